Background: an optimization exercise with open tools, aiming at small area, a short achievable clock period and few clock cycles per item. Do not read the settings as production practice.
Where RTL was checked, it was by simulation tests only, not by an equivalence proof against the original.
Order is by start time. A run may have started before the one above it ended, and the first run may already hold edits.
Not every run is shown, and edits may drop behaviour that the tests do not exercise.
Function not checked in runs 1 and 2: the RTL went through the layout flow alone.
Power figures rest on the tool's default switching activity, not on a simulated workload.

`flow/config.mk`:
```
export PLATFORM = sky130hd
export DESIGN_NAME = rv_core_top
export DESIGN_NICKNAME = rv_core_top
export VERILOG_FILES = /design/flow/design.v
export SDC_FILE = /design/flow/constraint.sdc
export NUM_CORES = 4
export LEC_CHECK = 0
export CAP_MARGIN = 20
export CORE_MARGIN = 2
export CORE_UTILIZATION = 30
export SLEW_MARGIN = 20
```
`flow/constraint.sdc`:
```
create_clock -name core_clock -period 6.0 [get_ports {clk}]
set_input_delay 1.2000 -clock core_clock [delete_from_list [all_inputs] [get_ports {clk}]]
set_output_delay 1.2000 -clock core_clock [all_outputs]
set_load 0.01 [all_outputs]
```
`flow/design.v`:
```
package rv_pkg;
    typedef logic [32-1:0]   word_t;
    typedef logic [5-1:0] reg_addr_t;
    typedef enum logic [3:0] {
        ALU_ADD    = 4'd0,
        ALU_SUB    = 4'd1,
        ALU_SLL    = 4'd2,
        ALU_SLT    = 4'd3,
        ALU_SLTU   = 4'd4,
        ALU_XOR    = 4'd5,
        ALU_SRL    = 4'd6,
        ALU_SRA    = 4'd7,
        ALU_OR     = 4'd8,
        ALU_AND    = 4'd9,
        ALU_PASS_B = 4'd10
    } alu_op_e;
    typedef struct packed {
        alu_op_e   alu_op;
        word_t     operand_a;
        word_t     operand_b;
        reg_addr_t rd;
        logic      wen;
    } dec_pkt_t;
    typedef struct packed {
        reg_addr_t rd;
        word_t     data;
        logic      wen;
    } wb_pkt_t;
endpackage
`timescale 1ns/1ps
module pipe_reg #(
    parameter int W = 1
) (
    input  logic     clk,
    input  logic     arst_n,
    input  logic     in_valid,
    output logic     in_ready,
    input  logic [W-1:0] in_data,
    output logic     out_valid,
    input  logic     out_ready,
    output logic [W-1:0] out_data
);
    logic [W-1:0] data_q;
    assign in_ready = !out_valid || out_ready;
    always_ff @(posedge clk or negedge arst_n) begin
        if (!arst_n) begin
            out_valid <= 1'b0;
        end else if (in_ready) begin
            out_valid <= in_valid;
        end
    end
    always_ff @(posedge clk) begin
        if (in_valid && in_ready) begin
            data_q <= in_data;
        end
    end
    assign out_data = data_q;
endmodule
`timescale 1ns/1ps
module regfile (
    input  logic              clk,
    input  logic              arst_n,
    input  rv_pkg::reg_addr_t rs1_addr,
    input  rv_pkg::reg_addr_t rs2_addr,
    output rv_pkg::word_t     rs1_data,
    output rv_pkg::word_t     rs2_data,
    input  logic              wb_wen,
    input  rv_pkg::reg_addr_t wb_rd,
    input  rv_pkg::word_t     wb_data,
    input  logic              wb_fire
);
    rv_pkg::word_t regs [32];
    always_ff @(posedge clk or negedge arst_n) begin
        if (!arst_n) begin
            for (int i = 0; i < 32; i++) begin
                regs[i] <= '0;
            end
        end else if (wb_fire && wb_wen && (wb_rd != '0)) begin
            regs[wb_rd] <= wb_data;
        end
    end
    assign rs1_data = regs[rs1_addr];
    assign rs2_data = regs[rs2_addr];
endmodule
`timescale 1ns/1ps
module decode_stage (
    input  rv_pkg::word_t     instr,
    output rv_pkg::reg_addr_t rs1_addr,
    output rv_pkg::reg_addr_t rs2_addr,
    input  rv_pkg::word_t     rs1_data,
    input  rv_pkg::word_t     rs2_data,
    input  logic              x_byp_valid,
    input  logic              x_byp_wen,
    input  rv_pkg::reg_addr_t x_byp_rd,
    input  rv_pkg::word_t     x_byp_data,
    input  logic              wb_byp_valid,
    input  logic              wb_byp_wen,
    input  rv_pkg::reg_addr_t wb_byp_rd,
    input  rv_pkg::word_t     wb_byp_data,
    output rv_pkg::dec_pkt_t  pkt
);
    localparam logic [6:0] OPC_OP     = 7'b0110011;
    localparam logic [6:0] OPC_OP_IMM = 7'b0010011;
    localparam logic [6:0] OPC_LUI    = 7'b0110111;
    logic [6:0]    opcode;
    logic [2:0]    funct3;
    logic [6:0]    funct7;
    logic          f7_zero;
    logic          f7_alt;
    logic          legal;
    rv_pkg::word_t imm_i;
    rv_pkg::word_t imm_u;
    rv_pkg::word_t rs1_val;
    rv_pkg::word_t rs2_val;
    logic          x_ok;
    logic          wb_ok;
    assign opcode   = instr[6:0];
    assign funct3   = instr[14:12];
    assign funct7   = instr[31:25];
    assign rs1_addr = instr[19:15];
    assign rs2_addr = instr[24:20];
    assign f7_zero  = (funct7 == 7'b0000000);
    assign f7_alt   = (funct7 == 7'b0100000);
    assign imm_i = {{(32-12){instr[31]}}, instr[31:20]};
    assign imm_u = {instr[31:12], 12'b0};
    assign x_ok  = x_byp_valid && x_byp_wen && (x_byp_rd != '0);
    assign wb_ok = wb_byp_valid && wb_byp_wen && (wb_byp_rd != '0);
    assign rs1_val = (x_ok && (x_byp_rd == rs1_addr))   ? x_byp_data  :
                     (wb_ok && (wb_byp_rd == rs1_addr)) ? wb_byp_data : rs1_data;
    assign rs2_val = (x_ok && (x_byp_rd == rs2_addr))   ? x_byp_data  :
                     (wb_ok && (wb_byp_rd == rs2_addr)) ? wb_byp_data : rs2_data;
    always_comb begin
        pkt.operand_a = rs1_val;
        pkt.operand_b = (opcode == OPC_OP) ? rs2_val : imm_i;
        case (funct3)
            3'b000:  pkt.alu_op = (opcode == OPC_OP && funct7[5]) ? rv_pkg::ALU_SUB
                                                                  : rv_pkg::ALU_ADD;
            3'b001:  pkt.alu_op = rv_pkg::ALU_SLL;
            3'b010:  pkt.alu_op = rv_pkg::ALU_SLT;
            3'b011:  pkt.alu_op = rv_pkg::ALU_SLTU;
            3'b100:  pkt.alu_op = rv_pkg::ALU_XOR;
            3'b101:  pkt.alu_op = funct7[5] ? rv_pkg::ALU_SRA : rv_pkg::ALU_SRL;
            3'b110:  pkt.alu_op = rv_pkg::ALU_OR;
            default: pkt.alu_op = rv_pkg::ALU_AND;
        endcase
        case (opcode)
            OPC_OP:     legal = f7_zero || (f7_alt && (funct3 == 3'b000 || funct3 == 3'b101));
            OPC_OP_IMM: legal = (funct3 == 3'b001) ? f7_zero :
                                (funct3 == 3'b101) ? (f7_zero || f7_alt) : 1'b1;
            OPC_LUI:    legal = 1'b1;
            default:    legal = 1'b0;
        endcase
        if (opcode == OPC_LUI) begin
            pkt.alu_op    = rv_pkg::ALU_PASS_B;
            pkt.operand_b = imm_u;
        end
        pkt.rd  = legal ? instr[11:7] : '0;
        pkt.wen = legal;
    end
endmodule
`timescale 1ns/1ps
module execute_stage (
    input  rv_pkg::dec_pkt_t pkt,
    input  logic             pkt_valid,
    output logic             x_byp_valid,
    output logic             x_byp_wen,
    output rv_pkg::reg_addr_t x_byp_rd,
    output rv_pkg::word_t    x_byp_data,
    output rv_pkg::wb_pkt_t  wb_pkt
);
    rv_pkg::word_t a;
    rv_pkg::word_t b;
    rv_pkg::word_t result;
    logic [4:0]    shamt;
    assign a     = pkt.operand_a;
    assign b     = pkt.operand_b;
    assign shamt = b[4:0];
    always_comb begin
        case (pkt.alu_op)
            rv_pkg::ALU_ADD:    result = a + b;
            rv_pkg::ALU_SUB:    result = a - b;
            rv_pkg::ALU_SLL:    result = a << shamt;
            rv_pkg::ALU_SLT:    result = rv_pkg::word_t'($signed(a) < $signed(b));
            rv_pkg::ALU_SLTU:   result = rv_pkg::word_t'(a < b);
            rv_pkg::ALU_XOR:    result = a ^ b;
            rv_pkg::ALU_SRL:    result = a >> shamt;
            rv_pkg::ALU_SRA:    result = $signed(a) >>> shamt;
            rv_pkg::ALU_OR:     result = a | b;
            rv_pkg::ALU_AND:    result = a & b;
            rv_pkg::ALU_PASS_B: result = b;
            default:            result = '0;
        endcase
    end
    assign wb_pkt.rd   = pkt.rd;
    assign wb_pkt.wen  = pkt.wen;
    assign wb_pkt.data = pkt.wen ? result : '0;
    assign x_byp_valid = pkt_valid;
    assign x_byp_wen   = pkt.wen;
    assign x_byp_rd    = pkt.rd;
    assign x_byp_data  = wb_pkt.data;
endmodule
`timescale 1ns/1ps
module rv_core_top (
    input  logic              clk,
    input  logic              arst_n,
    input  logic              instr_valid,
    output logic              instr_ready,
    input  rv_pkg::word_t     instr,
    output logic              retire_valid,
    input  logic              retire_ready,
    output rv_pkg::reg_addr_t retire_rd,
    output rv_pkg::word_t     retire_data
);
    rv_pkg::reg_addr_t rs1_addr;
    rv_pkg::reg_addr_t rs2_addr;
    rv_pkg::word_t     rs1_data;
    rv_pkg::word_t     rs2_data;
    rv_pkg::dec_pkt_t  dec_pkt;
    rv_pkg::dec_pkt_t  id_x_pkt;
    rv_pkg::wb_pkt_t   x_pkt;
    rv_pkg::wb_pkt_t   x_wb_pkt;
    logic              id_x_valid;
    logic              x_wb_ready;
    logic              wb_fire;
    logic              x_byp_valid;
    logic              x_byp_wen;
    rv_pkg::reg_addr_t x_byp_rd;
    rv_pkg::word_t     x_byp_data;
    logic              wb_byp_valid;
    logic              wb_byp_wen;
    rv_pkg::reg_addr_t wb_byp_rd;
    rv_pkg::word_t     wb_byp_data;
    regfile u_regfile (
        .clk      (clk),
        .arst_n   (arst_n),
        .rs1_addr (rs1_addr),
        .rs2_addr (rs2_addr),
        .rs1_data (rs1_data),
        .rs2_data (rs2_data),
        .wb_wen   (wb_byp_wen),
        .wb_rd    (wb_byp_rd),
        .wb_data  (wb_byp_data),
        .wb_fire  (wb_fire)
    );
    decode_stage u_decode (
        .instr    (instr),
        .rs1_addr (rs1_addr),
        .rs2_addr (rs2_addr),
        .rs1_data (rs1_data),
        .rs2_data (rs2_data),
        .x_byp_valid  (x_byp_valid),
        .x_byp_wen    (x_byp_wen),
        .x_byp_rd     (x_byp_rd),
        .x_byp_data   (x_byp_data),
        .wb_byp_valid (wb_byp_valid),
        .wb_byp_wen   (wb_byp_wen),
        .wb_byp_rd    (wb_byp_rd),
        .wb_byp_data  (wb_byp_data),
        .pkt      (dec_pkt)
    );
    pipe_reg #(.W($bits(dec_pkt))) id_x (
        .clk       (clk),
        .arst_n    (arst_n),
        .in_valid  (instr_valid),
        .in_ready  (instr_ready),
        .in_data   (dec_pkt),
        .out_valid (id_x_valid),
        .out_ready (x_wb_ready),
        .out_data  (id_x_pkt)
    );
    execute_stage u_execute (
        .pkt       (id_x_pkt),
        .pkt_valid (id_x_valid),
        .x_byp_valid (x_byp_valid),
        .x_byp_wen   (x_byp_wen),
        .x_byp_rd    (x_byp_rd),
        .x_byp_data  (x_byp_data),
        .wb_pkt    (x_pkt)
    );
    pipe_reg #(.W($bits(x_pkt))) x_wb (
        .clk       (clk),
        .arst_n    (arst_n),
        .in_valid  (id_x_valid),
        .in_ready  (x_wb_ready),
        .in_data   (x_pkt),
        .out_valid (retire_valid),
        .out_ready (retire_ready),
        .out_data  (x_wb_pkt)
    );
    assign wb_fire     = retire_valid && retire_ready;
    assign retire_rd   = x_wb_pkt.rd;
    assign retire_data = x_wb_pkt.data;
    assign wb_byp_valid = retire_valid;
    assign wb_byp_wen   = x_wb_pkt.wen;
    assign wb_byp_rd    = x_wb_pkt.rd;
    assign wb_byp_data  = x_wb_pkt.data;
endmodule
```
`flow/run.sh`:
```
#!/bin/bash
# synth_recipe.tcl (not shown) runs the flow's synth.tcl, then flattens the netlist and writes it again
# the make line also repeats each setting of config.mk as NAME=value (left out here)
make -C /OpenROAD-flow-scripts/flow DESIGN_CONFIG=/design/flow/config.mk WORK_HOME=/design/flow/orfs CLKGATE_MAP_FILE= SYNTH_SCRIPT=/design/flow/synth_recipe.tcl finish
```
==> out/metrics.cfg, run 1 <==
[power_and_ir_drop]
power.leakage_nw=33.30
internal_power_w=0.01474
combPwrFrac_pct=16.2
power_density_mw_per_mm2=285.5
p_sw_share_pct=31.21
power_frac_seq_pct=45.0
ir_worst_vdd_v=0.0002648
switchingPower_w=0.006687
clkPwrFrac_pct=38.8

[sta]
max_slew_margin_pct=11.53
whs_ps=408.6
finalCriticalPeriod_ps=5298
finalMaxSlewViolations=0
setup_slack_ps=702.1
worstMarginPinSlew_ps=1327
tns_ps=0
post-route-period-util_pct=88.30
fin_worst_skew_ps=46.39
finalSetupViolCount=0
fmax_ghz=0.1888
hold_viol=0
grt_setup_unrepaired=no

[logic_synthesis]
async_reset_ff_share_pct=90.16
avgSynthCellArea_um2=10.72
syn_inst=6045
yosys_warnings=6
synth_edf_count=112
ys_seq_elements=1138
ys_dominant_reg_cell=dfrtp_1
netlist_area_mm2=0.06479
synth_cell_types=95
synth_fp_nets=6197
ys_seq_area_share_pct=44.82

[critical_path]
critPathArrivalTime_ps=5970
crit_start=instr[15]
critPathLaunchType=input port
required_ps=6670
critPathCaptureType=register
rr_startpoint=id_x.data_q[43]$_DFFE_PP_
path_class=in -> reg
cp_max_fo=17

[floorplan]
fp.dieH_um=468.7
core_mm2=0.2146
io_pins=75
rows=170
initial_utilization_pct=30.19
fp.dieW_um=468.7
design.die.area_mm2=0.2197

[final_layout]
drive_above_1_share_pct=28.89
areaGrowthSynthToFinish_pct=15.80
num-nets-final=6181
fill_cells=21220
final_cell_count_no_fill=8984

[clocking]
clk-insertion-delay-late_ps=810
cts_tree=built
postCtsHoldBufs=0
cts_setup_buffers=0
cts.sinks=1138
clk_pin_slew_ps=60
cts_root_buf=clkbuf_16
cts_max_level=3
max-clock-path-buffers=3
cts_buffers=121
cts_resized=0

[route]
post_drt_wl_per_cell_um=40.20
drt-met1-wl_mm=131.0
vias=61860
first_pass_iters=12
first_iter_violations=12410
drc=0
ant_nets=0
drt_wl_total_mm=361.2
dr_wl_met3_mm=53.68
vias_per_cell=6.886
top_layer=met5
wl_met2_mm=144.3

[place]
hpwlAfterDp_mm=236.0
place_inst=8740
port_buffers=74
dpl_worst_slack_ps=205.6
gp_congestion=1.082

[global_route]
grt_max_degree=143
antenna_found_initial=27
grt-ovfl-total=0
grt_pass1_wl_mm=489.6
grt_pass1_vias=58810
grt_usage_pct=31.80

[min_path]
hp-start=u_regfile.regs[0][11]$_DFFE_PN0P_
hold_class=reg -> reg

[status]
status=complete, no violations

[run]
max_cap_viol_count=0

==> state kept, by name (all words and copies together) (netlist names) <==
register	count
u_regfile.regs	1024
id_x.data_q	74
x_wb.data_q	38
id_x.out_valid	1
x_wb.out_valid	1
==> stage by stage <==
stage / util (%) / cell area (um^2) / power, W
6_report: 34.96 / 75030 / 0.02142
5_1_grt: 34.95 / 75010 / 0.02186
3_3_place_gp: 32.83 / 70470 / 0.01294
4_1_cts: 34.91 / 74930 / 0.02119
3_5_place_dp: 32.88 / 70560 / 0.01300
2_1_floorplan: - / 64790 / 0.01119
==> power by group through the flow <==
stage	Clock [W]	Combinational (W)	Sequential [W]
finish	0.00831	0.00348	0.00963
global route	0.00861	0.00361	0.00964
CTS	0.00831	0.00333	0.00955
detailed placement	0	0.00331	0.00968
global placement	0	0.00326	0.00968
floorplan	0	0.00195	0.00924
==> cells in the final DEF (no fill, tap or decap), types with 32 or more instances in the layout <==
| master | count |
|---|---|
| dfrtp_1 | 1026 |
| mux2_2 | 1018 |
| a22oi_1 | 643 |
| nand2_1 | 429 |
| buf_4 | 330 |
| a21oi_1 | 240 |
| nor2_1 | 223 |
| a221oi_1 | 176 |
| a22o_1 | 164 |
| o21ai_0 | 127 |
| clkbuf_16 | 124 |
| ha_1 | 114 |
| edfxtp_1 | 112 |
| inv_1 | 108 |
| nand3_1 | 104 |
| nand4_1 | 88 |
| nor2_4 | 78 |
| nor4_1 | 75 |
| clkdlybuf4s50_1 | 73 |
| mux2i_1 | 69 |
| nor3_1 | 52 |
| a211oi_1 | 38 |
| buf_12 | 33 |
| o211ai_1 | 32 |
| clkbuf_8 | 32 |
==> routing by layer <==
metal  vias up  track usage, %
li1      23080               -
met1     30890           39.17
met2      5883           44.62
met3      1969           13.78
met4        38           21.28
met5         -          0.9524
==> synthesized netlist by cell type (19+ instances only) <==
master    count  share of area (%)
xnor2_1      25               0.34
o21ai_0     127               0.98
buf_1        46               0.27
mux4_2       25               0.87
clkbuf_1    376                2.2
nand4_1      88               0.85
a21o_1       27               0.31
a31oi_1      29               0.28
a21oi_1     240                1.9
a211oi_1     38               0.44
o31ai_1      20               0.23
ha_1        114                2.2
a22o_1      164                2.2
nor4_1       76               0.73
mux2i_1      69                1.1
nor3_1       54               0.42
buf_2       153                1.2
edfxtp_1    112                5.2
dfrtp_1    1026                 40
a221oi_1    176                2.4
a22oi_1     643                7.5
nand2_1     440                2.5
mux2_2     1018                 18
o21ai_1      29               0.22
nand3_1     110               0.85
and2_1       19               0.18
nor2_1      302                1.7
o211ai_1     32               0.37
nand2b_1     26               0.25
inv_1       110               0.64
==> kinds of logic after synthesis <==
group                      share of synthesized area, %
DFF                                               44.82
muxes                                             19.69
AOI/OAI and AO/OA                                 19.75
adders and majority gates                         2.263
xor gates and xnor gates                         0.5407
buffers and inverters                             4.420
and+or+nand+nor                                   8.522
==> final timing paths <==
path / end / slack [ps] / cells after the start
min in group asynchronous: u_regfile.regs[26][6]$_DFFE_PN0P_ / 470 / 1
hold / removal: u_regfile.regs[0][11]$_DFFE_PN0P_ / 410 / 0
setup reg to reg: id_x.data_q[33]$_DFFE_PP_ / 960 / 12
hold reg to reg: u_regfile.regs[0][11]$_DFFE_PN0P_ / 410 / 0
setup / recovery: id_x.data_q[61]$_DFFE_PP_ / 700 / 11
max in group asynchronous: u_regfile.regs[17][24]$_DFFE_PN0P_ / 4000 / 2
==> layout make-up <==
| class | instances | area, um^2 | area share [%] |
|---|---|---|---|
| multi-input combinational | 4206 | 33610 | 44.80 |
| inverter | 119 | 446.7 | 0.5953 |
| sequential | 1138 | 29040 | 38.70 |
| clock buffer | 177 | 3622 | 4.827 |
| timing repair buffer | 443 | 3991 | 5.319 |
| clock inverter | 54 | 749.5 | 0.9988 |
| antenna | 9 | 22.52 | 0.03002 |
| tap | 2838 | 3551 | 4.732 |
==> worst max-delay path, stage by stage <==
cell and delay, ps:
clkdlybuf4s50_1 860, nand2b_1 660, nor2_4 1010, buf_4 620
a22o_1 230, a221oi_1 50, nand4_1 120, o32a_1 220
nand2_1 80, a21oi_1 720, a21o_1 170
==> run 2, diff against run 1 <==
==> flow/design.v (replaced) <==
package rv_pkg;
    typedef logic [32-1:0]   word_t;
    typedef logic [5-1:0] reg_addr_t;
    typedef enum logic [3:0] {
        ALU_ADD    = 4'd0,
        ALU_SUB    = 4'd1,
        ALU_SLL    = 4'd2,
        ALU_SLT    = 4'd3,
        ALU_SLTU   = 4'd4,
        ALU_XOR    = 4'd5,
        ALU_SRL    = 4'd6,
        ALU_SRA    = 4'd7,
        ALU_OR     = 4'd8,
        ALU_AND    = 4'd9,
        ALU_PASS_B = 4'd10
    } alu_op_e;
    typedef struct packed {
        alu_op_e   alu_op;
        word_t     operand_a;
        word_t     operand_b;
        reg_addr_t rd;
        logic      wen;
    } dec_pkt_t;
    typedef struct packed {
        reg_addr_t rd;
        word_t     data;
        logic      wen;
    } wb_pkt_t;
endpackage
`timescale 1ns/1ps
module regfile (
    input  logic        clk,
    input  logic        clr,
    input  logic [4:0]  rs1_addr,
    input  logic [4:0]  rs2_addr,
    output logic [31:0] rs1_data,
    output logic [31:0] rs2_data,
    input  logic        wen,
    input  logic [4:0]  wd_addr,
    input  logic [31:0] wd_data
);
    logic [31:0] regs [1:31];
    logic [31:0] wd;
    assign wd = clr ? 32'd0 : wd_data;
    for (genvar i = 1; i < 32; i++) begin : g_reg
        always_ff @(posedge clk) begin
            if (clr || (wen && wd_addr == 5'(i))) regs[i] <= wd;
        end
    end
    always_comb begin
        rs1_data = '0;
        rs2_data = '0;
        for (int i = 1; i < 32; i++) begin
            rs1_data = rs1_data | ({32{rs1_addr == 5'(i)}} & regs[i]);
            rs2_data = rs2_data | ({32{rs2_addr == 5'(i)}} & regs[i]);
        end
    end
endmodule
`timescale 1ns/1ps
module execute_stage (
    input  logic [31:0] r_a,        
    input  logic [31:0] r_b,        
    input  logic        fwd_a,      
    input  logic        fwd_b,      
    input  logic [31:0] prev,       
    input  logic        sub,        
    input  logic        sll,        
    input  logic        sra,        
    input  logic        sel_add,
    input  logic        sel_slt,
    input  logic        sel_sltu,
    input  logic        sel_sl,
    input  logic        sel_sr,
    input  logic        sel_xor,
    input  logic        sel_or,
    input  logic        sel_and,
    output logic [31:0] result
);
    logic [31:0] a, b, a_sh, prev_rev, sh, sum, rev_sh;
    logic [4:0]  shamt;
    logic        cout, slt, sltu;
    always_comb begin
        for (int i = 0; i < 32; i++) prev_rev[i] = prev[31-i];
    end
    assign a     = fwd_a ? prev : r_a;
    assign a_sh  = fwd_a ? (sll ? prev_rev : prev) : r_a;
    assign b     = fwd_b ? (prev ^ {32{sub}}) : r_b;
    assign shamt = fwd_b ? prev[4:0] : r_b[4:0];
    assign {cout, sum} = {1'b0, a} + {1'b0, b} + {32'd0, sub};
    assign sltu = ~cout;
    assign slt  = a[31] ^ b[31] ^ cout;
    assign sh = 32'($signed({sra & a_sh[31], a_sh}) >>> shamt);
    always_comb begin
        for (int i = 0; i < 32; i++) rev_sh[i] = sh[31-i];
    end
    assign result = ({32{sel_add}} & sum)
                  | ({32{sel_sl}}  & rev_sh)
                  | ({32{sel_sr}}  & sh)
                  | ({32{sel_xor}} & (a ^ b))
                  | ({32{sel_or}}  & (a | b))
                  | ({32{sel_and}} & (a & b))
                  | {31'd0, (sel_slt & slt) | (sel_sltu & sltu)};
endmodule
`timescale 1ns/1ps
module rv_core_top (
    input  logic              clk,
    input  logic              arst_n,
    input  logic              instr_valid,
    output logic              instr_ready,
    input  rv_pkg::word_t     instr,
    output logic              retire_valid,
    input  logic              retire_ready,
    output rv_pkg::reg_addr_t retire_rd,
    output rv_pkg::word_t     retire_data
);
    localparam logic [6:0] OPC_OP     = 7'b0110011;
    localparam logic [6:0] OPC_OP_IMM = 7'b0010011;
    localparam logic [6:0] OPC_LUI    = 7'b0110111;
    logic        adv;
    logic        clr;
    logic        f_valid;
    logic [31:0] f_instr;
    logic        r_valid;
    logic        r_wen;
    logic [4:0]  r_rd;
    logic [31:0] r_a;
    logic [31:0] r_b;
    logic        r_fwd_a, r_fwd_b;
    logic        r_sub, r_sll, r_sra;
    logic        r_sel_add, r_sel_slt, r_sel_sltu, r_sel_sl, r_sel_sr;
    logic        r_sel_xor, r_sel_or, r_sel_and;
    logic        o_valid;
    logic        o_wen;
    logic [4:0]  o_rd;
    logic [31:0] o_data;
    assign adv         = !o_valid || retire_ready;
    assign instr_ready = adv;
    always_ff @(posedge clk or negedge arst_n) begin
        if (!arst_n) clr <= 1'b1;
        else         clr <= 1'b0;
    end
    always_ff @(posedge clk or negedge arst_n) begin
        if (!arst_n)  f_valid <= 1'b0;
        else if (adv) f_valid <= instr_valid;
    end
    always_ff @(posedge clk) begin
        if (adv) f_instr <= instr;
    end
    logic [6:0]  opcode;
    logic [2:0]  funct3;
    logic [6:0]  funct7;
    logic [4:0]  rs1, rs2, rd;
    logic        is_op, is_imm, is_lui, f7_zero, f7_alt, legal;
    logic [31:0] rf1, rf2, v1, v2, bval, a_n, b_n;
    logic        o_hit1, o_hit2, r_hit1, r_hit2;
    logic        sub_n, sll_n, sra_n;
    logic        s_add, s_slt, s_sltu, s_sl, s_sr, s_xor, s_or, s_and;
    assign opcode  = f_instr[6:0];
    assign funct3  = f_instr[14:12];
    assign funct7  = f_instr[31:25];
    assign rd      = f_instr[11:7];
    assign rs1     = f_instr[19:15];
    assign rs2     = f_instr[24:20];
    assign is_op   = (opcode == OPC_OP);
    assign is_imm  = (opcode == OPC_OP_IMM);
    assign is_lui  = (opcode == OPC_LUI);
    assign f7_zero = (funct7 == 7'b0000000);
    assign f7_alt  = (funct7 == 7'b0100000);
    always_comb begin
        if (is_op)       legal = f7_zero || (f7_alt && (funct3 == 3'b000 || funct3 == 3'b101));
        else if (is_imm) legal = (funct3 == 3'b001) ? f7_zero :
                                 (funct3 == 3'b101) ? (f7_zero || f7_alt) : 1'b1;
        else             legal = is_lui;
    end
    regfile u_regfile (
        .clk      (clk),
        .clr      (clr),
        .rs1_addr (rs1),
        .rs2_addr (rs2),
        .rs1_data (rf1),
        .rs2_data (rf2),
        .wen      (o_valid && o_wen),
        .wd_addr  (o_rd),
        .wd_data  (o_data)
    );
    assign o_hit1 = o_valid && o_wen && (o_rd == rs1);
    assign o_hit2 = o_valid && o_wen && (o_rd == rs2);
    assign r_hit1 = r_valid && r_wen && (r_rd == rs1);
    assign r_hit2 = r_valid && r_wen && (r_rd == rs2);
    assign v1 = o_hit1 ? o_data : rf1;
    assign v2 = o_hit2 ? o_data : rf2;
    always_comb begin
        s_add  = 1'b0; s_slt = 1'b0; s_sltu = 1'b0; s_sl  = 1'b0;
        s_sr   = 1'b0; s_xor = 1'b0; s_or   = 1'b0; s_and = 1'b0;
        sub_n  = 1'b0; sll_n = 1'b0; sra_n  = 1'b0;
        if (legal && !is_lui) begin
            case (funct3)
                3'b000:  begin s_add = 1'b1; sub_n = is_op && funct7[5]; end
                3'b001:  begin s_sl = 1'b1; sll_n = 1'b1; end
                3'b010:  begin s_slt = 1'b1; sub_n = 1'b1; end
                3'b011:  begin s_sltu = 1'b1; sub_n = 1'b1; end
                3'b100:  s_xor = 1'b1;
                3'b101:  begin s_sr = 1'b1; sra_n = funct7[5]; end
                3'b110:  s_or = 1'b1;
                default: s_and = 1'b1;
            endcase
        end else begin
            s_add = 1'b1;
        end
    end
    always_comb begin
        logic [31:0] a_raw;
        a_raw = (legal && !is_lui) ? v1 : 32'd0;
        for (int i = 0; i < 32; i++) a_n[i] = sll_n ? a_raw[31-i] : a_raw[i];
    end
    always_comb begin
        if (!legal)      bval = 32'd0;
        else if (is_lui) bval = {f_instr[31:12], 12'b0};
        else if (is_op)  bval = v2;
        else             bval = {{20{f_instr[31]}}, f_instr[31:20]};
        b_n = bval ^ {32{sub_n}};
    end
    always_ff @(posedge clk or negedge arst_n) begin
        if (!arst_n)  r_valid <= 1'b0;
        else if (adv) r_valid <= f_valid;
    end
    always_ff @(posedge clk) begin
        if (adv) begin
            r_wen      <= legal && (rd != 5'd0);
            r_rd       <= legal ? rd : 5'd0;
            r_a        <= a_n;
            r_b        <= b_n;
            r_fwd_a    <= legal && !is_lui && r_hit1;
            r_fwd_b    <= legal && is_op && r_hit2;
            r_sub      <= sub_n;
            r_sll      <= sll_n;
            r_sra      <= sra_n;
            r_sel_add  <= s_add;
            r_sel_slt  <= s_slt;
            r_sel_sltu <= s_sltu;
            r_sel_sl   <= s_sl;
            r_sel_sr   <= s_sr;
            r_sel_xor  <= s_xor;
            r_sel_or   <= s_or;
            r_sel_and  <= s_and;
        end
    end
    logic [31:0] result;
    execute_stage u_execute (
        .r_a      (r_a),
        .r_b      (r_b),
        .fwd_a    (r_fwd_a),
        .fwd_b    (r_fwd_b),
        .prev     (o_data),
        .sub      (r_sub),
        .sll      (r_sll),
        .sra      (r_sra),
        .sel_add  (r_sel_add),
        .sel_slt  (r_sel_slt),
        .sel_sltu (r_sel_sltu),
        .sel_sl   (r_sel_sl),
        .sel_sr   (r_sel_sr),
        .sel_xor  (r_sel_xor),
        .sel_or   (r_sel_or),
        .sel_and  (r_sel_and),
        .result   (result)
    );
    always_ff @(posedge clk or negedge arst_n) begin
        if (!arst_n)  o_valid <= 1'b0;
        else if (adv) o_valid <= r_valid;
    end
    always_ff @(posedge clk) begin
        if (adv) begin
            o_wen  <= r_wen;
            o_rd   <= r_rd;
            o_data <= result;
        end
    end
    assign retire_valid = o_valid;
    assign retire_rd    = o_rd;
    assign retire_data  = o_data;
endmodule
==> run 2 against run 1 <==
  * Still clean
  * Synthesized cell count shrank 26%
  * Hold slack gained 67 ps
  * Clock skew is 32 ps higher
  * Critical path type is now reg -> reg
  * Largest cell class is now registers
  * Largest power group unchanged
==> out/metrics.cfg, run 2 <==
[critical_path]
cpMostUsedCell=a211oi_1
required_ps=6480  ; -190 ps
crit_slowest_cell=nor2_4
cp_max_fo=16  ; -1
slowest_delay_ps=960  ; -50 ps
critPathCaptureType=register
critPathLaunchType=register
critPathArrivalTime_ps=5190  ; -780 ps
worstPathCellList=nand3_1 > nor2_4 > buf_4 > a22oi_1 > nand2_1 > nor3_1 > a211oi_1 > a211oi_1 > xnor2_1
path_class=reg -> reg
critPathTopFamily=simple AND/OR/NAND/NOR gates
worst-path-buf-inv=1  ; -1

[place]
port_buffers=74  ; unchanged
place_inst=6884  ; -21%
placed_cell_area_mm2=0.06081  ; -14%
hpwlAfterDp_mm=167.3  ; -29%
gp_congestion=0.9968  ; -7.8%

[route]
first_pass_iters=14  ; +2
vias_per_cell=6.844  ; -0.60%
drt_wl_total_mm=275.9  ; -24%
first_iter_violations=11980  ; -3.4%
vias=48720  ; -21%
ant_nets=0  ; unchanged
post_drt_wl_per_cell_um=38.77  ; -3.6%
drc=0  ; unchanged

[sta]
whs_ps=475.6  ; +66.98 ps
worstMarginPinSlew_ps=1269  ; -57.88 ps
fin_worst_skew_ps=78.66  ; +32.27 ps
hold_viol=0  ; unchanged
tns_ps=0  ; unchanged
finalSetupViolCount=0  ; unchanged
max_slew_margin_pct=15.19  ; +3.7 points
finalCriticalPeriod_ps=4717  ; -581.2 ps
fmax_ghz=0.2120  ; +12%
post-route-period-util_pct=78.61  ; -9.7 points
finalMaxSlewViolations=0  ; unchanged
grt_setup_unrepaired=no

[clocking]
cts.sinks=1148  ; +0.88%
cts_resized=0  ; unchanged
cts_max_level=3  ; unchanged
postCtsHoldBufs=0  ; unchanged
clk_pin_slew_ps=70  ; about the same
cts_buffers=118  ; -2.5%
cts_tree=built
cts_root_buf=clkbuf_16
clk-insertion-delay-late_ps=810  ; about the same
max-clock-path-buffers=3  ; unchanged
cts_setup_buffers=0  ; unchanged

[final_layout]
stdcell_area_mm2=0.06496  ; -13%
fill_cells=17890  ; -16%
final_core_util_pct=35.07  ; +0.11 points
mostFrequentLayoutCells=1,144 x edfxtp_1, 558 x a22oi_1, 234 x nand2_1
final_cell_count_no_fill=7118  ; -21%
areaGrowthSynthToFinish_pct=16.26
num-nets-final=4629  ; -25%
regMostFlops=u_regfile.regs
ff_latch_area_mm2=0.03446  ; +19%
largest_reg_flops=992  ; -3.1%
multi_input_area_mm2=0.02037  ; -39%
final_common_cell=edfxtp_1
drive_above_1_share_pct=13.16  ; -16 points

[global_route]
grt_usage_pct=27.82  ; -4.0 points
grt_pass1_wl_mm=371.1  ; -24%
grt-ovfl-total=0  ; unchanged
antenna_found_initial=20  ; -26%
grt_pass1_vias=44700  ; -24%
grt_max_degree=82  ; -43%

[power_and_ir_drop]
power.leakage_nw=22.33  ; -33%
clkPwrFrac_pct=27.9  ; -11 points
internal_power_w=0.01762  ; +20%
power_frac_seq_pct=46.1  ; +1.1 points
power_density_mw_per_mm2=423.1  ; +48%
p_sw_share_pct=35.88  ; +4.7 points
switchingPower_w=0.009863  ; +47%
ir_worst_vdd_v=0.0002836  ; +7.1%
combPwrFrac_pct=25.9  ; +9.7 points

[floorplan]
core_mm2=0.1852  ; -14%
fp.dieW_um=435.6  ; -7.1%
initial_utilization_pct=30.17  ; about the same
rows=158  ; -7.1%
io_pins=75  ; unchanged
design.die.area_mm2=0.1897  ; -14%
fp.dieH_um=435.6  ; -7.1%

[logic_synthesis]
synthTopCellsByCount=1,144 x edfxtp_1, 558 x a22oi_1, 256 x nand2_1
ys_seq_elements=1148  ; +0.88%
async_reset_ff_share_pct=0.3484  ; -90 points
synth_fp_nets=4557  ; -26%
synth_cell_types=85  ; -11%
synth_edf_count=1144  ; +920%
avgSynthCellArea_um2=12.54  ; +17%
yosysTopAreaCell=edfxtp_1
yosys_warnings=4  ; -2
synth_top_area_share_pct=61.48  ; +22 points
ys_top_cells_by_area=edfxtp_1 61%, a22oi_1 7.5%, a22o_1 2.9%
ys_seq_area_share_pct=61.66  ; +17 points
netlist_area_mm2=0.05588  ; -14%
synth.most_common_cell=edfxtp_1
ys_dominant_reg_cell=edfxtp_1
syn_inst=4455  ; -26%

[min_path]
hold_class=reg -> reg

[run]
max_cap_viol_count=0  ; unchanged

[status]
status=complete, no violations

## run 2: cell types whose count changed in the layout (fill, tap and decap cells not counted), moves of 47 or more
cell,before,now
nand3_1,104,171
mux2_2,1018,53
nand2_1,429,234
dfrtp_1,1026,3
edfxtp_1,112,1144
a21oi_1,240,181
nor4_1,75,26
ha_1,114,64
buf_4,330,211
a22oi_1,643,558
xnor2_1,25,72
## run 2: final timing paths
path | from | endpoint | slack, ps | depth (start not counted)
worst max-delay path | f_instr[23]$_DFFE_PP_ | r_b[14]$_DFFE_PP_ | 1280 | 9
worst min-delay path | r_wen$_DFFE_PP_ | o_wen$_DFFE_PP_ | 480 | 0
worst max register to register | f_instr[23]$_DFFE_PP_ | r_b[14]$_DFFE_PP_ | 1280 | 9
worst min register to register | r_wen$_DFFE_PP_ | o_wen$_DFFE_PP_ | 480 | 0
max in group asynchronous | arst_n | clr$_DFF_PN1_ | 5100 | 1
min in group asynchronous | arst_n | o_valid$_DFFE_PN0P_ | 650 | 1
## run 2: layer usage
layer	track usage, %	vias up	share of wire, %	wire, um
met4	17.06	36	8.3	22830
met2	40.02	5423	41	112500
met3	13.73	1515	18	49160
met1	33.13	23450	33	91180
li1	-	18300	-	-
met5	0	-	0.086	236
## run 2: power groups by stage
stage	combinational [W]	clock (W)	sequential (W)
after floorplan	0.00392	0	0.0118
after global placement	0.00665	0	0.0127
after detailed placement	0.00669	0	0.0127
after CTS	0.00673	0.00766	0.0125
after global routing	0.00740	0.00797	0.0127
final	0.00713	0.00768	0.0127
## run 2: kinds of logic after synthesis
group	count (synthesis)	share of synthesized area [%]
xor gates and xnor gates	86	1.348
muxes	128	2.548
adders and majority gates	66	1.505
buffers and inverters	442	3.213
AOI/OAI and AO/OA	1499	20.20
and+or+nand+nor	1085	9.523
other	1	0.006711
DFF	1148	61.66
## run 2: layout make-up
class | instances | area share (%)
inverter | 92 | 0.5316
timing repair buffer | 302 | 4.102
sequential | 1148 | 53.04
tap | 2480 | 4.776
multi-input combinational | 2865 | 31.35
clock inverter | 73 | 1.331
antenna | 11 | 0.04237
clock buffer | 147 | 4.823
## run 2: through the flow
stage	total power, W	worst slack, ps
floorplan	0.01575	1585
global placement	0.01933	1703
detailed placement	0.01936	1596
CTS	0.02692	1560
global route	0.02806	1475
finish	0.02749	1283
==> run 3, diff against run 2 <==
--- a/flow/design.v
+++ b/flow/design.v
@@ -43,14 +43,19 @@
     logic [31:0] wd;
+    logic [31:1] we;
+    logic        hit1, hit2;
     assign wd = clr ? 32'd0 : wd_data;
     for (genvar i = 1; i < 32; i++) begin : g_reg
+        assign we[i] = clr || (wen && wd_addr == 5'(i));
         always_ff @(posedge clk) begin
-            if (clr || (wen && wd_addr == 5'(i))) regs[i] <= wd;
-        end
-    end
-    always_comb begin
-        rs1_data = '0;
-        rs2_data = '0;
+            if (we[i]) regs[i] <= wd;
+        end
+    end
+    assign hit1 = wen && (wd_addr == rs1_addr) && !clr;
+    assign hit2 = wen && (wd_addr == rs2_addr) && !clr;
+    always_comb begin
+        rs1_data = {32{hit1}} & wd_data;
+        rs2_data = {32{hit2}} & wd_data;
         for (int i = 1; i < 32; i++) begin
-            rs1_data = rs1_data | ({32{rs1_addr == 5'(i)}} & regs[i]);
-            rs2_data = rs2_data | ({32{rs2_addr == 5'(i)}} & regs[i]);
+            rs1_data = rs1_data | ({32{rs1_addr == 5'(i) && !we[i]}} & regs[i]);
+            rs2_data = rs2_data | ({32{rs2_addr == 5'(i) && !we[i]}} & regs[i]);
         end
@@ -62,7 +67,11 @@
     input  logic [31:0] r_b,        
+    input  logic        keep_a,     
     input  logic        fwd_a,      
-    input  logic        fwd_b,      
+    input  logic        fwd_ap,     
+    input  logic        fwd_ar,     
+    input  logic        keep_b,     
+    input  logic        fwd_bp,     
+    input  logic        fwd_bn,     
     input  logic [31:0] prev,       
     input  logic        sub,        
-    input  logic        sll,        
     input  logic        sra,        
@@ -76,2 +85,3 @@
     input  logic        sel_and,
+    input  logic        sel_b,
     output logic [31:0] result
@@ -84,7 +94,22 @@
     end
-    assign a     = fwd_a ? prev : r_a;
-    assign a_sh  = fwd_a ? (sll ? prev_rev : prev) : r_a;
-    assign b     = fwd_b ? (prev ^ {32{sub}}) : r_b;
-    assign shamt = fwd_b ? prev[4:0] : r_b[4:0];
-    assign {cout, sum} = {1'b0, a} + {1'b0, b} + {32'd0, sub};
+    assign a     = ({32{fwd_a}} & prev) | ({32{keep_a}} & r_a);
+    assign a_sh  = ({32{fwd_ap}} & prev) | ({32{fwd_ar}} & prev_rev) | ({32{keep_a}} & r_a);
+    assign b     = ({32{fwd_bp}} & prev) | ({32{fwd_bn}} & ~prev) | ({32{keep_b}} & r_b);
+    assign shamt = fwd_bp ? prev[4:0] : r_b[4:0];
+    logic [31:0] p, g, gk, pk, c;
+    always_comb begin
+        p  = a ^ b;
+        g  = a & b;
+        gk = g;
+        pk = p;
+        for (int k = 1; k < 32; k = k * 2) begin
+            for (int i = 31; i >= k; i--) begin
+                gk[i] = gk[i] | (pk[i] & gk[i-k]);
+                pk[i] = pk[i] & pk[i-k];
+            end
+        end
+        c = {gk[30:0] | (pk[30:0] & {31{sub}}), sub};
+    end
+    assign sum  = p ^ c;
+    assign cout = gk[31] | (pk[31] & sub);
     assign sltu = ~cout;
@@ -101,2 +126,3 @@
                   | ({32{sel_and}} & (a & b))
+                  | ({32{sel_b}}   & b)
                   | {31'd0, (sel_slt & slt) | (sel_sltu & sltu)};
@@ -120,4 +146,2 @@
     logic        clr;
-    logic        f_valid;
-    logic [31:0] f_instr;
     logic        r_valid;
@@ -127,6 +151,7 @@
     logic [31:0] r_b;
-    logic        r_fwd_a, r_fwd_b;
-    logic        r_sub, r_sll, r_sra;
+    logic        r_keep_a, r_fwd_a, r_fwd_ap, r_fwd_ar;
+    logic        r_keep_b, r_fwd_bp, r_fwd_bn;
+    logic        r_sub, r_sra;
     logic        r_sel_add, r_sel_slt, r_sel_sltu, r_sel_sl, r_sel_sr;
-    logic        r_sel_xor, r_sel_or, r_sel_and;
+    logic        r_sel_xor, r_sel_or, r_sel_and, r_sel_b;
     logic        o_valid;
@@ -141,9 +166,2 @@
     end
-    always_ff @(posedge clk or negedge arst_n) begin
-        if (!arst_n)  f_valid <= 1'b0;
-        else if (adv) f_valid <= instr_valid;
-    end
-    always_ff @(posedge clk) begin
-        if (adv) f_instr <= instr;
-    end
     logic [6:0]  opcode;
@@ -153,12 +171,12 @@
     logic        is_op, is_imm, is_lui, f7_zero, f7_alt, legal;
-    logic [31:0] rf1, rf2, v1, v2, bval, a_n, b_n;
-    logic        o_hit1, o_hit2, r_hit1, r_hit2;
-    logic        sub_n, sll_n, sra_n;
-    logic        s_add, s_slt, s_sltu, s_sl, s_sr, s_xor, s_or, s_and;
-    assign opcode  = f_instr[6:0];
-    assign funct3  = f_instr[14:12];
-    assign funct7  = f_instr[31:25];
-    assign rd      = f_instr[11:7];
-    assign rs1     = f_instr[19:15];
-    assign rs2     = f_instr[24:20];
+    logic [31:0] v1, v2, a_n, b_n;
+    logic        r_hit1, r_hit2;
+    logic        use_rs2, sll_n, sub_n;
+    logic        s_add, s_slt, s_sltu, s_sl, s_sr, s_xor, s_or, s_and, s_b;
+    assign opcode  = instr[6:0];
+    assign funct3  = instr[14:12];
+    assign funct7  = instr[31:25];
+    assign rd      = instr[11:7];
+    assign rs1     = instr[19:15];
+    assign rs2     = instr[24:20];
     assign is_op   = (opcode == OPC_OP);
@@ -179,4 +197,4 @@
         .rs2_addr (rs2),
-        .rs1_data (rf1),
-        .rs2_data (rf2),
+        .rs1_data (v1),
+        .rs2_data (v2),
         .wen      (o_valid && o_wen),
@@ -185,38 +203,34 @@
     );
-    assign o_hit1 = o_valid && o_wen && (o_rd == rs1);
-    assign o_hit2 = o_valid && o_wen && (o_rd == rs2);
     assign r_hit1 = r_valid && r_wen && (r_rd == rs1);
     assign r_hit2 = r_valid && r_wen && (r_rd == rs2);
-    assign v1 = o_hit1 ? o_data : rf1;
-    assign v2 = o_hit2 ? o_data : rf2;
-    always_comb begin
-        s_add  = 1'b0; s_slt = 1'b0; s_sltu = 1'b0; s_sl  = 1'b0;
-        s_sr   = 1'b0; s_xor = 1'b0; s_or   = 1'b0; s_and = 1'b0;
-        sub_n  = 1'b0; sll_n = 1'b0; sra_n  = 1'b0;
-        if (legal && !is_lui) begin
+    assign use_rs2 = instr[5] && !instr[2];                  
+    assign sll_n   = (funct3 == 3'b001);
+    assign sub_n   = !instr[2] && ((funct3 == 3'b010) || (funct3 == 3'b011) ||
+                                   ((funct3 == 3'b000) && instr[5] && instr[30]));
+    always_comb begin
+        for (int i = 0; i < 32; i++) a_n[i] = sll_n ? v1[31-i] : v1[i];
+    end
+    always_comb begin
+        if (use_rs2)       b_n = v2;
+        else if (instr[2]) b_n = {instr[31:12], 12'b0};
+        else               b_n = {{20{instr[31]}}, instr[31:20]};
+        b_n = b_n ^ {32{sub_n}};
+    end
+    always_comb begin
+        s_add  = 1'b0; s_slt = 1'b0; s_sltu = 1'b0; s_sl  = 1'b0; s_sr = 1'b0;
+        s_xor  = 1'b0; s_or  = 1'b0; s_and  = 1'b0; s_b   = 1'b0;
+        if (legal && is_lui) begin
+            s_b = 1'b1;
+        end else if (legal) begin
             case (funct3)
-                3'b000:  begin s_add = 1'b1; sub_n = is_op && funct7[5]; end
-                3'b001:  begin s_sl = 1'b1; sll_n = 1'b1; end
-                3'b010:  begin s_slt = 1'b1; sub_n = 1'b1; end
-                3'b011:  begin s_sltu = 1'b1; sub_n = 1'b1; end
-                3'b100:  s_xor = 1'b1;
-                3'b101:  begin s_sr = 1'b1; sra_n = funct7[5]; end
-                3'b110:  s_or = 1'b1;
-                default: s_and = 1'b1;
+                3'b000:  s_add  = 1'b1;
+                3'b001:  s_sl   = 1'b1;
+                3'b010:  s_slt  = 1'b1;
+                3'b011:  s_sltu = 1'b1;
+                3'b100:  s_xor  = 1'b1;
+                3'b101:  s_sr   = 1'b1;
+                3'b110:  s_or   = 1'b1;
+                default: s_and  = 1'b1;
             endcase
-        end else begin
-            s_add = 1'b1;
-        end
-    end
-    always_comb begin
-        logic [31:0] a_raw;
-        a_raw = (legal && !is_lui) ? v1 : 32'd0;
-        for (int i = 0; i < 32; i++) a_n[i] = sll_n ? a_raw[31-i] : a_raw[i];
-    end
-    always_comb begin
-        if (!legal)      bval = 32'd0;
-        else if (is_lui) bval = {f_instr[31:12], 12'b0};
-        else if (is_op)  bval = v2;
-        else             bval = {{20{f_instr[31]}}, f_instr[31:20]};
-        b_n = bval ^ {32{sub_n}};
+        end
     end
@@ -224,3 +238,3 @@
         if (!arst_n)  r_valid <= 1'b0;
-        else if (adv) r_valid <= f_valid;
+        else if (adv) r_valid <= instr_valid;
     end
@@ -232,7 +246,11 @@
             r_b        <= b_n;
-            r_fwd_a    <= legal && !is_lui && r_hit1;
-            r_fwd_b    <= legal && is_op && r_hit2;
+            r_keep_a   <= !r_hit1;
+            r_fwd_a    <= r_hit1;
+            r_fwd_ap   <= r_hit1 && !sll_n;
+            r_fwd_ar   <= r_hit1 && sll_n;
+            r_keep_b   <= !(use_rs2 && r_hit2);
+            r_fwd_bp   <= use_rs2 && r_hit2 && !sub_n;
+            r_fwd_bn   <= use_rs2 && r_hit2 && sub_n;
             r_sub      <= sub_n;
-            r_sll      <= sll_n;
-            r_sra      <= sra_n;
+            r_sra      <= instr[30];
             r_sel_add  <= s_add;
@@ -245,2 +263,3 @@
             r_sel_and  <= s_and;
+            r_sel_b    <= s_b;
         end
@@ -251,7 +270,11 @@
         .r_b      (r_b),
+        .keep_a   (r_keep_a),
         .fwd_a    (r_fwd_a),
-        .fwd_b    (r_fwd_b),
+        .fwd_ap   (r_fwd_ap),
+        .fwd_ar   (r_fwd_ar),
+        .keep_b   (r_keep_b),
+        .fwd_bp   (r_fwd_bp),
+        .fwd_bn   (r_fwd_bn),
         .prev     (o_data),
         .sub      (r_sub),
-        .sll      (r_sll),
         .sra      (r_sra),
@@ -265,2 +288,3 @@
         .sel_and  (r_sel_and),
+        .sel_b    (r_sel_b),
         .result   (result)
--- a/flow/config.mk
+++ b/flow/config.mk
@@ -9,3 +9,4 @@
 export CORE_MARGIN = 2
-export CORE_UTILIZATION = 30
+export CORE_UTILIZATION = 50
+export SETUP_SLACK_MARGIN = 2.5
 export SLEW_MARGIN = 20
==> run 3 against run 2 <==
  * Still clean on timing, DRC and antenna
  * Total power decreased by 11%
  * Clock-buffer cell count decreased by 1
  * Design area about the same
  * Worst setup slack improved by 920 ps
  * Cell count shrank 18%
  * Highest routed layer unchanged
==> out/metrics.cfg, run 3 <==
[status]
status=complete, no violations

[logic_synthesis]
synthTopCellsByCount=1,118 x edfxtp_1, 425 x a22oi_1, 339 x a22o_1
syn_inst=4012  ; -9.9%
synth_edf_count=1118  ; -2.3%
yosysTopAreaCell=edfxtp_1
ys_seq_elements=1121  ; -2.4%
avgSynthCellArea_um2=13.40  ; +6.8%
ys_seq_area_share_pct=62.59  ; +0.93 points
ys_top_cells_by_area=edfxtp_1 62%, a22oi_1 5.9%, a22o_1 5.5%
synth_top_area_share_pct=62.45  ; +0.97 points
ys_dominant_reg_cell=edfxtp_1
yosys_warnings=4  ; unchanged
synth.most_common_cell=edfxtp_1
synth_cell_types=78  ; -8.2%
netlist_area_mm2=0.05376  ; -3.8%
async_reset_ff_share_pct=0.2676  ; -0.081 points
synth_fp_nets=4113  ; -9.7%

[final_layout]
fill_cells=8071  ; -55%
areaGrowthSynthToFinish_pct=20.83
regMostFlops=u_regfile.regs
final_common_cell=edfxtp_1
num-nets-final=4381  ; -5.4%
mostFrequentLayoutCells=1,118 x edfxtp_1, 420 x a22oi_1, 337 x a22o_1
multi_input_area_mm2=0.02033  ; -0.17%
drive_above_1_share_pct=21.37  ; +8.2 points
final_core_util_pct=60.76  ; +26 points
largest_reg_flops=992  ; unchanged
ff_latch_area_mm2=0.03365  ; -2.3%

[sta]
grt_setup_unrepaired=yes
finalSetupViolCount=0  ; unchanged
fmax_ghz=0.2634  ; +24%
fin_worst_skew_ps=36.41  ; -42.26 ps
setup_slack_ps=2203  ; +920.0 ps
post-route-period-util_pct=63.28  ; -15 points
finalCriticalPeriod_ps=3797  ; -920.0 ps
max_slew_margin_pct=14.59  ; -0.61 points
worstMarginPinSlew_ps=1281  ; +12.10 ps
tns_ps=0  ; unchanged
finalMaxSlewViolations=0  ; unchanged
hold_viol=0  ; unchanged

[global_route]
grt_max_degree=50  ; -39%
antenna_found_initial=27  ; +35%
grt-ovfl-total=0  ; unchanged
grt_pass1_wl_mm=371.5  ; +0.12%
grt_pass1_vias=44140  ; -1.3%
grt_usage_pct=49.34  ; +22 points

[clocking]
cts.sinks=1121  ; -2.4%
cts_buffers=116  ; -1.7%
cts_tree=built
cts_root_buf=clkbuf_16
postCtsHoldBufs=0  ; unchanged
max-clock-path-buffers=3  ; unchanged
cts_max_level=3  ; unchanged
clk-insertion-delay-late_ps=770  ; -40 ps
clk_pin_slew_ps=60  ; about the same

[critical_path]
crit_slowest_cell=edfxtp_1
endpoint=o_data[30]$_DFFE_PP_
cpMostUsedCell=o211ai_1
slowest_delay_ps=460  ; -500 ps
rrSetupSlack_ps=2200  ; +920 ps
critPathArrivalTime_ps=4300  ; -890 ps
rr_startpoint=r_fwd_bp$_DFFE_PP_
critPathLaunchType=register
critPathCaptureType=register
path_class=reg -> reg
worstPathCellList=buf_12 > a22oi_2 > o21ai_4 > ha_4 > o211ai_1 > o211ai_1 > a221oi_4 > a21oi_4 > o41ai_4 > o21ai_2 > xnor2_1 > a221o_1
r2r_cells=12  ; +3
required_ps=6500  ; +20 ps
cp_max_fo=5  ; -11
reg2reg_to=o_data[30]$_DFFE_PP_
crit_start=r_fwd_bp$_DFFE_PP_

[place]
port_buffers=74  ; unchanged
hpwlAfterDp_mm=155.4  ; -7.1%
dpl_worst_slack_ps=861.9  ; -734.0 ps
gp_congestion=0.9836  ; -1.3%

[route]
post_drt_wl_per_cell_um=48.58  ; +25%
vias_per_cell=8.452  ; +23%
first_pass_iters=10  ; -4
ant_nets=0  ; unchanged
vias=49120  ; +0.83%
drc=0  ; unchanged
first_iter_violations=12240  ; +2.2%
drt_wl_total_mm=282.4  ; +2.3%

[run]
max_cap_viol_count=0  ; unchanged

[power_and_ir_drop]
power_density_mw_per_mm2=377.2  ; -11%
p_total_w=0.02450  ; -11%
power.leakage_nw=22.58  ; +1.1%
ir_worst_vdd_v=0.0002220  ; -22%

[floorplan]
core_mm2=0.1069  ; -42%
rows=120  ; -24%
initial_utilization_pct=50.29  ; +20 points
fp.dieH_um=331.9  ; -24%
fp.dieW_um=331.9  ; -24%
io_pins=75  ; unchanged
design.die.area_mm2=0.1102  ; -42%

[min_path]
hold_class=reg -> reg

run 3: worst min-delay path by stage:
stage | startpoint | to | depth (start not counted)
finish | r_wen$_DFFE_PP_ | o_wen$_DFFE_PP_ | 0
global route | r_wen$_DFFE_PP_ | o_wen$_DFFE_PP_ | 0
CTS | r_wen$_DFFE_PP_ | o_wen$_DFFE_PP_ | 0
detailed placement | r_wen$_DFFE_PP_ | o_wen$_DFFE_PP_ | 0
global placement | r_wen$_DFFE_PP_ | o_wen$_DFFE_PP_ | 0
floorplan | r_wen$_DFFE_PP_ | o_wen$_DFFE_PP_ | 0
run 3: kinds of logic after synthesis:
| kind of cell | after synthesis | synth area share, % |
|---|---|---|
| AOI/OAI and AO/OA | 1457 | 21.61 |
| xor gates and xnor gates | 43 | 0.7006 |
| adders and majority gates | 65 | 1.527 |
| buffers and inverters | 441 | 3.179 |
| DFF | 1121 | 62.59 |
| muxes | 164 | 3.279 |
| other | 1 | 0.006976 |
| and+or+nand+nor | 720 | 7.101 |
run 3: timing repair:
| item | CTS | global route |
|---|---|---|
| setup buffers | 115 | 82 |
| pin swaps | 57 | 68 |
| endpoints found under the setup margin | 245 | 86 |
| cloned | 6 | 5 |
| resized for setup | 167 | 138 |
run 3: per-stage QoR:
step                      hold WS, ps  std cells  instance area (um^2)
after global placement          484.3       5357                 58040
final                           510.0       5812                 64950
after floorplan                 440.8       4012                 53920
after global routing            515.9       5779                 64870
after CTS                       503.4       5692                 63520
after detailed placement        491.5       5357                 58040
run 3: metal layers:
layer | track usage (%) | part of all wire, % | routed length (um)
met1 | 58.51 | 31 | 88860
met2 | 68.52 | 40 | 111900
met3 | 26.47 | 19 | 53180
met4 | 33.75 | 9.9 | 27940
met5 | 1.737 | 0.18 | 497
run 3: layout make-up:
type                       instances  share of cell area [%]
inverter                          84                  0.4912
clock inverter                    68                   1.042
timing repair buffer             504                   7.778
tap                             1403                   2.703
clock buffer                     146                   4.741
antenna                           33                  0.1271
multi-input combinational       2453                   31.31
sequential                      1121                   51.81
run 3: worst max-delay path, delay by kind of cell (launching register included):
kind	cells	cell delay (ps)
AOI/OAI and AO/OA	9	2530
DFF	1	460
adders and majority gates	1	230
buffers and inverters	1	180
xor gates and xnor gates	1	150
run 3: where the power goes:
part | internal (W) | switching [W] | leakage, nW
clock network | 0.00413 | 0.00322 | 1.81
registers | 0.0104 | 0.00116 | 11.4
logic | 0.00206 | 0.00358 | 9.37
total | 0.0165 | 0.00795 | 22.6
Testbench counts for the RTL of run 3, summed over its fixed seeds: cycles 16,016, items 16,000.
==> run 4, diff against run 3 <==
--- a/flow/design.v
+++ b/flow/design.v
@@ -35,2 +35,4 @@
     input  logic [4:0]  rs2_addr,
+    input  logic [31:1] rs1_sel,    
+    input  logic [31:1] rs2_sel,    
     output logic [31:0] rs1_data,
@@ -39,2 +41,3 @@
     input  logic [4:0]  wd_addr,
+    input  logic [31:1] wd_sel,     
     input  logic [31:0] wd_data
@@ -47,3 +50,3 @@
     for (genvar i = 1; i < 32; i++) begin : g_reg
-        assign we[i] = clr || (wen && wd_addr == 5'(i));
+        assign we[i] = clr || wd_sel[i];
         always_ff @(posedge clk) begin
@@ -52,4 +55,4 @@
     end
-    assign hit1 = wen && (wd_addr == rs1_addr) && !clr;
-    assign hit2 = wen && (wd_addr == rs2_addr) && !clr;
+    assign hit1 = wen && (wd_addr == rs1_addr);
+    assign hit2 = wen && (wd_addr == rs2_addr);
     always_comb begin
@@ -58,4 +61,4 @@
         for (int i = 1; i < 32; i++) begin
-            rs1_data = rs1_data | ({32{rs1_addr == 5'(i) && !we[i]}} & regs[i]);
-            rs2_data = rs2_data | ({32{rs2_addr == 5'(i) && !we[i]}} & regs[i]);
+            rs1_data = rs1_data | ({32{rs1_sel[i] && !wd_sel[i]}} & regs[i]);
+            rs2_data = rs2_data | ({32{rs2_sel[i] && !wd_sel[i]}} & regs[i]);
         end
@@ -65,35 +68,19 @@
 module execute_stage (
-    input  logic [31:0] r_a,        
-    input  logic [31:0] r_b,        
-    input  logic        keep_a,     
-    input  logic        fwd_a,      
-    input  logic        fwd_ap,     
-    input  logic        fwd_ar,     
-    input  logic        keep_b,     
-    input  logic        fwd_bp,     
-    input  logic        fwd_bn,     
-    input  logic [31:0] prev,       
+    input  logic [31:0] a,
+    input  logic [31:0] b,
+    input  logic [3:0]  sh_lo,      
+    input  logic [3:0]  sh_mid,     
+    input  logic        sh_hi,      
     input  logic        sub,        
     input  logic        sra,        
-    input  logic        sel_add,
-    input  logic        sel_slt,
-    input  logic        sel_sltu,
-    input  logic        sel_sl,
-    input  logic        sel_sr,
-    input  logic        sel_xor,
-    input  logic        sel_or,
-    input  logic        sel_and,
-    input  logic        sel_b,
-    output logic [31:0] result
+    output logic [31:0] u_sum,
+    output logic [31:0] u_shl,
+    output logic [31:0] u_shr,
+    output logic [31:0] u_xor,
+    output logic [31:0] u_or,
+    output logic [31:0] u_and,
+    output logic        u_slt,
+    output logic        u_sltu
 );
-    logic [31:0] a, b, a_sh, prev_rev, sh, sum, rev_sh;
-    logic [4:0]  shamt;
-    logic        cout, slt, sltu;
-    always_comb begin
-        for (int i = 0; i < 32; i++) prev_rev[i] = prev[31-i];
-    end
-    assign a     = ({32{fwd_a}} & prev) | ({32{keep_a}} & r_a);
-    assign a_sh  = ({32{fwd_ap}} & prev) | ({32{fwd_ar}} & prev_rev) | ({32{keep_a}} & r_a);
-    assign b     = ({32{fwd_bp}} & prev) | ({32{fwd_bn}} & ~prev) | ({32{keep_b}} & r_b);
-    assign shamt = fwd_bp ? prev[4:0] : r_b[4:0];
+    logic cout;
     logic [31:0] p, g, gk, pk, c;
@@ -112,18 +99,34 @@
     end
-    assign sum  = p ^ c;
-    assign cout = gk[31] | (pk[31] & sub);
-    assign sltu = ~cout;
-    assign slt  = a[31] ^ b[31] ^ cout;
-    assign sh = 32'($signed({sra & a_sh[31], a_sh}) >>> shamt);
+    assign u_sum  = p ^ c;
+    assign cout   = gk[31] | (pk[31] & sub);
+    assign u_sltu = ~cout;
+    assign u_slt  = a[31] ^ b[31] ^ cout;
+    assign u_xor = p;
+    assign u_or  = a | b;
+    assign u_and = g;
+    logic        fill;
+    logic [31:0] r16, r4, l16, l4;
+    assign fill = sra & a[31];
     always_comb begin
-        for (int i = 0; i < 32; i++) rev_sh[i] = sh[31-i];
+        for (int i = 0; i < 32; i++) begin
+            r16[i] = sh_hi ? ((i + 16 < 32) ? a[(i+16)%32] : fill) : a[i];
+            l16[i] = sh_hi ? ((i >= 16) ? a[(i+16)%32] : 1'b0) : a[i];
+        end
+        for (int i = 0; i < 32; i++) begin
+            r4[i] = 1'b0;
+            l4[i] = 1'b0;
+            for (int j = 0; j < 4; j++) begin
+                r4[i] = r4[i] | (sh_mid[j] & ((i + 4*j < 32) ? r16[(i+4*j)%32] : fill));
+                l4[i] = l4[i] | (sh_mid[j] & ((i >= 4*j) ? l16[(i+32-4*j)%32] : 1'b0));
+            end
+        end
+        for (int i = 0; i < 32; i++) begin
+            u_shr[i] = 1'b0;
+            u_shl[i] = 1'b0;
+            for (int j = 0; j < 4; j++) begin
+                u_shr[i] = u_shr[i] | (sh_lo[j] & ((i + j < 32) ? r4[(i+j)%32] : fill));
+                u_shl[i] = u_shl[i] | (sh_lo[j] & ((i >= j) ? l4[(i+32-j)%32] : 1'b0));
+            end
+        end
     end
-    assign result = ({32{sel_add}} & sum)
-                  | ({32{sel_sl}}  & rev_sh)
-                  | ({32{sel_sr}}  & sh)
-                  | ({32{sel_xor}} & (a ^ b))
-                  | ({32{sel_or}}  & (a | b))
-                  | ({32{sel_and}} & (a & b))
-                  | ({32{sel_b}}   & b)
-                  | {31'd0, (sel_slt & slt) | (sel_sltu & sltu)};
 endmodule
@@ -146,2 +149,5 @@
     logic        clr;
+    logic        f_valid;
+    logic [31:0] f_instr;
+    logic [31:1] f_sel1, f_sel2;
     logic        r_valid;
@@ -151,4 +157,4 @@
     logic [31:0] r_b;
-    logic        r_keep_a, r_fwd_a, r_fwd_ap, r_fwd_ar;
-    logic        r_keep_b, r_fwd_bp, r_fwd_bn;
+    logic [3:0]  r_sh_lo, r_sh_mid;
+    logic        r_sh_hi;
     logic        r_sub, r_sra;
@@ -159,2 +165,3 @@
     logic [4:0]  o_rd;
+    logic [31:1] o_we;
     logic [31:0] o_data;
@@ -166,2 +173,15 @@
     end
+    always_ff @(posedge clk or negedge arst_n) begin
+        if (!arst_n)  f_valid <= 1'b0;
+        else if (adv) f_valid <= instr_valid;
+    end
+    always_ff @(posedge clk) begin
+        if (adv) begin
+            f_instr <= instr;
+            for (int i = 1; i < 32; i++) begin
+                f_sel1[i] <= (instr[19:15] == 5'(i));
+                f_sel2[i] <= (instr[24:20] == 5'(i));
+            end
+        end
+    end
     logic [6:0]  opcode;
@@ -171,3 +191,9 @@
     logic        is_op, is_imm, is_lui, f7_zero, f7_alt, legal;
-    logic [31:0] v1, v2, a_n, b_n;
+    logic [31:0] v1, v2, a_n, b_n, a_early, b_early, b_other;
+    logic        h2, fb_p, fb_n;
+    logic [31:0] u_sum, u_shl, u_shr, u_xor, u_or, u_and;
+    logic        u_slt, u_sltu;
+    logic [4:0]  shamt_early, shamt_n;
+    logic [3:0]  sh_lo_n, sh_mid_n;
+    logic [31:0] result;
     logic        r_hit1, r_hit2;
@@ -175,8 +201,8 @@
     logic        s_add, s_slt, s_sltu, s_sl, s_sr, s_xor, s_or, s_and, s_b;
-    assign opcode  = instr[6:0];
-    assign funct3  = instr[14:12];
-    assign funct7  = instr[31:25];
-    assign rd      = instr[11:7];
-    assign rs1     = instr[19:15];
-    assign rs2     = instr[24:20];
+    assign opcode  = f_instr[6:0];
+    assign funct3  = f_instr[14:12];
+    assign funct7  = f_instr[31:25];
+    assign rd      = f_instr[11:7];
+    assign rs1     = f_instr[19:15];
+    assign rs2     = f_instr[24:20];
     assign is_op   = (opcode == OPC_OP);
@@ -197,2 +223,4 @@
         .rs2_addr (rs2),
+        .rs1_sel  (f_sel1),
+        .rs2_sel  (f_sel2),
         .rs1_data (v1),
@@ -201,2 +229,3 @@
         .wd_addr  (o_rd),
+        .wd_sel   (o_we),
         .wd_data  (o_data)
@@ -205,14 +234,44 @@
     assign r_hit2 = r_valid && r_wen && (r_rd == rs2);
-    assign use_rs2 = instr[5] && !instr[2];                  
+    assign use_rs2 = f_instr[5] && !f_instr[2];                  
     assign sll_n   = (funct3 == 3'b001);
-    assign sub_n   = !instr[2] && ((funct3 == 3'b010) || (funct3 == 3'b011) ||
-                                   ((funct3 == 3'b000) && instr[5] && instr[30]));
+    assign sub_n   = !f_instr[2] && ((funct3 == 3'b010) || (funct3 == 3'b011) ||
+                                   ((funct3 == 3'b000) && f_instr[5] && f_instr[30]));
+    logic [8:0]  sel_q, sel_a, sel_bp;
+    logic [31:0] res_a, res_bp;
+    assign sel_q  = {r_sel_add, r_sel_sl, r_sel_sr, r_sel_xor, r_sel_or,
+                     r_sel_and, r_sel_b, r_sel_slt, r_sel_sltu};
+    assign h2     = use_rs2 && r_hit2;
+    assign fb_p   = h2 && !sub_n;
+    assign fb_n   = h2 && sub_n;
+    assign sel_a  = sel_q & {9{r_hit1}};
+    assign sel_bp = sel_q & {9{fb_p}};
+    function automatic logic [31:0] pick(
+        input logic [8:0]  s,
+        input logic [31:0] sum, shl, shr, x, o, n, pb,
+        input logic        lt, ltu
+    );
+        pick = ({32{s[8]}} & sum) | ({32{s[7]}} & shl) | ({32{s[6]}} & shr)
+             | ({32{s[5]}} & x)   | ({32{s[4]}} & o)   | ({32{s[3]}} & n)
+             | ({32{s[2]}} & pb)
+             | {31'd0, (s[1] & lt) | (s[0] & ltu)};
+    endfunction
+    assign result = pick(sel_q,  u_sum, u_shl, u_shr, u_xor, u_or, u_and, r_b, u_slt, u_sltu);
+    assign res_a  = pick(sel_a,  u_sum, u_shl, u_shr, u_xor, u_or, u_and, r_b, u_slt, u_sltu);
+    assign res_bp = pick(sel_bp, u_sum, u_shl, u_shr, u_xor, u_or, u_and, r_b, u_slt, u_sltu);
+    assign a_early = {32{!r_hit1}} & v1;
+    assign a_n     = res_a | a_early;
     always_comb begin
-        for (int i = 0; i < 32; i++) a_n[i] = sll_n ? v1[31-i] : v1[i];
+        if (use_rs2)       b_other = v2;
+        else if (f_instr[2]) b_other = {f_instr[31:12], 12'b0};
+        else               b_other = {{20{f_instr[31]}}, f_instr[31:20]};
+        b_early = {32{!h2}} & (b_other ^ {32{sub_n}});
+        b_n     = res_bp | ({32{fb_n}} & ~result) | b_early;
     end
+    assign shamt_early = use_rs2 ? v2[4:0] : f_instr[24:20];
+    assign shamt_n     = h2 ? result[4:0] : shamt_early;
     always_comb begin
-        if (use_rs2)       b_n = v2;
-        else if (instr[2]) b_n = {instr[31:12], 12'b0};
-        else               b_n = {{20{instr[31]}}, instr[31:20]};
-        b_n = b_n ^ {32{sub_n}};
+        for (int j = 0; j < 4; j++) begin
+            sh_lo_n[j]  = (shamt_n[1:0] == 2'(j));
+            sh_mid_n[j] = (shamt_n[3:2] == 2'(j));
+        end
     end
@@ -238,3 +297,3 @@
         if (!arst_n)  r_valid <= 1'b0;
-        else if (adv) r_valid <= instr_valid;
+        else if (adv) r_valid <= f_valid;
     end
@@ -246,11 +305,7 @@
             r_b        <= b_n;
-            r_keep_a   <= !r_hit1;
-            r_fwd_a    <= r_hit1;
-            r_fwd_ap   <= r_hit1 && !sll_n;
-            r_fwd_ar   <= r_hit1 && sll_n;
-            r_keep_b   <= !(use_rs2 && r_hit2);
-            r_fwd_bp   <= use_rs2 && r_hit2 && !sub_n;
-            r_fwd_bn   <= use_rs2 && r_hit2 && sub_n;
+            r_sh_lo    <= sh_lo_n;
+            r_sh_mid   <= sh_mid_n;
+            r_sh_hi    <= shamt_n[4];
             r_sub      <= sub_n;
-            r_sra      <= instr[30];
+            r_sra      <= f_instr[30];
             r_sel_add  <= s_add;
@@ -266,26 +321,18 @@
     end
-    logic [31:0] result;
     execute_stage u_execute (
-        .r_a      (r_a),
-        .r_b      (r_b),
-        .keep_a   (r_keep_a),
-        .fwd_a    (r_fwd_a),
-        .fwd_ap   (r_fwd_ap),
-        .fwd_ar   (r_fwd_ar),
-        .keep_b   (r_keep_b),
-        .fwd_bp   (r_fwd_bp),
-        .fwd_bn   (r_fwd_bn),
-        .prev     (o_data),
-        .sub      (r_sub),
-        .sra      (r_sra),
-        .sel_add  (r_sel_add),
-        .sel_slt  (r_sel_slt),
-        .sel_sltu (r_sel_sltu),
-        .sel_sl   (r_sel_sl),
-        .sel_sr   (r_sel_sr),
-        .sel_xor  (r_sel_xor),
-        .sel_or   (r_sel_or),
-        .sel_and  (r_sel_and),
-        .sel_b    (r_sel_b),
-        .result   (result)
+        .a      (r_a),
+        .b      (r_b),
+        .sh_lo  (r_sh_lo),
+        .sh_mid (r_sh_mid),
+        .sh_hi  (r_sh_hi),
+        .sub    (r_sub),
+        .sra    (r_sra),
+        .u_sum  (u_sum),
+        .u_shl  (u_shl),
+        .u_shr  (u_shr),
+        .u_xor  (u_xor),
+        .u_or   (u_or),
+        .u_and  (u_and),
+        .u_slt  (u_slt),
+        .u_sltu (u_sltu)
     );
@@ -299,2 +346,3 @@
             o_rd   <= r_rd;
+            for (int i = 1; i < 32; i++) o_we[i] <= r_valid && r_wen && (r_rd == 5'(i));
             o_data <= result;
--- a/flow/config.mk
+++ b/flow/config.mk
@@ -10,3 +10,3 @@
 export CORE_UTILIZATION = 50
-export SETUP_SLACK_MARGIN = 2.5
+export SETUP_SLACK_MARGIN = 2.8
 export SLEW_MARGIN = 20
==> run 4 against run 3 <==
  * Worst setup slack improved by 490 ps
  * Hold slack worse by 8.2 ps
  * Routed wire length is 5.8% higher
  * Sequential cell count is 128 higher
  * Synthesized area grew 9.4%
  * Core utilization is 1.0 points lower
  * Non-clock buffer count shrank 33
  * Global-route usage fell by 1.2 points
  * Die area up 9.3%
  * First-iteration DRC count up 5.7%
  * Design area grew 7.0%
  * Critical path type unchanged
==> out/metrics.cfg, run 4 <==
[final_layout]
mostFrequentLayoutCells=1,245 x edfxtp_1, 517 x a22oi_1, 352 x buf_4
largest_reg_flops=992  ; unchanged
drive_above_1_share_pct=17.73  ; -3.6 points
final_common_cell=edfxtp_1
final_core_util_pct=59.72  ; -1.0 points
num-nets-final=4834  ; +10%
areaGrowthSynthToFinish_pct=18.18
regMostFlops=u_regfile.regs

[clocking]
cts_max_level=4  ; +1
cts_buffers=135  ; +16%
postCtsHoldBufs=0  ; unchanged
clk-insertion-delay-late_ps=780  ; about the same
cts_root_buf=clkbuf_16
max-clock-path-buffers=3  ; unchanged
clk_pin_slew_ps=60  ; about the same
cts.sinks=1249  ; +11%
cts_tree=built

[route]
drt_wl_total_mm=298.8  ; +5.8%
vias_per_cell=8.227  ; -2.7%
first_pass_iters=11  ; +1
ant_nets=0  ; unchanged
drc=0  ; unchanged
post_drt_wl_per_cell_um=46.89  ; -3.5%
vias=52430  ; +6.7%
first_iter_violations=12940  ; +5.7%

[power_and_ir_drop]
power_density_mw_per_mm2=499.3  ; +32%
power.leakage_nw=24.27  ; +7.5%
ir_worst_vdd_v=0.0003654  ; +65%

[logic_synthesis]
ys_seq_area_share_pct=63.75  ; +1.2 points
syn_inst=4474  ; +12%
synth.most_common_cell=edfxtp_1
yosysTopAreaCell=edfxtp_1
synth_fp_nets=4575  ; +11%
ys_dominant_reg_cell=edfxtp_1
synth_edf_count=1245  ; +11%
synthTopCellsByCount=1,245 x edfxtp_1, 524 x a22oi_1, 289 x a22o_1
ys_seq_elements=1249  ; +11%
yosys_warnings=4  ; unchanged
synth_top_area_share_pct=63.58  ; +1.1 points
async_reset_ff_share_pct=0.3203  ; +0.053 points
synth_cell_types=85  ; +9.0%
netlist_area_mm2=0.05880  ; +9.4%
ys_top_cells_by_area=edfxtp_1 64%, a22oi_1 6.7%, a22o_1 4.3%
avgSynthCellArea_um2=13.14  ; -1.9%

[critical_path]
critPathCaptureType=register
cp_max_fo=19  ; +14
path_class=reg -> reg
required_ps=6460  ; -40 ps
crit_slowest_cell=a2111oi_0
slowest_delay_ps=1050  ; +590 ps
critPathLaunchType=register
critPathArrivalTime_ps=3770  ; -530 ps
cpMostUsedCell=buf_4
worstPathCellList=nor2b_4 > buf_4 > buf_4 > a221oi_1 > nand4_1 > a2111oi_0 > a21oi_1

[global_route]
grt_pass1_vias=47750  ; +8.2%
grt_usage_pct=48.09  ; -1.2 points
grt-ovfl-total=0  ; unchanged
antenna_found_initial=26  ; -3.7%
grt_max_degree=134  ; +170%
grt_pass1_wl_mm=396.2  ; +6.7%

[floorplan]
io_pins=75  ; unchanged
core_mm2=0.1164  ; +8.8%
design.die.area_mm2=0.1204  ; +9.3%
fp.dieW_um=346.9  ; +4.5%
initial_utilization_pct=50.53  ; +0.24 points
rows=125  ; +4.2%
fp.dieH_um=346.9  ; +4.5%

[place]
port_buffers=74  ; unchanged
gp_congestion=0.9951  ; +1.2%
hpwlAfterDp_mm=171.6  ; +10%

[sta]
fin_worst_skew_ps=28.77  ; -7.634 ps
tns_ps=0  ; unchanged
finalSetupViolCount=0  ; unchanged
finalCriticalPeriod_ps=3307  ; -490.0 ps
max_slew_margin_pct=11.99  ; -2.6 points
finalMaxSlewViolations=0  ; unchanged
worstMarginPinSlew_ps=1320  ; +38.96 ps
fmax_ghz=0.3024  ; +15%
post-route-period-util_pct=55.11  ; -8.2 points
hold_viol=0  ; unchanged
grt_setup_unrepaired=yes

[run]
max_cap_viol_count=0  ; unchanged

[status]
status=complete, no violations

[min_path]
hold_class=reg -> reg

==> run 4: changes by cell type in the layout (fill, tap and decap cells not counted), sizes merged, moves of 26 or more <==
cell,delta
xnor2,+31
a2111oi,+37
clkbuf,+26
a222oi,+28
a22oi,+99
a22o,-50
buf,-33
edfxtp,+127
a221oi,-63
nor2,+106
mux2,-28
nor2b,+70
a21oi,+108
mux2i,-94
==> run 4: final cells by class <==
class                      instances  area (um^2)
sequential                      1249        37490
fill                            9232        46870
timing repair buffer             471         4214
tap                             1524         1907
clock buffer                     177         3685
multi-input combinational       2780        21090
inverter                          96        361.6
antenna                           11        27.53
clock inverter                    65        723.2
==> run 4: worst paths after layout <==
| path | to | slack [ps] | from | cells past startpoint |
|---|---|---|---|---|
| worst max-delay path | r_a[18]$_DFFE_PP_ | 2690 | f_sel1[18]$_DFFE_PP_ | 7 |
| worst min-delay path | r_valid$_DFFE_PN0P_ | 500 | f_valid$_DFFE_PN0P_ | 1 |
| worst max register to register | r_a[18]$_DFFE_PP_ | 2690 | f_sel1[18]$_DFFE_PP_ | 7 |
| worst min register to register | r_valid$_DFFE_PN0P_ | 500 | f_valid$_DFFE_PN0P_ | 1 |
| max in group asynchronous | clr$_DFF_PN1_ | 5040 | arst_n | 1 |
| min in group asynchronous | o_valid$_DFFE_PN0P_ | 690 | arst_n | 1 |
==> run 4: metrics by stage <==
step	total power, W	cell area, um^2	std cells	worst slack [ps]	hold slack (ps)
detailed placement	0.02408	62430	5939	1760	491.2
finish	0.03470	69490	6373	2693	501.8
global placement	0.02408	62420	5939	1790	484.7
CTS	0.03313	68190	6281	2744	503.3
global route	0.03512	69470	6363	2687	524.9
floorplan	0.01900	58810	4474	1787	424.4
==> run 4: worst max-delay path, delay by kind of cell (launching register included) <==
family,cells,cell delay [ps]
AND/OR/NAND/NOR,2,290
buffers and inverters,2,620
AO/OA/AOI/OAI,3,1610
flip-flops,1,430
==> run 4: cells by family after synthesis <==
group	after synthesis	share of synthesized area (%)
compound gates	1672	21.94
mux	41	0.7873
fa+ha+maj	65	1.396
flops	1249	63.75
buf+inv	448	2.937
simple gates	934	8.222
other cells	1	0.006378
xor+xnor	64	0.9533
==> run 4: repair_timing <==
item / CTS / global route
setup endpoints to repair: 120 / 70
pin swaps: 12 / 42
cloned: 4 / 5
setup buffers: 96 / 75
hold endpoints to repair: 0 / 0
resized for setup: 102 / 109
==> run 4: metal layers <==
layer | routed length, um | vias to the layer above | track usage [%]
met5 | 429 | - | 0.1200
met4 | 27060 | 34 | 32.53
met3 | 55130 | 1702 | 22.00
met2 | 117500 | 6096 | 64.81
li1 | - | 19180 | -
met1 | 98710 | 25420 | 61.60
==> run 4: power breakdown <==
part | switching (W) | internal, W | leakage, nW
registers | 0.00160 | 0.0125 | 12.9
logic | 0.00818 | 0.00386 | 9.23
clock network | 0.00359 | 0.00494 | 2.13
Testbench counts for the RTL of run 4, summed over its fixed seeds: cycles 16,024, items 16,000.
==> run 5, diff against run 4 <==
--- a/flow/config.mk
+++ b/flow/config.mk
@@ -9,3 +9,3 @@
 export CORE_MARGIN = 2
-export CORE_UTILIZATION = 50
+export CORE_UTILIZATION = 40
 export SETUP_SLACK_MARGIN = 2.8
==> run 5 against run 4 <==
  * Still clean on timing, DRC and antenna
  * Critical path depth is 1 higher
  * Global-route usage decreased by 9.9 points
  * Worst setup slack worse by 34 ps
  * Sequential cell count is the same
  * Clock skew rose by 6.6 ps
  * Clock-buffer cell count shrank 17
  * Non-clock buffer count up 16
  * Critical endpoint is now r_a[8]$_DFFE_PP_
  * Largest power group unchanged
==> out/metrics.cfg, run 5 <==
[sta]
fmax_ghz=0.2993  ; -1.0%
hold_viol=0  ; unchanged
finalMaxSlewViolations=0  ; unchanged
worstMarginPinSlew_ps=1282  ; -37.84 ps
max_slew_margin_pct=14.51  ; +2.5 points
grt_setup_unrepaired=yes
finalSetupViolCount=0  ; unchanged
finalCriticalPeriod_ps=3341  ; +34.35 ps
whs_ps=509.2  ; +7.444 ps
post-route-period-util_pct=55.68  ; +0.57 points
setup_slack_ps=2659  ; -34.35 ps
tns_ps=0  ; unchanged
fin_worst_skew_ps=35.37  ; +6.598 ps

[floorplan]
fp.dieW_um=387.4  ; +12%
initial_utilization_pct=40.35  ; -10 points
design.die.area_mm2=0.1501  ; +25%
core_mm2=0.1457  ; +25%
io_pins=75  ; unchanged
fp.dieH_um=387.4  ; +12%
rows=140  ; +12%

[global_route]
grt_pass1_vias=47460  ; -0.61%
grt_usage_pct=38.21  ; -9.9 points
grt-ovfl-total=0  ; unchanged
antenna_found_initial=20  ; -23%
grt_pass1_wl_mm=397.3  ; +0.28%
grt_max_degree=148  ; +10%

[route]
first_iter_violations=12860  ; -0.56%
vias_per_cell=7.699  ; -6.4%
first_pass_iters=10  ; -1
ant_nets=0  ; unchanged
post_drt_wl_per_cell_um=44.12  ; -5.9%
vias=52270  ; -0.31%
drc=0  ; unchanged
drt_wl_total_mm=299.6  ; +0.24%

[logic_synthesis]
synthTopCellsByCount=1,245 x edfxtp_1, 524 x a22oi_1, 289 x a22o_1
ys_dominant_reg_cell=edfxtp_1
ys_top_cells_by_area=edfxtp_1 64%, a22oi_1 6.7%, a22o_1 4.3%
avgSynthCellArea_um2=13.14  ; unchanged
netlist_area_mm2=0.05880  ; unchanged
yosys_warnings=4  ; unchanged
async_reset_ff_share_pct=0.3203  ; unchanged
synth_edf_count=1245  ; unchanged
syn_inst=4474  ; unchanged
synth_cell_types=85  ; unchanged
ys_seq_elements=1249  ; unchanged
synth_top_area_share_pct=63.58  ; unchanged
ys_seq_area_share_pct=63.75  ; unchanged
yosysTopAreaCell=edfxtp_1
synth.most_common_cell=edfxtp_1
synth_fp_nets=4575  ; unchanged

[place]
port_buffers=74  ; unchanged
dpl_worst_slack_ps=1748  ; -11.52 ps
gp_congestion=0.9825  ; -1.3%
hpwlAfterDp_mm=172.7  ; +0.67%

[final_layout]
regMostFlops=u_regfile.regs
drive_above_1_share_pct=18.65  ; +0.91 points
num-nets-final=4852  ; +0.37%
mostFrequentLayoutCells=1,245 x edfxtp_1, 519 x a22oi_1, 369 x buf_4
largest_reg_flops=992  ; unchanged
final_common_cell=edfxtp_1
areaGrowthSynthToFinish_pct=19.30

[critical_path]
crit_slowest_cell=nor2b_4
critPathLaunchType=register
path_class=reg -> reg
cp_max_fo=17  ; -2
slowest_delay_ps=950  ; -100 ps
critPathArrivalTime_ps=3890  ; +120 ps
worstPathCellList=buf_12 > nor2b_4 > buf_4 > a22oi_1 > nand3_1 > a2111oi_1 > buf_4 > a21oi_1
required_ps=6550  ; +90 ps
critPathTopFamily=simple AND/OR/NAND/NOR gates
critPathCaptureType=register
worst-path-buf-inv=3  ; +1
cpMostUsedCell=buf_4

[run]
max_cap_viol_count=0  ; unchanged

[clocking]
cts_buffers=137  ; +1.5%
cts.sinks=1249  ; unchanged
cts_tree=built
cts_max_level=4  ; unchanged
cts_root_buf=clkbuf_16
clk-insertion-delay-late_ps=820  ; +40 ps
clk_pin_slew_ps=60  ; about the same
max-clock-path-buffers=3  ; unchanged

[status]
status=complete, no violations

[power_and_ir_drop]
ir_worst_vdd_v=0.0003365  ; -7.9%
power_density_mw_per_mm2=495.6  ; -0.74%
power.leakage_nw=24.35  ; +0.33%

[min_path]
hold_class=reg -> reg

==> run 5: repair_timing <==
action                                  CTS  global route
pin swaps                                19            64
resized for setup                        98           148
endpoints found under the setup margin  268            81
setup buffers                           138            67
hold buffers                              0             0
cloned                                    3             1
==> run 5: logic make-up (layout without fill, tap and decap cells) <==
kind of cell	count (synthesis)	after routing	share of synthesized area [%]
xor+xnor	64	64	0.9533
simple gates	934	937	8.222
compound gates	1672	1672	21.94
fa+ha+maj	65	65	1.396
buf+inv	448	830	2.937
other cells	1	14	0.006378
flops	1249	1249	63.75
mux	41	41	0.7873
==> run 5: through the flow <==
stage	utilization (%)	std cells	total power, W	cell area [um^2]
floorplan	-	4474	0.01900	58810
CTS	47.30	6708	0.03327	68930
finish	48.13	6789	0.03477	70150
global placement	43.08	6320	0.02403	62790
global route	48.11	6778	0.03520	70120
detailed placement	43.10	6320	0.02406	62820
==> run 5: power breakdown <==
part | leakage, nW | total (W) | switching (W) | internal (W)
Combinational | 9.28 | 0.0122 | 0.00831 | 0.00391
Clock | 2.16 | 0.00852 | 0.00369 | 0.00483
Sequential | 12.9 | 0.0140 | 0.00149 | 0.0125
Total | 24.4 | 0.0348 | 0.0135 | 0.0213
==> run 5: layout make-up <==
cell class                      instances  area, um^2
Inverter                               96       365.4
Clock inverter                         87       879.6
Timing Repair Buffer                  487        4233
Clock buffer                          160        3556
Antenna cell                           13       32.53
Tap cell                             1917        2399
Fill cell                           12720       75590
Sequential cell                      1249       37490
Multi-Input combinational cell       2780       21190
==> run 5: final timing paths <==
check	start	end	slack, ps	depth (start not counted)
min	f_valid$_DFFE_PN0P_	r_valid$_DFFE_PN0P_	510	1
max reg2reg	o_we[18]$_DFFE_PP_	r_a[8]$_DFFE_PP_	2660	8
min reg2reg	f_valid$_DFFE_PN0P_	r_valid$_DFFE_PN0P_	510	1
min in group asynchronous	arst_n	r_valid$_DFFE_PN0P_	610	1
max	o_we[18]$_DFFE_PP_	r_a[8]$_DFFE_PP_	2660	8
max in group asynchronous	arst_n	clr$_DFF_PN1_	5150	1
==> run 5: routing by layer <==
metal | part of all wire, % | global-route usage [%] | wire length [um]
met5 | 0.17 | 0 | 516
met4 | 10 | 28.79 | 30450
met3 | 17 | 17.29 | 51760
met2 | 40 | 53.83 | 120700
met1 | 32 | 45.62 | 96120
==> run 6, diff against run 5 <==
--- a/flow/design.v
+++ b/flow/design.v
@@ -35,4 +35,4 @@
     input  logic [4:0]  rs2_addr,
-    input  logic [31:1] rs1_sel,    
-    input  logic [31:1] rs2_sel,    
+    input  logic [11:0] rs1_pre,    
+    input  logic [11:0] rs2_pre,
     output logic [31:0] rs1_data,
@@ -61,4 +61,4 @@
         for (int i = 1; i < 32; i++) begin
-            rs1_data = rs1_data | ({32{rs1_sel[i] && !wd_sel[i]}} & regs[i]);
-            rs2_data = rs2_data | ({32{rs2_sel[i] && !wd_sel[i]}} & regs[i]);
+            rs1_data = rs1_data | ({32{rs1_pre[8 + i/8] && rs1_pre[i%8] && !wd_sel[i]}} & regs[i]);
+            rs2_data = rs2_data | ({32{rs2_pre[8 + i/8] && rs2_pre[i%8] && !wd_sel[i]}} & regs[i]);
         end
@@ -151,3 +151,3 @@
     logic [31:0] f_instr;
-    logic [31:1] f_sel1, f_sel2;
+    logic [11:0] f_pre1, f_pre2;
     logic        r_valid;
@@ -180,5 +180,9 @@
             f_instr <= instr;
-            for (int i = 1; i < 32; i++) begin
-                f_sel1[i] <= (instr[19:15] == 5'(i));
-                f_sel2[i] <= (instr[24:20] == 5'(i));
+            for (int i = 0; i < 8; i++) begin
+                f_pre1[i] <= (instr[17:15] == 3'(i));
+                f_pre2[i] <= (instr[22:20] == 3'(i));
+            end
+            for (int i = 0; i < 4; i++) begin
+                f_pre1[8+i] <= (instr[19:18] == 2'(i));
+                f_pre2[8+i] <= (instr[24:23] == 2'(i));
             end
@@ -223,4 +227,4 @@
         .rs2_addr (rs2),
-        .rs1_sel  (f_sel1),
-        .rs2_sel  (f_sel2),
+        .rs1_pre  (f_pre1),
+        .rs2_pre  (f_pre2),
         .rs1_data (v1),
==> run 6 against run 5 <==
  * Global-route usage grew 0.074 points
  * Worst setup slack lost 32 ps
  * Clock-buffer cell count shrank 23
  * Synthesized area shrank 3.0%
  * Fmax shrank 0.94%
  * Die area shrank 3.0%
  * Combinational power grew 6%
  * Critical path type unchanged
  * Largest cell class unchanged
  * Largest power group unchanged
==> out/metrics.cfg, run 6 <==
[status]
status=complete, no violations

[critical_path]
cp_max_fo=11  ; -6
r2r_cells=11  ; +3
rr_startpoint=f_pre2[8]$_DFFE_PP_
critPathCaptureType=register
slowest_delay_ps=630  ; -320 ps
reg2reg_to=r_b[23]$_DFFE_PP_
worstPathCellList=buf_6 > nand2_1 > nor2_4 > buf_4 > a22o_1 > a221oi_1 > nand3_1 > a2111oi_0 > a31oi_2 > mux2i_1 > xnor2_1
critPathArrivalTime_ps=3830  ; -60 ps
worst-path-buf-inv=2  ; -1
crit_slowest_cell=a2111oi_0
rrSetupSlack_ps=2630  ; -30 ps
critPathTopFamily=compound AO/OA/AOI/OAI gates
critPathLaunchType=register
cp.depth=11  ; +3
path_class=reg -> reg
required_ps=6450  ; -100 ps

[logic_synthesis]
ys_seq_elements=1211  ; -3.0%
ys_dominant_reg_cell=edfxtp_1
synth.most_common_cell=edfxtp_1
yosys_warnings=4  ; unchanged
synth_cell_types=88  ; +3.5%
synth_edf_count=1207  ; -3.1%
async_reset_ff_share_pct=0.3303  ; +0.010 points
synth_fp_nets=4379  ; -4.3%
syn_inst=4278  ; -4.4%
yosysTopAreaCell=edfxtp_1
synth_top_area_share_pct=63.55  ; about the same
avgSynthCellArea_um2=13.33  ; +1.4%
ys_seq_area_share_pct=63.73  ; about the same
ys_top_cells_by_area=edfxtp_1 64%, a22o_1 5.7%, a221oi_1 5.5%
synthTopCellsByCount=1,207 x edfxtp_1, 374 x a22o_1, 359 x a22oi_1
netlist_area_mm2=0.05703  ; -3.0%

[clocking]
max-clock-path-buffers=3  ; unchanged
cts.sinks=1211  ; -3.0%
clk_pin_slew_ps=70  ; about the same
cts_max_level=3  ; -1
clk-insertion-delay-late_ps=810  ; about the same
postCtsHoldBufs=0  ; unchanged
cts_buffers=121  ; -12%
cts_tree=built
cts_root_buf=clkbuf_16

[global_route]
grt-ovfl-total=0  ; unchanged
grt_pass1_wl_mm=386.1  ; -2.8%
grt_usage_pct=38.29  ; +0.074 points
grt_max_degree=66  ; -55%
grt_pass1_vias=46270  ; -2.5%
antenna_found_initial=23  ; +15%

[run]
max_cap_viol_count=0  ; unchanged

[power_and_ir_drop]
ir_worst_vdd_v=0.0003499  ; +4.0%
power_density_mw_per_mm2=513.6  ; +3.6%
power.leakage_nw=23.75  ; -2.5%

[floorplan]
fp.dieW_um=381.6  ; -1.5%
initial_utilization_pct=40.28  ; -0.064 points
core_mm2=0.1416  ; -2.9%
design.die.area_mm2=0.1456  ; -3.0%
io_pins=75  ; unchanged
fp.dieH_um=381.6  ; -1.5%
rows=138  ; -1.4%

[min_path]
hp-start=f_valid$_DFFE_PN0P_
hold_depth=1  ; unchanged
whs_endpoint=r_valid$_DFFE_PN0P_
hold_class=reg -> reg

[sta]
post-route-period-util_pct=56.21  ; +0.53 points
whs_ps=507.6  ; -1.662 ps
finalSetupViolCount=0  ; unchanged
finalCriticalPeriod_ps=3373  ; +31.81 ps
grt_setup_unrepaired=yes
tns_ps=0  ; unchanged
hold_viol=0  ; unchanged
fin_worst_skew_ps=91.13  ; +55.76 ps
max_slew_margin_pct=14.50  ; about the same
fmax_ghz=0.2965  ; -0.94%
finalMaxSlewViolations=0  ; unchanged
worstMarginPinSlew_ps=1282  ; +0.1320 ps

[final_layout]
areaGrowthSynthToFinish_pct=19.56
ff_latch_area_mm2=0.03635  ; -3.1%
num-nets-final=4636  ; -4.5%
mostFrequentLayoutCells=1,207 x edfxtp_1, 374 x a22o_1, 355 x a22oi_1
stdcell_area_mm2=0.06819  ; -2.8%
largest_reg_flops=992  ; unchanged
multi_input_area_mm2=0.02066  ; -2.5%
fill_cells=12340  ; -3.0%
drive_above_1_share_pct=19.62  ; +0.97 points
final_core_util_pct=48.16  ; about the same
final_common_cell=edfxtp_1
regMostFlops=u_regfile.regs

[route]
vias_per_cell=7.758  ; +0.77%
drc=0  ; unchanged
first_iter_violations=11930  ; -7.3%
ant_nets=0  ; unchanged
post_drt_wl_per_cell_um=44.33  ; +0.47%
drt_wl_total_mm=290.3  ; -3.1%
first_pass_iters=13  ; +3
vias=50800  ; -2.8%

[place]
gp_congestion=0.9716  ; -1.1%
placed_cell_area_mm2=0.06083  ; -3.2%
hpwlAfterDp_mm=168.1  ; -2.7%
port_buffers=74  ; unchanged

-- run 6: cell count changes after synthesis, moves of 39 or more --
cell	delta
nor2b_1	-62
a22o_1	+85
nor3_1	-39
a221oi_1	+96
nand4_1	-42
a22oi_1	-165
-- run 6: report_power, final --
group / switching (W) / total, W / leakage (nW) / internal, W
Sequential: 0.00180 / 0.0142 / 12.6 / 0.0124
Clock: 0.00351 / 0.00784 / 1.98 / 0.00433
Combinational: 0.00856 / 0.0129 / 9.17 / 0.00438
Total: 0.0139 / 0.0350 / 23.7 / 0.0211
-- run 6: routing by layer --
layer / vias up / global-route usage [%] / share of wire [%]
met4: 32 / 29.78 / 10
met3: 1929 / 18.89 / 18
met5: - / 1.951 / 0.24
met1: 24360 / 45.05 / 32
li1: 18480 / - / -
met2: 6003 / 52.86 / 39
-- run 6: logic make-up (layout without fill, tap and decap cells) --
logic type	count (synthesis)	after routing	share of synthesized area, %
adders and majority gates	65	65	1.439
other	1	20	0.006575
and+or+nand+nor	792	794	7.005
AOI/OAI and AO/OA	1642	1642	22.73
DFF	1211	1211	63.73
buffers and inverters	441	800	2.984
xor gates and xnor gates	77	77	1.182
muxes	49	49	0.9214
-- run 6: worst max path at each step --
| stage | startpoint | slack (ps) | endpoint |
|---|---|---|---|
| floorplan | retire_ready | 2040 | instr_ready |
| global placement | r_a[0]$_DFFE_PP_ | 1790 | r_b[29]$_DFFE_PP_ |
| detailed placement | r_a[0]$_DFFE_PP_ | 1860 | r_b[29]$_DFFE_PP_ |
| CTS | f_pre2[11]$_DFFE_PP_ | 2590 | r_b[23]$_DFFE_PP_ |
| global route | r_sh_hi$_DFFE_PP_ | 2580 | r_b[29]$_DFFE_PP_ |
| finish | f_pre2[8]$_DFFE_PP_ | 2630 | r_b[23]$_DFFE_PP_ |
-- run 6: stage by stage --
step | std cells | power, W | worst slack (ps)
global route | 6529 | 0.03563 | 2577
finish | 6548 | 0.03502 | 2627
CTS | 6452 | 0.03319 | 2589
global placement | 6095 | 0.02446 | 1791
detailed placement | 6095 | 0.02449 | 1858
floorplan | 4278 | 0.01943 | 2040
-- run 6: layout make-up --
cell class / count / share of cell area (%)
timing repair buffer: 483 / 6.437
clock buffer: 137 / 4.529
antenna: 19 / 0.06973
inverter: 90 / 0.5010
tap: 1890 / 3.468
multi-input combinational: 2628 / 30.30
clock inverter: 90 / 1.387
sequential: 1211 / 53.30
-- run 6: what timing repair did --
action / 4_1_cts / 5_1_grt
gates resized for setup: 122 / 188
cloned: 4 / 2
endpoints found under the setup margin: 129 / 74
setup buffers: 126 / 75
pin swaps: 30 / 90
Testbench counts for the RTL of run 6, summed over its fixed seeds: cycles 16,024, items 16,000.

## what the ideal ports hide
In the flow no input, the clock included, has a driving cell. The finished layouts below were timed again as built, in two steps. Step 1 sets driving cells, clkbuf_16 on the clock port and buf_2 on the other inputs (assumed; they add their load-dependent delay and slew). Step 2 adds t to the input delays and takes it off the output delays; t is the mean of the earliest and latest rising clock arrival at the registers after step 1. Input paths then give back, and output paths get back, about the clock's delay inside the block. Slacks: no drivers / after step 1 / after step 2; pairs: no drivers / after step 1.
run	t (ns)	setup slack, ns	latest minus earliest clock arrival (ns)
run 1	0.865	0.702 / 0.703 / -0.162	0.050 / 0.049
run 2	0.839	1.283 / 1.283 / 1.283	0.078 / 0.079
run 3	0.823	2.203 / 2.203 / 1.522	0.037 / 0.037
run 4	0.847	2.693 / 2.693 / 2.693	0.033 / 0.033
run 5	0.871	2.659 / 2.659 / 2.659	0.045 / 0.045
run 6	0.847	2.627 / 2.627 / 2.627	0.091 / 0.091
Met with ideal ports but missed after step 2: setup timing in run 1. The setup slack of run 1, which loses most, moves by +0.001 ns with the drivers and by -0.864 ns with both steps.
